Source: an optimization exercise on an open RTL-to-GDS flow (aim: small area and few clock cycles). Production flows keep margins and buffers that such runs may drop. Where RTL was checked, it was by simulation tests only, not by an equivalence proof against the original. Order is by start time. A run may have started before the one above it ended, and the first run may already hold edits. Not every run is shown, and edits may drop behaviour that the tests do not exercise. No functional check of the RTL was part of run 4. The flow treats the clock pin as an ideal source, which a real chip does not have.

<file path="flow/run.sh">
#!/bin/bash
# synth_recipe.tcl (not shown) runs the flow's synth.tcl, then flattens the netlist and writes it again
# the make line also repeats each setting of config.mk as NAME=value (left out here)
make -C /OpenROAD-flow-scripts/flow DESIGN_CONFIG=/design/flow/config.mk WORK_HOME=/design/flow/orfs CLKGATE_MAP_FILE= SYNTH_SCRIPT=/design/flow/synth_recipe.tcl finish
</file>
<file path="flow/config.mk">
export PLATFORM = sky130hd
export DESIGN_NAME = rob_top
export DESIGN_NICKNAME = rob_top
export VERILOG_FILES = /design/flow/design.v
export SDC_FILE = /design/flow/constraint.sdc
export NUM_CORES = 4
export LEC_CHECK = 0
export CAP_MARGIN = 20
export CORE_MARGIN = 2
export CORE_UTILIZATION = 40
export SLEW_MARGIN = 20
</file>
<file path="flow/constraint.sdc">
create_clock -name core_clock -period 4.0 [get_ports {clk}]
set_input_delay 0.8000 -clock core_clock [delete_from_list [all_inputs] [get_ports {clk}]]
set_output_delay 0.8000 -clock core_clock [all_outputs]
set_load 0.01 [all_outputs]
</file>
<file path="flow/design.v">
`default_nettype none
module rob_line #(
  parameter int W = 1
) (
  input  wire         clk,
  input  wire         rst,
  input  wire         write_en,
  input  wire [W-1:0] data_in,
  output logic [W-1:0] data_out
);
  logic [W-1:0] line_q;
  always_ff @(posedge clk) begin
    if (!rst) begin
      line_q <= '0;
    end else if (write_en) begin
      line_q <= data_in;
    end
  end
  assign data_out = line_q;
endmodule
`default_nettype wire
`default_nettype none
module rob_dispatch (
  input  wire                    clk,
  input  wire                    rst,
  input  wire                    dispatch_valid,
  input  wire                    dispatch_reg_write_en,
  input  wire [5-1:0]  dispatch_reg_write_addr,
  input  wire [31:0]             dispatch_pc,
  input  wire [4-1:0]       dispatch_exc,
  input  wire                    rob_full,
  input  wire                    flush,
  output logic                   alloc,
  output logic [3-1:0]  alloc_tag,
  output logic [(1 + 5 + 32)-1:0]    alloc_entry,
  output logic [(2 + 32 + 4)-1:0]   alloc_result,
  output logic [3-1:0]  dispatch_tag
);
  localparam logic [3-1:0] LAST_TAG = 3'(8 - 1);
  logic [3-1:0] tail_q;
  assign alloc = dispatch_valid && !rob_full && !flush;
  assign alloc_tag    = tail_q;
  assign dispatch_tag = tail_q;
  assign alloc_entry = {dispatch_reg_write_en, dispatch_reg_write_addr, dispatch_pc};
  assign alloc_result = {1'b1, |dispatch_exc, 32'(0), dispatch_exc};
  always_ff @(posedge clk) begin
    if (!rst) begin
      tail_q <= '0;
    end else if (flush) begin
      tail_q <= '0;
    end else if (alloc) begin
      tail_q <= (tail_q == LAST_TAG) ? '0 : tail_q + 1'b1;
    end
  end
endmodule
`default_nettype wire
`default_nettype none
module rob_store (
  input  wire                   clk,
  input  wire                   rst,
  input  wire                   alloc,
  input  wire [3-1:0]  alloc_tag,
  input  wire [(1 + 5 + 32)-1:0]    alloc_entry,
  input  wire [(2 + 32 + 4)-1:0]   alloc_result,
  input  wire                   wb_valid,
  input  wire [3-1:0]  wb_tag,
  input  wire [32-1:0]     wb_data,
  input  wire [4-1:0]      wb_exc,
  input  wire                   retire,
  input  wire                   flush,
  input  wire [3-1:0]  head_tag,
  output logic                  rob_full,
  output logic [(1 + 5 + 32)-1:0]   head_entry,
  output logic [(2 + 32 + 4)-1:0]  head_result
);
  localparam int CNT_W    = $clog2(8 + 1);
  localparam int EW       = (1 + 5 + 32);
  localparam int RW       = (2 + 32 + 4);
  localparam int RES_V    = RW - 1;
  localparam int RES_DONE = RW - 2;
  localparam int RES_DATA = 4;
  logic [8*EW-1:0] entry_q;
  logic [8*RW-1:0] result_q;
  logic [8*RW-1:0] result_d;
  logic [8-1:0]    entry_we;
  logic [8-1:0]    result_we;
  logic [CNT_W-1:0] count;
  for (genvar i = 0; i < 8; i++) begin : g_line
    rob_line #(
      .W(EW)
    ) u_entry (
      .clk      (clk),
      .rst      (rst),
      .write_en (entry_we[i]),
      .data_in  (alloc_entry),
      .data_out (entry_q[i*EW +: EW])
    );
    rob_line #(
      .W(RW)
    ) u_result (
      .clk      (clk),
      .rst      (rst),
      .write_en (result_we[i]),
      .data_in  (result_d[i*RW +: RW]),
      .data_out (result_q[i*RW +: RW])
    );
  end
  always_comb begin
    for (int i = 0; i < 8; i++) begin
      entry_we[i] = alloc && !flush && (alloc_tag == 3'(i));
    end
  end
  always_comb begin
    logic [RW-1:0] line;
    for (int i = 0; i < 8; i++) begin
      line         = result_q[i*RW +: RW];
      result_we[i] = 1'b0;
      if (flush) begin
        result_we[i] = 1'b1;
        line         = '0;
      end else if (alloc && alloc_tag == 3'(i)) begin
        result_we[i] = 1'b1;
        line         = alloc_result;
      end else if (retire && head_tag == 3'(i)) begin
        result_we[i] = 1'b1;
        line         = '0;
      end else if (wb_valid && wb_tag == 3'(i) && line[RES_V]) begin
        result_we[i]              = 1'b1;
        line[RES_DONE]            = 1'b1;        
        line[RES_DATA +: 32] = wb_data;
        line[4-1:0]          = wb_exc;
      end
      result_d[i*RW +: RW] = line;
    end
  end
  always_ff @(posedge clk) begin
    if (!rst) begin
      count <= '0;
    end else if (flush) begin
      count <= '0;
    end else begin
      count <= count + CNT_W'(alloc) - CNT_W'(retire);
    end
  end
  assign rob_full = (count == CNT_W'(8));
  assign head_entry  = entry_q[head_tag*EW +: EW];
  assign head_result = result_q[head_tag*RW +: RW];
endmodule
`default_nettype wire
`default_nettype none
module rob_commit (
  input  wire                     clk,
  input  wire                     rst,
  input  wire [(1 + 5 + 32)-1:0]      head_entry,
  input  wire [(2 + 32 + 4)-1:0]     head_result,
  output logic [3-1:0]   head_tag,
  output logic                    retire,
  output logic                    commit_valid,
  output logic [3-1:0]   commit_tag,
  output logic                    commit_reg_write_en,
  output logic [5-1:0]  commit_reg_write_addr,
  output logic [32-1:0]      commit_data,
  output logic [31:0]             commit_pc,
  output logic [4-1:0]       commit_exc,
  output logic                    flush
);
  localparam logic [3-1:0] LAST_TAG = 3'(8 - 1);
  logic [3-1:0] head_q;
  logic                  head_valid;
  logic                  head_done;
  logic [32-1:0]    head_data;
  logic [4-1:0]     head_exc;
  assign {head_valid, head_done, head_data, head_exc} = head_result;
  assign retire   = head_valid && head_done && !flush;
  assign head_tag = head_q;
  always_ff @(posedge clk) begin
    if (!rst) begin
      head_q       <= '0;
      commit_valid <= 1'b0;
      flush        <= 1'b0;
    end else begin
      commit_valid <= retire;
      flush        <= retire && (|head_exc);
      if (flush) begin
        head_q <= '0;
      end else if (retire) begin
        head_q <= (head_q == LAST_TAG) ? '0 : head_q + 1'b1;
      end
    end
  end
  always_ff @(posedge clk) begin
    if (retire) begin
      commit_tag                                 <= head_q;
      {commit_reg_write_en, commit_reg_write_addr, commit_pc} <= head_entry;
      commit_data                                <= head_data;
      commit_exc                                 <= head_exc;
    end
  end
endmodule
`default_nettype wire
`default_nettype none
module rob_top (
  input  wire                    clk,
  input  wire                    rst,
  input  wire                    dispatch_valid,
  input  wire                    dispatch_reg_write_en,
  input  wire [5-1:0]  dispatch_reg_write_addr,
  input  wire [31:0]             dispatch_pc,
  input  wire [4-1:0]       dispatch_exc,
  output logic                   rob_full,
  output logic [3-1:0]  dispatch_tag,
  input  wire                    wb_valid,
  input  wire [3-1:0]   wb_tag,
  input  wire [32-1:0]      wb_data,
  input  wire [4-1:0]       wb_exc,
  output logic                   commit_valid,
  output logic [3-1:0]  commit_tag,
  output logic                   commit_reg_write_en,
  output logic [5-1:0] commit_reg_write_addr,
  output logic [32-1:0]     commit_data,
  output logic [31:0]            commit_pc,
  output logic [4-1:0]      commit_exc,
  output logic                   flush
);
  logic                  alloc;
  logic [3-1:0] alloc_tag;
  logic [(1 + 5 + 32)-1:0]   alloc_entry;
  logic [(2 + 32 + 4)-1:0]  alloc_result;
  logic                  retire;
  logic [3-1:0] head_tag;
  logic [(1 + 5 + 32)-1:0]   head_entry;
  logic [(2 + 32 + 4)-1:0]  head_result;
  rob_dispatch u_dispatch (
    .clk            (clk),
    .rst            (rst),
    .dispatch_valid (dispatch_valid),
    .dispatch_reg_write_en   (dispatch_reg_write_en),
    .dispatch_reg_write_addr (dispatch_reg_write_addr),
    .dispatch_pc             (dispatch_pc),
    .dispatch_exc            (dispatch_exc),
    .rob_full       (rob_full),
    .flush          (flush),
    .alloc          (alloc),
    .alloc_tag      (alloc_tag),
    .alloc_entry    (alloc_entry),
    .alloc_result   (alloc_result),
    .dispatch_tag   (dispatch_tag)
  );
  rob_store u_store (
    .clk          (clk),
    .rst          (rst),
    .alloc        (alloc),
    .alloc_tag    (alloc_tag),
    .alloc_entry  (alloc_entry),
    .alloc_result (alloc_result),
    .wb_valid     (wb_valid),
    .wb_tag       (wb_tag),
    .wb_data      (wb_data),
    .wb_exc       (wb_exc),
    .retire       (retire),
    .flush        (flush),
    .head_tag     (head_tag),
    .rob_full     (rob_full),
    .head_entry   (head_entry),
    .head_result  (head_result)
  );
  rob_commit u_commit (
    .clk          (clk),
    .rst          (rst),
    .head_entry   (head_entry),
    .head_result  (head_result),
    .head_tag     (head_tag),
    .retire       (retire),
    .commit_valid (commit_valid),
    .commit_tag            (commit_tag),
    .commit_reg_write_en   (commit_reg_write_en),
    .commit_reg_write_addr (commit_reg_write_addr),
    .commit_data           (commit_data),
    .commit_pc             (commit_pc),
    .commit_exc            (commit_exc),
    .flush        (flush)
  );
endmodule
`default_nettype wire
</file>
==> results.tsv, run 1 <==
metric	value	unit
status	complete, no violations	
Stages on worst setup path	4	
Longest Clk Path Bufs	3	
DRT antenna net count	0	
critical path class	register to output pin	
pre-CTS setup slack	0.534	ns
max-slew violation count	0	
I/O pin count	168	
critical path capture point type	output pin	
largest net degree at the start of global routing	169	
Post-synth EDFFs	77	
CP Max Fanout	5	
Post-CTS Setup Repair Bufs	0	
sequential area share after synthesis	0.490	
Final Skew	0.0235	ns
post-cts gate resize count	0	
RSZ-0062 raised after global routing	false	
R2R cell count	6	
fmax	325	MHz
measured slew at the worst slew-check pin	0.794	ns
I/O Buffers	167	
Crit-path slowest cell	clkdlybuf4s50_1	
FFs w/ async S/R, synth	0	
initial antenna violation count	5	
share of cells above drive strength 1	0.118	
Synth top cells by count	1376 x nand2_1, 620 x dfxtp_1, 299 x a21boi_0	
Die Wd	278	um
TritonCTS clock tree	done	
final setup TNS	0	ns
vias	23400	
cell breakdown of the critical path	inv_1 -> ha_1 -> nor3b_2 -> clkdlybuf4s50_1	
final wirelength	90000	um
H-tree depth	3	
Reg2Reg Launch Point	u_commit.flush$_SDFF_PN0_	
Fillers	7032	
Initial DRC Count	1836	
Avg Inst Size Synth	8.99	sq um
Critical R2R Capture	u_store.g_line[3].u_result.line_q[17]$_SDFFE_PN0P_	
max_slew headroom	0.471	
CP peak stage delay	0.65	ns
Critical Path Start	u_store.count[2]$_SDFF_PP0_	
HPWL Detailed	50600	um
wire length of the first global-routing pass	138000	um
min-delay worst type	register to register	
Buf+Inv Stages, Crit Path	2	
Initial DRT Pass Iterations	5	
Yosys reg bits	697	
clock slew at reported path FFs	0.06	ns
Die ar.	77300	sq um
die height	278	um
Hold-fix buffers, CTS	0	
clk sinks	697	
FP Rows	100	
GRT Overall Usage	0.229	
WP data required	3.20	ns
Vias/cell	5.37	
DRC violations left	0	
Initial Util	0.403	
most common cell in the netlist	nand2_1	
final worst slack	0.926	ns
Final Hold Viols	0	
mapped cell area	30000	sq um
total CTS buffers	78	
Root Buffer	clkbuf_16	
post-synthesis cell count	3341	
Synth Warn #	4	
Yosys top cell area share	0.413	
Main synth FF type	dfxtp_1	
top area cells in the synthesized netlist	dfxtp_1 41%, nand2_1 17%, mux4_2 11%	
synth-to-layout area growth	15.6	%
delay-heaviest family, CP	buffers and inverters	
HP Start	u_store.g_line[2].u_result.line_q[21]$_SDFFE_PN0P_	
GPL Wtd Cong	0.808	
worst setup path end	rob_full	
Core ar.	74400	sq um
number of global-route vias before repair	22900	
startpoint class of the critical path	register	
# setup viols final	0	
CP arrival	2.27	ns
Tmin final	3.07	ns
# Max-Cap Violations	0	
post-synth top area cell	dfxtp_1	
Nets	3439	
period utilization	0.768	
clock latency (worst-skew pair)	0.62	ns
ant diodes	0	
post-synth cell types	46	
flop2flop setup slack	0.99	ns
Overflow after GRT	0	
Avg WL per Cell	20.6	um
syn nets	3444	
==> layout make-up <==
class / count / area (sq um) / area share
clock buffer: 111 / 2280 / 0.0657
clock inverter: 26 / 235 / 0.00678
inverter: 18 / 73.8 / 0.00213
multi-input combinational: 2309 / 13900 / 0.400
sequential: 697 / 14700 / 0.424
tap: 969 / 1210 / 0.0349
timing repair buffer: 232 / 2310 / 0.0665
==> kinds of logic (layout without fill, tap and decap cells) <==
group / count (synthesis) / count (layout) / synth area share
buffers and inverters: 335 / 387 / 0.0495
XOR/XNOR: 2 / 2 / 0.000583
AO/OA/AOI/OAI: 630 / 630 / 0.138
multiplexers: 181 / 181 / 0.123
adder cells (fa/ha/maj): 18 / 18 / 0.00775
flip-flops: 697 / 697 / 0.490
AND/OR/NAND/NOR: 1478 / 1478 / 0.191
==> cells in the final DEF, fill, tap and decap left out, types with 30 or more instances in the layout <==
cell,n
clkdlybuf4s50_1,166
nand2_1,1371
a21boi_0,299
a21oi_2,30
a21oi_1,247
edfxtp_1,77
mux4_2,150
nand3_1,35
buf_4,53
clkbuf_16,82
dfxtp_1,617
==> tightest hold or removal path, delay by kind of cell, from the launching register on <==
kind	cells	cell delay, ns
flops	1	0.30
simple gates	1	0.05
compound gates	1	0.05
==> layer usage <==
metal	vias to the layer above	routed length, um	share of wire	global-route usage
met5	-	66	0.00073	0
met4	10	2200	0.024	0.0672
met3	163	5070	0.056	0.0380
met2	663	43800	0.49	0.391
met1	11500	38900	0.43	0.298
li1	11100	-	-	-
==> flip-flops by register name (all words and copies together), names as in the netlist, 3 cells and up <==
signal                          flops
u_commit.head_q                     3
u_commit.commit_exc                 4
u_commit.commit_pc                 32
u_commit.commit_reg_write_addr      5
u_commit.commit_data               32
u_store.count                       4
u_store.g_line.u_entry.line_q     304
u_store.g_line.u_result.line_q    304
u_commit.commit_tag                 3
u_dispatch.tail_q                   3
==> worst min-delay path by stage <==
| stage | end | slack [ns] | cells past startpoint |
|---|---|---|---|
| 2_1_floorplan | u_store.g_line[7].u_result.line_q[29]$_SDFFE_PN0P_ | 0.43 | 2 |
| 6_report | u_store.g_line[2].u_result.line_q[21]$_SDFFE_PN0P_ | 0.45 | 2 |
| 5_1_grt | u_store.g_line[2].u_result.line_q[14]$_SDFFE_PN0P_ | 0.46 | 2 |
| 3_5_place_dp | u_store.g_line[2].u_result.line_q[35]$_SDFFE_PN0P_ | 0.44 | 2 |
| 4_1_cts | u_store.g_line[2].u_result.line_q[35]$_SDFFE_PN0P_ | 0.45 | 2 |
| 3_3_place_gp | u_store.g_line[2].u_result.line_q[35]$_SDFFE_PN0P_ | 0.44 | 2 |
==> metrics by stage <==
stage	utilization	instances	hold slack [ns]	instance area (sq um)
global placement	0.432	4224	0.438	32200
global route	0.466	4362	0.465	34700
detailed placement	0.432	4224	0.443	32200
finish	0.466	4362	0.451	34700
floorplan	-	3341	0.431	30000
CTS	0.466	4361	0.451	34700
Testbench counts, summed over its fixed seeds: cycles 24,941.
Power of run 1 is not shown: the default activity estimate is doubtful for this run.
==> inputs of run 2 (changes only) <==
==> flow/design.v (replaced) <==
`default_nettype none
module rob_top (
  input  wire                    clk,
  input  wire                    rst,
  input  wire                    dispatch_valid,
  input  wire                    dispatch_reg_write_en,
  input  wire [5-1:0]  dispatch_reg_write_addr,
  input  wire [31:0]             dispatch_pc,
  input  wire [4-1:0]       dispatch_exc,
  output logic                   rob_full,
  output logic [3-1:0]  dispatch_tag,
  input  wire                    wb_valid,
  input  wire [3-1:0]   wb_tag,
  input  wire [32-1:0]      wb_data,
  input  wire [4-1:0]       wb_exc,
  output logic                   commit_valid,
  output logic [3-1:0]  commit_tag,
  output logic                   commit_reg_write_en,
  output logic [5-1:0] commit_reg_write_addr,
  output logic [32-1:0]     commit_data,
  output logic [31:0]            commit_pc,
  output logic [4-1:0]      commit_exc,
  output logic                   flush
);
  localparam int N  = 8;
  localparam int TW = 3;
  localparam int EW = (1 + 5 + 32);
  localparam int DW = 32;
  localparam int XW = 4;
  logic [TW-1:0] head_q;
  logic [TW-1:0] tail_q;
  logic [TW:0]   count_q;
  logic [EW-1:0] entry_q [N];
  logic [DW-1:0] data_q  [N];
  logic [N-1:0]  done_q;
  logic          fv_q;
  logic [TW-1:0] ftag_q;
  logic [XW-1:0] fcode_q;
  logic          fdec_q;
  logic [N-1:0]  head_sel;
  logic [N-1:0]  tail_sel;
  logic [N-1:0]  wb_sel;
  logic          nonempty;
  logic          head_done;
  logic          wb_hit;
  logic          fault_head;
  logic          accept;
  logic          clear;
  logic [EW-1:0] head_entry;
  logic [DW-1:0] head_data;
  always_comb begin
    for (int i = 0; i < N; i++) begin
      head_sel[i] = (head_q == TW'(i));
      tail_sel[i] = (tail_q == TW'(i));
      wb_sel[i]   = wb_valid && (wb_tag == TW'(i));
    end
  end
  always_comb begin
    head_entry = '0;
    head_data  = '0;
    for (int i = 0; i < N; i++) begin
      head_entry = head_entry | ({EW{head_sel[i]}} & entry_q[i]);
      head_data  = head_data  | ({DW{head_sel[i]}} & data_q[i]);
    end
  end
  assign nonempty   = |count_q;
  assign head_done  = |(head_sel & done_q);
  assign wb_hit     = wb_valid && (wb_tag == head_q);
  assign fault_head = fv_q && (ftag_q == head_q);
  assign commit_valid = nonempty && (head_done || wb_hit);
  assign commit_tag   = head_q;
  assign {commit_reg_write_en, commit_reg_write_addr, commit_pc} = head_entry;
  assign commit_data  = wb_hit ? wb_data : ((fault_head && fdec_q) ? '0 : head_data);
  assign commit_exc   = wb_hit ? wb_exc : (fault_head ? fcode_q : '0);
  assign flush        = commit_valid && (|commit_exc);
  assign rob_full     = count_q[TW] && !commit_valid;
  assign dispatch_tag = tail_q;
  assign accept       = dispatch_valid && !rob_full && !flush;
  assign clear        = !rst || flush;
  always_ff @(posedge clk) begin
    if (clear) begin
      head_q  <= '0;
      tail_q  <= '0;
      count_q <= '0;
    end else begin
      if (commit_valid) head_q <= head_q + 1'b1;
      if (accept)       tail_q <= tail_q + 1'b1;
      count_q <= count_q + (TW+1)'(accept) - (TW+1)'(commit_valid);
    end
  end
  always_ff @(posedge clk) begin
    for (int i = 0; i < N; i++) begin
      if (tail_sel[i] && !rob_full) entry_q[i] <= {dispatch_reg_write_en, dispatch_reg_write_addr, dispatch_pc};
      if (wb_sel[i])                data_q[i]  <= wb_data;
    end
  end
  always_ff @(posedge clk) begin
    for (int i = 0; i < N; i++) begin
      if (accept && tail_sel[i]) done_q[i] <= |dispatch_exc;
      else if (wb_sel[i])        done_q[i] <= 1'b1;
    end
  end
  logic [TW-1:0] age_wb;
  logic [TW-1:0] age_f;
  assign age_wb = wb_tag - head_q;
  assign age_f  = ftag_q - head_q;
  always_ff @(posedge clk) begin
    if (clear) begin
      fv_q <= 1'b0;
    end else if (wb_valid && (|wb_exc) && (!fv_q || age_wb < age_f)) begin
      fv_q    <= 1'b1;
      ftag_q  <= wb_tag;
      fcode_q <= wb_exc;
      fdec_q  <= 1'b0;
    end else if (!fv_q && accept && (|dispatch_exc)) begin
      fv_q    <= 1'b1;
      ftag_q  <= tail_q;
      fcode_q <= dispatch_exc;
      fdec_q  <= 1'b1;
    end
  end
endmodule
`default_nettype wire
==> run 2 against run 1 <==
  * Clock-buffer cell count shrank 45
  * Global-route usage is 4.3 points lower
  * Die area is 26% lower
  * Routed wire length shrank 40%
  * First-iteration DRC count decreased by 14%
  * Sequential share of layout area up 21 points
  * Final area shrank 20%
  * Worst setup slack lost 0.84 ns
==> results.tsv, run 2 <==
metric	value	unit	change
commonest non-fill, non-tap cell in the layout	edfxtp_1		
HPWL Detailed	29200	um	-42%
H-tree depth	2		-1
Final Skew	0.0139	ns	-0.00965 ns
GPL Wtd Cong	0.763		-5.5%
synth-to-layout area growth	25.3	%	
Nets	1562		-55%
Final Hold Viols	0		unchanged
# setup viols final	0		unchanged
Top Registers	entry_q x304, data_q x256, done_q x8		
total CTS buffers	59		-24%
Largest Register	entry_q		
Vias/cell	5.77		+7.4%
number of global-route vias before repair	13000		-43%
Initial DRC Count	1588		-14%
final setup TNS	0	ns	unchanged
CP peak stage delay	0.49	ns	-0.16 ns
RSZ-0062 raised after global routing	true		
Post-synth EDFFs	576		+650%
CP Max Fanout	19		+14
Initial DRT Pass Iterations	7		+2
DRT antenna net count	0		unchanged
period utilization	0.979		+0.211
most common cell in the netlist	edfxtp_1		
clk sinks	587		-16%
share of cells above drive strength 1	0.147		+0.0288
GRT Overall Usage	0.186		-0.0429
clock latency (worst-skew pair)	0.62	ns	about the same
Crit-path slowest cell	clkdlybuf4s50_1		
die height	239	um	-14%
FFs w/ async S/R, synth	0		unchanged
I/O pin count	168		unchanged
initial antenna violation count	3		-2
Main synth FF type	edfxtp_1		
WP data required	3.20	ns	about the same
max_slew headroom	0.576		+0.105
I/O Buffers	167		unchanged
CP arrival	3.12	ns	+0.85 ns
Post-Layout Cell Count	2207		-49%
FP Rows	86		-14%
min-delay worst type	register to register		
final hold slack	0.551	ns	+0.0999 ns
clock slew at reported path FFs	0.06	ns	about the same
largest net degree at the start of global routing	52		-69%
wire length of the first global-routing pass	80200	um	-42%
startpoint class of the critical path	register		
Placed Cells	2077		-51%
max FFs per register	304		
cell breakdown of the critical path	buf_4 -> ha_4 -> buf_12 -> buf_12 -> a222oi_1 -> nand2_1 -> a222oi_1 -> o21ai_0 -> clkdlybuf4s50_1		
max-slew violation count	0		unchanged
Core ar.	54900	sq um	-26%
vias	12700		-46%
Longest Clk Path Bufs	3		unchanged
Buf+Inv Stages, Crit Path	4		+2
measured slew at the worst slew-check pin	0.635	ns	-0.159 ns
critical path class	register to output pin		
# Max-Cap Violations	0		unchanged
Tmin final	3.92	ns	+0.843 ns
post-synth cell types	47		+2.2%
status	complete, no violations		
TritonCTS clock tree	done		
DRC violations left	0		unchanged
delay-heaviest family, CP	buffers and inverters		
Die ar.	57100	sq um	-26%
Yosys reg bits	587		-16%
post-synth top area cell	edfxtp_1		
Root Buffer	clkbuf_16		
Yosys top cell area share	0.784		+0.370
Overflow after GRT	0		unchanged
top area cells in the synthesized netlist	edfxtp_1 78%, a222oi_1 7.8%, mux2i_1 1.9%		
post-synthesis cell count	1215		-64%
critical path capture point type	output pin		
mapped cell area	22100	sq um	-27%
fmax	255	MHz	-22%
Initial Util	0.402		-0.00128
Die Wd	239	um	-14%
sequential area share after synthesis	0.794		+0.303
final wirelength	53600	um	-40%
Avg WL per Cell	24.3	um	+18%
Avg Inst Size Synth	18.2	sq um	+100%
syn nets	1326		-61%
Synth top cells by count	576 x edfxtp_1, 172 x a222oi_1, 107 x nand2_1		
Synth Warn #	3		-1
commonest non-fill, non-tap cells in the layout	576 x edfxtp_1, 172 x a222oi_1, 149 x clkdlybuf4s50_1		
[run 2: changes by cell type after synthesis, sizes merged, moves of 38 or more]
| cell | previous run | this run |
|---|---|---|
| nand2 | 1376 | 107 |
| clkbuf | 197 | 65 |
| edfxtp | 77 | 576 |
| a21boi | 312 | 0 |
| buf | 120 | 19 |
| a221o | 0 | 38 |
| dfxtp | 620 | 11 |
| mux4 | 150 | 0 |
| a21oi | 277 | 5 |
| a222oi | 0 | 172 |
[run 2: logic make-up (layout without fill, tap and decap cells)]
family / count (synthesis) / after routing / synth area share
buffers and inverters: 109 / 395 / 0.0193
other: 0 / 2 / 0
adders and majority gates: 26 / 26 / 0.0158
muxes: 47 / 47 / 0.0222
AOI/OAI and AO/OA: 283 / 283 / 0.117
and+or+nand+nor: 156 / 156 / 0.0295
DFF: 587 / 587 / 0.794
xor gates and xnor gates: 7 / 7 / 0.00278
[run 2: cell type report]
class	count	area [sq um]
antenna	2	5.00
fill	4500	27200
tap	704	881
clock buffer	66	1500
sequential	587	17500
multi-input combinational	519	4320
inverter	25	95.1
clock inverter	45	462
timing repair buffer	259	2880
[run 2: layer usage]
metal,share of wire,track usage,vias up
met5,0.00021,0,-
met4,0.016,0.0434,2
met3,0.070,0.0411,78
met2,0.51,0.320,466
met1,0.41,0.241,6510
li1,-,-,5685
[run 2: worst register-to-register path: cells and delay by family, from the launching register on]
kind	cells	cell delay (ns)
xor gates and xnor gates	1	0.14
adders and majority gates	5	1.33
muxes	1	0.23
and+or+nand+nor	1	0.05
buffers and inverters	5	0.51
DFF	1	0.31
AOI/OAI and AO/OA	3	0.67
[run 2: path summary, 6_finish.rpt]
path,startpoint,endpoint,slack [ns],depth (start not counted)
setup reg to reg,head_q[0]$_SDFFE_PP0P_,count_q[2]$_SDFF_PP0_,0.65,16
hold reg to reg,tail_q[0]$_SDFFE_PP0P_,tail_q[0]$_SDFFE_PP0P_,0.55,2
hold / removal,tail_q[0]$_SDFFE_PP0P_,tail_q[0]$_SDFFE_PP0P_,0.55,2
setup / recovery,head_q[0]$_SDFFE_PP0P_,commit_data[1],0.08,9
[run 2: through the flow]
step / area (sq um) / utilization / worst slack, ns
2_1_floorplan: 22100 / - / -0.114
3_3_place_gp: 25400 / 0.463 / -0.00515
3_5_place_dp: 25400 / 0.463 / -0.0177
4_1_cts: 27500 / 0.500 / 0.00926
5_1_grt: 27700 / 0.504 / -0.0304
6_report: 27700 / 0.504 / 0.0832
[run 2: timing repair]
action                                 in CTS  in global routing
pin swaps                                   3                 22
setup endpoints to repair                  32                 31
resized for setup                           1                 22
hold buffers                                0                  0
setup buffers                               6                 11
endpoints found under the hold margin       0                  0
Testbench counts for the RTL of run 2, summed over its fixed seeds: cycles 23,465.
Power of run 2 is not shown: the default activity estimate is doubtful for this run.
==> inputs of run 3 (changes only) <==
--- a/flow/config.mk
+++ b/flow/config.mk
@@ -8,4 +8,4 @@
 export CAP_MARGIN = 20
 export CORE_MARGIN = 2
-export CORE_UTILIZATION = 40
+export CORE_UTILIZATION = 65
 export SLEW_MARGIN = 20
==> run 3 against run 2 <==
  * Final area decreased by 3.0%
  * Synthesized cell count unchanged
  * First-iteration DRC count rose by 17%
  * Maximum frequency is 1.3% lower
  * Register-to-register slack better by 0.07 ns
  * Clock-buffer cell count rose by 1
  * Routed wire length down 6.5%
  * Global-route usage rose by 9.6 points
  * Worst setup slack lost 0.051 ns
  * Still clean
  * Utilization up 30 points
  * Highest routed layer unchanged
==> results.tsv, run 3 <==
metric	value	unit	change
RSZ-0062 raised after global routing	true		
most common cell in the netlist	edfxtp_1		
mapped cell area	22100	sq um	unchanged
final core occ	0.802		+0.298
post-synth top area cell	edfxtp_1		
Placed Cells	1800		-13%
post-synth cell types	47		unchanged
Initial Util	0.660		+0.258
Tmin final	3.97	ns	+0.0509 ns
Yosys top cell area share	0.784		unchanged
CP arrival	3.17	ns	+0.05 ns
share of cells above drive strength 1	0.129		-0.0178
final wirelength	50100	um	-6.5%
die height	188	um	-21%
syn nets	1326		unchanged
Top Registers	entry_q x304, data_q x256, done_q x8		
Fillers	1765		-61%
period utilization	0.992		+0.0127
I/O Buffers	167		unchanged
# Max-Cap Violations	0		unchanged
Nets	1536		-1.7%
Core ar.	33400	sq um	-39%
Die ar.	35400	sq um	-38%
I/O pin count	168		unchanged
synth-to-layout area growth	21.5	%	
clock latency (worst-skew pair)	0.60	ns	-0.02 ns
TritonCTS clock tree	done		
Final Skew	0.0164	ns	+0.00257 ns
Synth Warn #	3		unchanged
sequential area share after synthesis	0.794		unchanged
FFs w/ async S/R, synth	0		unchanged
status	complete, no violations		
wire length of the first global-routing pass	75400	um	-6.0%
max_slew headroom	0.516		-0.0598
fmax	252	MHz	-1.3%
max-slew violation count	0		unchanged
HPWL Detailed	26200	um	-10%
critical path class	register to output pin		
Largest Register	entry_q		
Avg Inst Size Synth	18.2	sq um	unchanged
GPL Wtd Cong	0.799		+4.6%
critical path capture point type	output pin		
Post-synth EDFFs	576		unchanged
DRT antenna net count	0		unchanged
clk sinks	587		unchanged
commonest non-fill, non-tap cells in the layout	576 x edfxtp_1, 172 x a222oi_1, 151 x clkdlybuf4s50_1		
largest net degree at the start of global routing	65		+25%
FP Rows	67		-22%
Avg WL per Cell	26.1	um	+7.6%
vias	12900		+1.1%
DRC violations left	0		unchanged
initial antenna violation count	3		unchanged
Main synth FF type	edfxtp_1		
clock slew at reported path FFs	0.06	ns	about the same
WP data required	3.20	ns	about the same
Vias/cell	6.72		+16%
Die Wd	188	um	-21%
number of global-route vias before repair	12900		-0.62%
total CTS buffers	56		-5.1%
# setup viols final	0		unchanged
post-synthesis cell count	1215		unchanged
Initial DRC Count	1858		+17%
Synth top cells by count	576 x edfxtp_1, 172 x a222oi_1, 107 x nand2_1		
H-tree depth	2		unchanged
GRT Overall Usage	0.282		+0.0957
Overflow after GRT	0		unchanged
Yosys reg bits	587		unchanged
top area cells in the synthesized netlist	edfxtp_1 78%, a222oi_1 7.8%, mux2i_1 1.9%		
Multi-input gate area	4310	sq um	-0.23%
Initial DRT Pass Iterations	12		+5
measured slew at the worst slew-check pin	0.719	ns	+0.0845 ns
Root Buffer	clkbuf_16		
Longest Clk Path Bufs	3		unchanged
max FFs per register	304		unchanged
CP Max Fanout	12		-7
Final Hold Viols	0		unchanged
commonest non-fill, non-tap cell in the layout	edfxtp_1		
Post-Layout Cell Count	1918		-13%
min-delay worst type	register to register		
final setup TNS	0	ns	unchanged
startpoint class of the critical path	register		
sequential cell area	17500	sq um	unchanged
## run 3: cell counts after synthesis
No cell type changed its count.
## run 3: per-stage QoR
stage,setup slack [ns],instance area (sq um),hold WS (ns)
3_3_place_gp,0.139,24800,0.563
6_report,0.0323,26800,0.567
3_5_place_dp,0.0604,24800,0.560
5_1_grt,-0.119,26800,0.597
2_1_floorplan,-0.114,22100,0.524
4_1_cts,-0.0195,26700,0.574
## run 3: critical path, stage by stage, from the launching register on
cell and delay (ns):
dfxtp_1 0.38, clkinvlp_4 0.19, ha_4 0.24, buf_12 0.15, buf_4 0.13, buf_4 0.18
a222oi_1 0.38, mux2i_1 0.12, a221o_1 0.32, clkdlybuf4s50_1 0.49
## run 3: area by class of cell
| cell class | instances | area share |
|---|---|---|
| tap | 448 | 0.0209 |
| clock buffer | 67 | 0.0546 |
| clock inverter | 34 | 0.0114 |
| inverter | 25 | 0.00368 |
| antenna | 2 | 0.000187 |
| sequential | 587 | 0.653 |
| timing repair buffer | 236 | 0.0958 |
| multi-input combinational | 519 | 0.160 |
## run 3: final timing paths
path,from,end,slack (ns),cells after the start
min,tail_q[0]$_SDFFE_PP0P_,tail_q[0]$_SDFFE_PP0P_,0.57,2
max,head_q[1]$_SDFFE_PP0P_,commit_pc[1],0.03,9
min reg2reg,tail_q[0]$_SDFFE_PP0P_,tail_q[0]$_SDFFE_PP0P_,0.57,2
max reg2reg,head_q[1]$_SDFFE_PP0P_,count_q[2]$_SDFF_PP0_,0.72,15
## run 3: cells by family after synthesis
family	after synthesis	share of synthesized area
XOR/XNOR	7	0.00278
adder cells (fa/ha/maj)	26	0.0158
multiplexers	47	0.0222
flip-flops	587	0.794
AND/OR/NAND/NOR	156	0.0295
buffers and inverters	109	0.0193
AO/OA/AOI/OAI	283	0.117
## run 3: layer usage
metal | up-vias | wire, um | track usage
met2 | 706 | 24900 | 0.467
met1 | 6472 | 19200 | 0.380
li1 | 5603 | - | -
met5 | - | 72 | 0.0137
met4 | 2 | 1410 | 0.102
met3 | 97 | 4630 | 0.0507
## run 3: what timing repair did
item | in CTS | in global routing
setup buffers | 6 | 9
resized for setup | 0 | 23
pin swaps | 4 | 35
cloned | 0 | 0
setup endpoints to repair | 54 | 33
hold buffers | 0 | 0
Power of run 3 is not shown: the default activity estimate is doubtful for this run.
==> inputs of run 4 (changes only) <==
--- a/flow/design.v
+++ b/flow/design.v
@@ -29,4 +29,5 @@
   localparam int XW = 4;
   logic [TW-1:0] head_q;
+  logic [N-1:0]  hoh_q;       
   logic [TW-1:0] tail_q;
   logic [TW:0]   count_q;
@@ -51,5 +52,5 @@
   always_comb begin
     for (int i = 0; i < N; i++) begin
-      head_sel[i] = (head_q == TW'(i));
+      head_sel[i] = hoh_q[i];
       tail_sel[i] = (tail_q == TW'(i));
       wb_sel[i]   = wb_valid && (wb_tag == TW'(i));
@@ -66,5 +67,5 @@
   assign nonempty   = |count_q;
   assign head_done  = |(head_sel & done_q);
-  assign wb_hit     = wb_valid && (wb_tag == head_q);
+  assign wb_hit     = |(hoh_q & wb_sel);
   assign fault_head = fv_q && (ftag_q == head_q);
   assign commit_valid = nonempty && (head_done || wb_hit);
@@ -81,8 +82,12 @@
     if (clear) begin
       head_q  <= '0;
+      hoh_q   <= N'(1);
       tail_q  <= '0;
       count_q <= '0;
     end else begin
-      if (commit_valid) head_q <= head_q + 1'b1;
+      if (commit_valid) begin
+        head_q <= head_q + 1'b1;
+        hoh_q  <= {hoh_q[N-2:0], hoh_q[N-1]};
+      end
       if (accept)       tail_q <= tail_q + 1'b1;
       count_q <= count_q + (TW+1)'(accept) - (TW+1)'(commit_valid);
==> flow/flow/run.sh (new file) <==
#!/bin/bash
# Standard layout, with the port buffers made of the smallest buffer cell
# instead of the delay buffer buffer_ports picks by default.
set -euo pipefail
export BUFFER_PORTS_ARGS="-buffer_cell sky130_fd_sc_hd__buf_1"
bash standard.sh > standard.log 2>&1
==> flow/standard.sh (new file) <==
#!/bin/bash
# synth_recipe.tcl (not shown) runs the flow's synth.tcl, then flattens the netlist and writes it again
# the make line also repeats each setting of config.mk as NAME=value (left out here)
make -C /OpenROAD-flow-scripts/flow DESIGN_CONFIG=/design/flow/config.mk WORK_HOME=/design/flow/orfs CLKGATE_MAP_FILE= SYNTH_SCRIPT=/design/flow/synth_recipe.tcl "${@:-finish}"
removed: flow/run.sh
==> run 4 against run 3 <==
  * Critical path type is now input port to output pin
  * Largest cell class unchanged
  * Via count increased by 0.57%
  * Final area decreased by 5.3%
  * Area after synthesis increased by 0.83%
  * Global-route usage increased by 0.89 points
  * Utilization decreased by 4.6 points
==> results.tsv, run 4 <==
metric	value	unit	change
status	complete, no violations		
Die Wd	189	um	+0.40%
total CTS buffers	56		unchanged
die height	189	um	+0.40%
number of global-route vias before repair	12800		-0.76%
Core ar.	33600	sq um	+0.50%
GPL Wtd Cong	0.824		+3.2%
GRT Overall Usage	0.291		+0.00888
H-tree depth	2		unchanged
clock latency (worst-skew pair)	0.60	ns	about the same
cell breakdown of the critical path	buf_1 -> buf_4 -> mux2i_1 -> nor2_2 -> or4_4 -> buf_4 -> o21ai_0 -> buf_1		
CP Max Fanout	41		+29
clock slew at reported path FFs	0.06	ns	about the same
Tmin final	3.65	ns	-0.320 ns
commonest non-fill, non-tap cells in the layout	576 x edfxtp_1, 285 x a22oi_1, 167 x buf_1		
fmax	274	MHz	+8.8%
XOR/XNOR Fraction of Synth Area	0.00275		-0.0000228
delay-heaviest family, CP	buffers and inverters		
post-cts gate resize count	0		unchanged
I/O Buffers	167		unchanged
most common cell in the netlist	edfxtp_1		
max_slew headroom	0.236		-0.280
Crit-path slowest cell	or4_4		
Yosys top cell area share	0.777		-0.00643
Final Skew	0.0185	ns	+0.00205 ns
wire length of the first global-routing pass	77000	um	+2.2%
CP peak stage delay	0.54	ns	+0.05 ns
share of cells above drive strength 1	0.106		-0.0230
Largest Register	entry_q		
sequential area share after synthesis	0.794		about the same
DRC violations left	0		unchanged
measured slew at the worst slew-check pin	1.15	ns	+0.426 ns
FP Rows	67		unchanged
final worst slack	0.353	ns	+0.320 ns
Root Buffer	clkbuf_16		
# setup viols final	0		unchanged
Hold-fix buffers, CTS	0		unchanged
Post-CTS Setup Repair Bufs	0		-6
Avg Inst Size Synth	17.1	sq um	-6.0%
clk sinks	595		+1.4%
TritonCTS clock tree	done		
Initial Util	0.662		+0.00214
RSZ-0062 raised after global routing	false		
critical path capture point type	output pin		
period utilization	0.912		-0.0801
mapped cell area	22300	sq um	+0.83%
Longest Clk Path Bufs	3		unchanged
Adder-Cell Fraction of Synth Area	0.0123		-0.00350
largest family of logic cells by synthesized area	compound AO/OA/AOI/OAI gates		
commonest non-fill, non-tap cell in the layout	edfxtp_1		
Synth top cells by count	576 x edfxtp_1, 285 x a22oi_1, 82 x nand2_1		
FFs w/ async S/R, synth	0		unchanged
Initial DRC Count	1380		-26%
max-slew violation count	0		unchanged
Buf+Inv Stages, Crit Path	4		-1
pre-CTS setup slack	0.185	ns	+0.125 ns
largest net degree at the start of global routing	73		+12%
proportion of synthesized area in mux cells	0.00669		-0.0155
Top Registers	entry_q x304, data_q x256		
DRT antenna net count	0		unchanged
post-synthesis cell count	1303		+7.2%
WP data required	3.20	ns	about the same
simple logic cell fraction of the synthesized area	0.0567		+0.0271
Initial DRT Pass Iterations	5		-7
CP arrival	2.85	ns	-0.32 ns
Compound-Gate Fraction of Synth Area	0.109		-0.00821
Synth Warn #	3		unchanged
critical path class	input port to output pin		
syn nets	1408		+6.2%
Avg WL per Cell	25.8	um	-1.2%
post-synth cell types	46		-2.1%
top area cells in the synthesized netlist	edfxtp_1 78%, a22oi_1 9.6%, nand4_1 2.1%		
startpoint class of the critical path	input port		
post-synth top area cell	edfxtp_1		
Final Hold Viols	0		unchanged
initial antenna violation count	3		unchanged
Main synth FF type	edfxtp_1		
final wirelength	51200	um	+2.1%
# Max-Cap Violations	0		unchanged
Yosys reg bits	595		+1.4%
Post-synth EDFFs	576		unchanged
max FFs per register	304		unchanged
HPWL Detailed	25800	um	-1.4%
I/O pin count	168		unchanged
synth-to-layout area growth	14.1	%	
vias	13000		+0.57%
Nets	1593		+3.7%
Die ar.	35700	sq um	+0.81%
Vias/cell	6.54		-2.7%
min-delay worst type	register to register		
Overflow after GRT	0		unchanged
## run 4: cell count changes after synthesis, sizes merged, moves of 7 or more
cell,previous run,this run
a22oi,2,285
a222oi,172,0
nand4,0,76
a221o,38,0
mux2i,42,7
nand3,5,40
o21ai,35,3
nand2,107,82
clkbuf,65,47
buf,19,33
dfxtp,11,19
inv,25,18
## run 4: area by class of cell
| class | count | area, sq um |
|---|---|---|
| flip-flops and latches | 595 | 17700 |
| fillers | 2005 | 8220 |
| multi-input cells | 608 | 4290 |
| clock buffers | 69 | 1490 |
| repair buffers | 207 | 1050 |
| well taps | 448 | 561 |
| clock inverters | 33 | 221 |
| inverters | 20 | 75.1 |
| diodes | 2 | 5.00 |
## run 4: logic make-up after synthesis
family | count (synthesis)
XOR/XNOR | 7
flip-flops | 595
buffers and inverters | 100
multiplexers | 14
adder cells (fa/ha/maj) | 20
AO/OA/AOI/OAI | 319
AND/OR/NAND/NOR | 248
## run 4: path summary, 6_finish.rpt
kind | start | to | slack (ns) | cells after the start
max reg2reg | head_q[1]$_SDFFE_PP0P_ | count_q[2]$_SDFF_PP0_ | 0.63 | 15
min reg2reg | hoh_q[4]$_SDFFE_PP0P_ | hoh_q[5]$_SDFFE_PP0P_ | 0.51 | 1
max | wb_tag[0] | flush | 0.35 | 8
min | hoh_q[4]$_SDFFE_PP0P_ | hoh_q[5]$_SDFFE_PP0P_ | 0.51 | 1
## run 4: per-layer routing
layer / wire length, um / GRT usage / vias up
met5: 13 / 0 / -
met4: 852 / 0.0790 / 2
met3: 3880 / 0.0495 / 72
met2: 24900 / 0.469 / 543
met1: 21500 / 0.419 / 6628
li1: - / - / 5708
## run 4: stage by stage
step | hold WS (ns) | TNS, ns | instances | utilization | area (sq um)
after floorplan | 0.548 | -11.73 | 1303 | - | 22300
after global placement | 0.492 | 0 | 1878 | 0.705 | 23700
after detailed placement | 0.494 | 0 | 1878 | 0.705 | 23700
after CTS | 0.509 | 0 | 1980 | 0.755 | 25400
after global routing | 0.528 | 0 | 1981 | 0.756 | 25400
final | 0.507 | 0 | 1982 | 0.756 | 25400
Power of run 4 is not shown: the default activity estimate is doubtful for this run.
==> inputs of run 5 (changes only) <==
--- a/flow/design.v
+++ b/flow/design.v
@@ -29,5 +29,4 @@
   localparam int XW = 4;
   logic [TW-1:0] head_q;
-  logic [N-1:0]  hoh_q;       
   logic [TW-1:0] tail_q;
   logic [TW:0]   count_q;
@@ -52,5 +51,5 @@
   always_comb begin
     for (int i = 0; i < N; i++) begin
-      head_sel[i] = hoh_q[i];
+      head_sel[i] = (head_q == TW'(i));
       tail_sel[i] = (tail_q == TW'(i));
       wb_sel[i]   = wb_valid && (wb_tag == TW'(i));
@@ -67,5 +66,5 @@
   assign nonempty   = |count_q;
   assign head_done  = |(head_sel & done_q);
-  assign wb_hit     = |(hoh_q & wb_sel);
+  assign wb_hit     = wb_valid && (wb_tag == head_q);
   assign fault_head = fv_q && (ftag_q == head_q);
   assign commit_valid = nonempty && (head_done || wb_hit);
@@ -82,12 +81,8 @@
     if (clear) begin
       head_q  <= '0;
-      hoh_q   <= N'(1);
       tail_q  <= '0;
       count_q <= '0;
     end else begin
-      if (commit_valid) begin
-        head_q <= head_q + 1'b1;
-        hoh_q  <= {hoh_q[N-2:0], hoh_q[N-1]};
-      end
+      if (commit_valid) head_q <= head_q + 1'b1;
       if (accept)       tail_q <= tail_q + 1'b1;
       count_q <= count_q + (TW+1)'(accept) - (TW+1)'(commit_valid);
==> flow/run.sh (new file) <==
#!/bin/bash
# synth_recipe.tcl (not shown) runs the flow's synth.tcl, then flattens the netlist and writes it again
# the make line also repeats each setting of config.mk as NAME=value (left out here)
make -C /OpenROAD-flow-scripts/flow DESIGN_CONFIG=/design/flow/config.mk WORK_HOME=/design/flow/orfs CLKGATE_MAP_FILE= SYNTH_SCRIPT=/design/flow/synth_recipe.tcl finish
--- a/flow/config.mk
+++ b/flow/config.mk
@@ -9,3 +9,6 @@
 export CORE_MARGIN = 2
 export CORE_UTILIZATION = 65
+export CTS_BUF_LIST = sky130_fd_sc_hd__clkbuf_16
+export CTS_CLUSTER_DIAMETER = 60
+export CTS_CLUSTER_SIZE = 30
 export SLEW_MARGIN = 20
removed: flow/flow/run.sh
removed: flow/standard.sh
==> run 5 against run 4 <==
  * Sequential share of layout area fell by 3.3 points
  * Cell count decreased by 4.9%
  * Hold slack gained 0.063 ns
  * Final area up 3.9%
  * Largest cell class unchanged
  * Via count down 2.1%
  * First-iteration DRC count rose by 35%
  * Clock skew rose by 0.011 ns
  * Synthesized cell count decreased by 6.8%
  * Worst setup slack got worse by 0.25 ns
  * Die area down 0.80%
  * Maximum frequency decreased by 6.4%
==> results.tsv, run 5 <==
metric	value	unit	change
total CTS buffers	36		-36%
critical path class	register to output pin		
top area cells in the synthesized netlist	edfxtp_1 78%, a222oi_1 7.8%, mux2i_1 1.9%		
Yosys reg bits	587		-1.3%
sequential cell area	17500	sq um	-1.1%
R2R cell count	16		+1
Nets	1521		-4.5%
HPWL Detailed	26200	um	+1.4%
Main synth FF type	edfxtp_1		
critical path capture point type	output pin		
# Max-Cap Violations	0		unchanged
Die Wd	188	um	-0.40%
post-synth cell types	47		+2.2%
clock slew at reported path FFs	0.09	ns	+0.03 ns
FP Rows	67		unchanged
commonest non-fill, non-tap cells in the layout	576 x edfxtp_1, 172 x a222oi_1, 158 x clkdlybuf4s50_1		
min-delay worst type	register to register		
largest net degree at the start of global routing	65		-11%
startpoint class of the critical path	register		
max FFs per register	304		unchanged
Longest Clk Path Bufs	3		unchanged
Overflow after GRT	0		unchanged
Post-synth EDFFs	576		unchanged
Initial DRC Count	1868		+35%
GPL Wtd Cong	0.799		-3.1%
final wirelength	49500	um	-3.2%
max_slew headroom	0.522		+0.286
number of global-route vias before repair	12700		-0.48%
Yosys top cell area share	0.784		+0.00643
flop2flop setup slack	0.57	ns	-0.06 ns
RSZ-0062 raised after global routing	false		
WP data required	3.20	ns	about the same
HP Start	tail_q[0]$_SDFFE_PP0P_		
wire length of the first global-routing pass	73900	um	-4.0%
Synth top cells by count	576 x edfxtp_1, 172 x a222oi_1, 107 x nand2_1		
Vias/cell	6.73		+3.0%
GRT Overall Usage	0.275		-0.0156
Initial DRT Pass Iterations	10		+5
Hold Path Stages	2		+1
Critical R2R Capture	count_q[2]$_SDFF_PP0_		
Fillers	1810		-9.7%
syn nets	1326		-5.8%
Synth Warn #	3		unchanged
Final Hold Viols	0		unchanged
I/O Buffers	167		unchanged
vias	12700		-2.1%
Tmin final	3.90	ns	+0.250 ns
TritonCTS clock tree	done		
Top Registers	entry_q x304, data_q x256, done_q x8		
clock latency (worst-skew pair)	0.55	ns	-0.05 ns
I/O pin count	168		unchanged
# setup viols final	0		unchanged
Avg WL per Cell	26.3	um	+1.8%
Root Buffer	clkbuf_16		
die height	188	um	-0.40%
final core occ	0.789		+0.0333
Avg Inst Size Synth	18.2	sq um	+6.4%
Final Skew	0.0297	ns	+0.0112 ns
DRT antenna net count	0		unchanged
Die ar.	35400	sq um	-0.80%
Hold EP	tail_q[0]$_SDFFE_PP0P_		
DRC violations left	0		unchanged
initial antenna violation count	4		+1
measured slew at the worst slew-check pin	0.710	ns	-0.435 ns
most common cell in the netlist	edfxtp_1		
H-tree depth	2		unchanged
post-synthesis cell count	1215		-6.8%
Largest Register	entry_q		
mapped cell area	22100	sq um	-0.82%
Core ar.	33400	sq um	-0.50%
Initial Util	0.660		-0.00214
CP arrival	3.10	ns	+0.25 ns
Multi-input gate area	4310	sq um	+0.55%
clk sinks	587		-1.3%
CP Max Fanout	34		-17%
sequential area share after synthesis	0.794		about the same
status	complete, no violations		
fmax	257	MHz	-6.4%
Reg2Reg Launch Point	head_q[1]$_SDFFE_PP0P_		
FFs w/ async S/R, synth	0		unchanged
commonest non-fill, non-tap cell in the layout	edfxtp_1		
post-synth top area cell	edfxtp_1		
max-slew violation count	0		unchanged
period utilization	0.974		+0.0625
synth-to-layout area growth	19.6	%	
share of cells above drive strength 1	0.125		+0.0183
-- run 5: cell types whose count changed after synthesis, moves of 5 or more --
cell and delta:
a22oi_1 -283, a222oi_1 +172, nand4_1 -76, a221o_1 +38, nand3_1 -35, mux2i_1 +34, o21ai_0 +32, nand2_1 +25
clkbuf_1 +18, dfxtp_1 -8, buf_2 -7, ha_1 +6, buf_1 -5
-- run 5: repair_timing --
| item | CTS | global route |
|---|---|---|
| hold buffers | 0 | 0 |
| endpoints found under the setup margin | 46 | 36 |
| cloned | 0 | 0 |
| gates resized for setup | 0 | 18 |
| setup buffers | 6 | 14 |
| pin swaps | 4 | 17 |
-- run 5: worst max-delay path by stage --
stage                                       from                      end  slack [ns]  depth (start not counted)
after CTS                 head_q[0]$_SDFFE_PP0P_                    flush        0.01                          8
final                     head_q[1]$_SDFFE_PP0P_      commit_reg_write_en        0.10                          9
after global routing      head_q[1]$_SDFFE_PP0P_      commit_reg_write_en       0.001                          9
after detailed placement               wb_tag[0]            commit_exc[0]        0.06                          9
after global placement                 wb_tag[0]            commit_exc[3]        0.14                          9
after floorplan           head_q[2]$_SDFFE_PP0P_  entry_q[3][0]$_DFFE_PP_       -0.11                         11
-- run 5: layer usage --
| metal | up-vias | part of all wire | GRT usage |
|---|---|---|---|
| met5 | - | 0.00026 | 0 |
| met4 | 2 | 0.024 | 0.0860 |
| met3 | 83 | 0.090 | 0.0505 |
| met2 | 627 | 0.50 | 0.465 |
| met1 | 6402 | 0.38 | 0.369 |
| li1 | 5571 | - | - |
-- run 5: worst max-delay path: stages, from the launching register on --
cell and delay [ns]:
dfxtp_2 0.36, clkinvlp_4 0.13, buf_4 0.17, ha_4 0.23, buf_12 0.16, buf_12 0.17
a222oi_1 0.37, mux2i_1 0.13, a221o_1 0.28, clkdlybuf4s50_1 0.56
-- run 5: cell type report --
| cell class | count | share of cell area |
|---|---|---|
| sequential | 587 | 0.664 |
| multi-input combinational | 519 | 0.163 |
| timing repair buffer | 241 | 0.0981 |
| clock buffer | 37 | 0.0351 |
| tap | 448 | 0.0212 |
| clock inverter | 26 | 0.0143 |
| inverter | 25 | 0.00375 |
| antenna | 2 | 0.000190 |
-- run 5: cell families (layout without fill, tap and decap cells) --
family | count (synthesis) | count (layout) | share of synthesized area
simple gates | 156 | 156 | 0.0295
other cells | 0 | 2 | 0
mux | 47 | 47 | 0.0222
compound gates | 283 | 283 | 0.117
flops | 587 | 587 | 0.794
fa+ha+maj | 26 | 26 | 0.0158
xor+xnor | 7 | 7 | 0.00278
buf+inv | 109 | 329 | 0.0193
-- run 5: stage by stage --
step           setup TNS [ns]  cells  instance area, sq um  hold WS, ns  setup WS [ns]
2_1_floorplan          -12.46   1215                 22100        0.524         -0.114
3_3_place_gp                0   1800                 24800        0.563          0.139
3_5_place_dp                0   1800                 24800        0.560         0.0604
4_1_cts                     0   1869                 26200        0.579         0.0108
5_1_grt                     0   1885                 26400        0.603        0.00114
6_report                    0   1885                 26400        0.570          0.103
Testbench counts for the RTL of run 5, summed over its fixed seeds: cycles 23,465.
Power of run 5 is not shown: the default activity estimate is doubtful for this run.
==> inputs of run 6 (changes only) <==
==> flow/flow/run.sh (new file) <==
#!/bin/bash
# The standard layout (standard.sh), with these changes:
# - port buffers are the smallest buffer cell, not the delay buffer
#   buffer_ports picks by default;
# - clock tree: larger sink clusters of clkbuf_16, no dummy loads;
# - after global routing, cells on paths with slack are downsized.
# The full make output is in standard.log; ORFS's per-step logs are under orfs/logs.
set -euo pipefail
export BUFFER_PORTS_ARGS="-buffer_cell sky130_fd_sc_hd__buf_1"
export CTS_ARGS="-sink_clustering_enable -repair_clock_nets -sink_clustering_size 30 -sink_clustering_max_diameter 60 -buf_list sky130_fd_sc_hd__clkbuf_16 -dont_use_dummy_load"
export RECOVER_POWER=100
bash standard.sh > standard.log 2>&1
==> flow/standard.sh (new file) <==
#!/bin/bash
# synth_recipe.tcl (not shown) runs the flow's synth.tcl, then flattens the netlist and writes it again
# the make line also repeats each setting of config.mk as NAME=value (left out here)
make -C /OpenROAD-flow-scripts/flow DESIGN_CONFIG=/design/flow/config.mk WORK_HOME=/design/flow/orfs CLKGATE_MAP_FILE= SYNTH_SCRIPT=/design/flow/synth_recipe.tcl "${@:-finish}"
--- a/flow/config.mk
+++ b/flow/config.mk
@@ -9,6 +9,3 @@
 export CORE_MARGIN = 2
 export CORE_UTILIZATION = 65
-export CTS_BUF_LIST = sky130_fd_sc_hd__clkbuf_16
-export CTS_CLUSTER_DIAMETER = 60
-export CTS_CLUSTER_SIZE = 30
 export SLEW_MARGIN = 20
removed: flow/run.sh
==> run 6 against run 5 <==
  * The layout now fails its checks (capacitance limit, slew limit)
  * Non-clock buffer count decreased by 21
  * Register-to-register slack got worse by 0.27 ns
  * Die area unchanged
  * Via count decreased by 1.8%
  * Sequential cell count unchanged
  * Sequential share of layout area increased by 5.4 points
  * Utilization decreased by 5.9 points
  * Critical endpoint unchanged
  * Largest cell class unchanged
==> results.tsv, run 6 <==
metric	value	unit	change
Crit-path slowest cell	clkbuf_4		
die height	188	um	unchanged
cell breakdown of the critical path	ha_1 -> ha_2 -> buf_6 -> clkbuf_4 -> a221o_1 -> clkbuf_1		
Yosys reg bits	587		unchanged
TritonCTS clock tree	done		
Largest Register	entry_q		
sequential area share after synthesis	0.794		unchanged
status	complete, but fails checks		
largest family of logic cells by synthesized area	compound AO/OA/AOI/OAI gates		
Overflow after GRT	0		unchanged
CP Max Fanout	43		+26%
delay-heaviest family, CP	buffers and inverters		
final instance area	24400	sq um	-7.5%
fmax	261	MHz	+1.7%
Initial DRC Count	1635		-12%
Tmin final	3.83	ns	-0.0639 ns
Die Wd	188	um	unchanged
mapped cell area	22100	sq um	unchanged
critical path capture point type	output pin		
measured slew at the worst slew-check pin	2.41	ns	+1.70 ns
Multi-input gate area	4220	sq um	-2.1%
most common cell in the netlist	edfxtp_1		
H-tree depth	2		unchanged
syn nets	1326		unchanged
I/O pin count	168		unchanged
HPWL Detailed	25900	um	-1.1%
Core ar.	33400	sq um	unchanged
WP data required	3.20	ns	about the same
simple logic cell fraction of the synthesized area	0.0295		unchanged
post-synth top area cell	edfxtp_1		
FFs w/ async S/R, synth	0		unchanged
Die ar.	35400	sq um	unchanged
Initial DRT Pass Iterations	9		-1
XOR/XNOR Fraction of Synth Area	0.00278		unchanged
Layout Check Fails	capacitance limit, slew limit		
post-synthesis cell count	1215		unchanged
synth-to-layout area growth	10.5	%	
largest net degree at the start of global routing	71		+9.2%
Avg WL per Cell	25.9	um	-1.3%
Initial Util	0.660		unchanged
# Max-Cap Violations	5		+5
Synth top cells by count	576 x edfxtp_1, 172 x a222oi_1, 107 x nand2_1		
GPL Wtd Cong	0.835		+4.5%
startpoint class of the critical path	register		
GRT Overall Usage	0.267		-0.00825
max FFs per register	304		unchanged
# setup viols final	0		unchanged
Post-synth EDFFs	576		unchanged
FP Rows	67		unchanged
Avg Inst Size Synth	18.2	sq um	unchanged
CP arrival	3.03	ns	-0.07 ns
Nets	1501		-1.3%
Yosys top cell area share	0.784		unchanged
DRC violations left	0		unchanged
period utilization	0.958		-0.0160
post-synth cell types	47		unchanged
vias	12500		-1.8%
clk sinks	587		unchanged
Buf+Inv Stages, Crit Path	3		-2
Synth Warn #	3		unchanged
Adder-Cell Fraction of Synth Area	0.0158		unchanged
max-slew violation count	141		+141
top area cells in the synthesized netlist	edfxtp_1 78%, a222oi_1 7.8%, mux2i_1 1.9%		
critical path class	register to output pin		
final wirelength	47700	um	-3.7%
wire length of the first global-routing pass	71500	um	-3.3%
Fillers	2078		+15%
commonest non-fill, non-tap cells in the layout	576 x edfxtp_1, 172 x a222oi_1, 107 x nand2_1		
number of global-route vias before repair	12300		-3.6%
proportion of synthesized area in mux cells	0.0222		unchanged
Compound-Gate Fraction of Synth Area	0.117		unchanged
Final Skew	0.0507	ns	+0.0210 ns
RSZ-0062 raised after global routing	false		
Vias/cell	6.77		+0.64%
Top Registers	entry_q x304, data_q x256, done_q x8		
Root Buffer	clkbuf_16		
total CTS buffers	37		+2.8%
CP peak stage delay	0.58	ns	+0.02 ns
clock latency (worst-skew pair)	0.54	ns	about the same
sequential cell area	17500	sq um	unchanged
min-delay worst type	register to register		
Hold-fix buffers, CTS	0		unchanged
max_slew headroom	-0.605		-1.13
DRT antenna net count	0		unchanged
Placement Cell Area	23600	sq um	-4.7%
I/O Buffers	167		unchanged
commonest non-fill, non-tap cell in the layout	edfxtp_1		
share of cells above drive strength 1	0.0756		-0.0491
initial antenna violation count	4		unchanged
clock slew at reported path FFs	0.06	ns	-0.03 ns
Longest Clk Path Bufs	3		unchanged
Main synth FF type	edfxtp_1		
Final Hold Viols	0		unchanged
-- run 6: layout make-up --
type / count / share of cell area
clock buffer: 37 / 0.0379
inverter: 25 / 0.00405
antenna: 3 / 0.000308
multi-input combinational: 519 / 0.173
tap: 448 / 0.0230
timing repair buffer: 220 / 0.0437
sequential: 587 / 0.718
-- run 6: worst paths after layout --
path	to	startpoint	slack [ns]	depth (start not counted)
setup / recovery	commit_reg_write_en	head_q[0]$_SDFFE_PP0P_	0.17	6
hold / removal	tail_q[0]$_SDFFE_PP0P_	tail_q[0]$_SDFFE_PP0P_	0.55	2
setup reg to reg	entry_q[0][27]$_DFFE_PP_	head_q[0]$_SDFFE_PP0P_	0.30	11
hold reg to reg	tail_q[0]$_SDFFE_PP0P_	tail_q[0]$_SDFFE_PP0P_	0.55	2
-- run 6: metal layers --
layer | track usage | vias to the layer above | wire [um]
li1 | - | 5478 | -
met1 | 0.366 | 6343 | 18700
met3 | 0.0413 | 65 | 3960
met5 | 0 | - | 13
met4 | 0.0739 | 2 | 982
met2 | 0.452 | 567 | 24000
-- run 6: tightest hold or removal path, stage by stage, from the launching register on --
cell and delay (ns):
dfxtp_1 0.36, nand3_1 0.09, a21oi_1 0.05
-- run 6: repair_timing --
action	CTS	global route
setup buffers	0	3
endpoints found under the setup margin	0	32
resized for setup	0	3
-- run 6: kinds of logic (layout without fill, tap and decap cells) --
logic type | after synthesis | in the layout
muxes | 47 | 47
buffers and inverters | 109 | 282
adders and majority gates | 26 | 26
DFF | 587 | 587
xor gates and xnor gates | 7 | 7
AOI/OAI and AO/OA | 283 | 283
other | 0 | 3
and+or+nand+nor | 156 | 156
-- run 6: through the flow --
step / setup WS (ns) / setup TNS, ns / hold WS (ns) / util / instances
after floorplan: -0.114 / -12.46 / 0.524 / - / 1215
after global placement: 0.358 / 0 / 0.538 / 0.707 / 1796
after detailed placement: 0.260 / 0 / 0.541 / 0.707 / 1796
after CTS: 0.0384 / 0 / 0.552 / 0.735 / 1833
after global routing: 0.0464 / 0 / 0.579 / 0.729 / 1838
final: 0.166 / 0 / 0.552 / 0.729 / 1839
Power of run 6 is not shown: the default activity estimate is doubtful for this run.
==> inputs of run 7 (changes only) <==
==> flow/flow/run.sh (replaced) <==
#!/bin/bash
# The standard layout (standard.sh), with these changes:
# - port buffers are the smallest buffer cell, not the delay buffer
#   buffer_ports picks by default;
# - clock tree: larger sink clusters of clkbuf_16, no dummy loads;
# The full make output is in standard.log; ORFS's per-step logs are under orfs/logs.
set -euo pipefail
export BUFFER_PORTS_ARGS="-buffer_cell sky130_fd_sc_hd__buf_1"
export CTS_ARGS="-sink_clustering_enable -repair_clock_nets -sink_clustering_size 30 -sink_clustering_max_diameter 60 -buf_list sky130_fd_sc_hd__clkbuf_16 -dont_use_dummy_load"
bash standard.sh > standard.log 2>&1
==> run 7 against run 6 <==
  * The run now finishes clean
  * Clock skew fell by 0.0021 ns
  * Global-route usage unchanged
  * Final area increased by 0.95%
  * Synthesized cell count unchanged
  * Routed wire length decreased by 0.14%
  * Hold slack better by 0.0016 ns
  * Area after synthesis unchanged
  * Cell count unchanged
  * Utilization grew 0.69 points
  * Register-to-register slack better by 0.25 ns
  * Critical endpoint is now commit_data[6]
  * Largest cell class unchanged
==> results.tsv, run 7 <==
metric	value	unit	change
wire length of the first global-routing pass	71500	um	unchanged
sequential area share after synthesis	0.794		unchanged
die height	188	um	unchanged
most common cell in the netlist	edfxtp_1		
# setup viols final	0		unchanged
clock slew at reported path FFs	0.06	ns	about the same
vias	12500		+0.21%
largest family of logic cells by synthesized area	compound AO/OA/AOI/OAI gates		
syn nets	1326		unchanged
measured slew at the worst slew-check pin	0.708	ns	-1.70 ns
mapped cell area	22100	sq um	unchanged
DRC violations left	0		unchanged
Avg WL per Cell	25.9	um	-0.14%
share of cells above drive strength 1	0.0937		+0.0180
clock latency (worst-skew pair)	0.54	ns	about the same
Synth Warn #	3		unchanged
final wirelength	47600	um	-0.14%
Hold-fix buffers, CTS	0		unchanged
Initial Util	0.660		unchanged
GPL Wtd Cong	0.835		unchanged
Initial DRC Count	1608		-1.7%
min-delay worst type	register to register		
CP arrival	2.98	ns	-0.05 ns
post-synthesis cell count	1215		unchanged
Die ar.	35400	sq um	unchanged
Yosys top cell area share	0.784		unchanged
I/O Buffers	167		unchanged
Longest Clk Path Bufs	3		unchanged
period utilization	0.945		-0.0139
WP data required	3.20	ns	about the same
commonest non-fill, non-tap cell in the layout	edfxtp_1		
CP Max Fanout	64		+49%
Tmin final	3.78	ns	-0.0554 ns
RSZ-0062 raised after global routing	false		
Avg Inst Size Synth	18.2	sq um	unchanged
status	complete, no violations		
FP Rows	67		unchanged
post-synth top area cell	edfxtp_1		
Main synth FF type	edfxtp_1		
top area cells in the synthesized netlist	edfxtp_1 78%, a222oi_1 7.8%, mux2i_1 1.9%		
Die Wd	188	um	unchanged
Compound-Gate Fraction of Synth Area	0.117		unchanged
Post-synth EDFFs	576		unchanged
simple logic cell fraction of the synthesized area	0.0295		unchanged
GRT Overall Usage	0.267		unchanged
I/O pin count	168		unchanged
synth-to-layout area growth	11.6	%	
FFs w/ async S/R, synth	0		unchanged
Overflow after GRT	0		unchanged
max FFs per register	304		unchanged
max-slew violation count	0		-100%
# Max-Cap Violations	0		-5
Synth top cells by count	576 x edfxtp_1, 172 x a222oi_1, 107 x nand2_1		
HPWL Detailed	25900	um	unchanged
total CTS buffers	37		unchanged
clk sinks	587		unchanged
Nets	1501		unchanged
Final Skew	0.0485	ns	-0.00214 ns
max_slew headroom	0.528		+1.13
H-tree depth	2		unchanged
Root Buffer	clkbuf_16		
XOR/XNOR Fraction of Synth Area	0.00278		unchanged
flop2flop setup slack	0.55	ns	+0.25 ns
number of global-route vias before repair	12300		unchanged
Initial DRT Pass Iterations	10		+1
Adder-Cell Fraction of Synth Area	0.0158		unchanged
Largest Register	entry_q		
Core ar.	33400	sq um	unchanged
Yosys reg bits	587		unchanged
DRT antenna net count	0		unchanged
initial antenna violation count	4		unchanged
Top Registers	entry_q x304, data_q x256, done_q x8		
final setup TNS	0	ns	unchanged
largest net degree at the start of global routing	71		unchanged
fmax	265	MHz	+1.5%
critical path capture point type	output pin		
startpoint class of the critical path	register		
commonest non-fill, non-tap cells in the layout	576 x edfxtp_1, 172 x a222oi_1, 167 x buf_1		
Final Hold Viols	0		unchanged
post-synth cell types	47		unchanged
proportion of synthesized area in mux cells	0.0222		unchanged
critical path class	register to output pin		
Vias/cell	6.79		+0.21%
TritonCTS clock tree	done		
## run 7: final timing paths
path | end | cells past startpoint | startpoint
hold / removal | tail_q[0]$_SDFFE_PP0P_ | 2 | tail_q[0]$_SDFFE_PP0P_
hold reg to reg | tail_q[0]$_SDFFE_PP0P_ | 2 | tail_q[0]$_SDFFE_PP0P_
setup reg to reg | count_q[2]$_SDFF_PP0_ | 15 | head_q[0]$_SDFFE_PP0P_
setup / recovery | commit_data[6] | 8 | head_q[0]$_SDFFE_PP0P_
## run 7: area by class of cell
class                   instances  area, sq um
well taps                     448          561
multi-input cells             519         4300
fillers                      2040         8820
inverters                      25         98.8
clock buffers                  37          926
flip-flops and latches        587        17500
repair buffers                220         1220
diodes                          3         7.51
## run 7: through the flow
stage                     cells  instance area (sq um)  setup slack, ns  hold WS, ns   util
final                      1839                  24600            0.222        0.553  0.736
after global routing       1838                  24600           0.0761        0.579  0.736
after CTS                  1833                  24600           0.0384        0.552  0.735
after detailed placement   1796                  23600            0.260        0.541  0.707
after global placement     1796                  23600            0.358        0.538  0.707
after floorplan            1215                  22100           -0.114        0.524      -
## run 7: routing by layer
layer,routed length [um],track usage,part of all wire,up-vias
li1,-,-,-,5491
met1,18400,0.366,0.39,6308
met2,23900,0.452,0.50,613
met3,4300,0.0413,0.090,67
met4,986,0.0739,0.021,2
met5,13,0,0.00027,-
## run 7: what timing repair did
item / in CTS / in global routing
resized for setup: 0 / 3
setup buffers: 0 / 3
setup endpoints to repair: 0 / 32
## run 7: logic make-up after synthesis
group,after synthesis
flip-flops,587
AO/OA/AOI/OAI,283
AND/OR/NAND/NOR,156
buffers and inverters,109
multiplexers,47
adder cells (fa/ha/maj),26
XOR/XNOR,7
## run 7: critical path, stage by stage, from the launching register on
cell      delay (ns)
dfxtp_1         0.51
inv_1           0.18
ha_4            0.29
buf_12          0.24
a222oi_1        0.27
nand2_1         0.09
a222oi_1        0.55
o21ai_0         0.16
buf_1           0.15
Power of run 7 is not shown: the default activity estimate is doubtful for this run.
==> inputs of run 8 (changes only) <==
==> flow/flow/run.sh (replaced) <==
#!/bin/bash
# The standard layout (standard.sh), with these changes:
# - synthesis: the same script (synth_recipe.tcl), but ABC maps the logic with
#   flow/abc.script (area-oriented, no buffering or sizing; the resizer does
#   that after placement) in place of ORFS's abc_speed.script;
# - port buffers are the smallest buffer cell, not the delay buffer
#   buffer_ports picks by default;
# - clock tree: larger sink clusters of clkbuf_16, no dummy loads.
# The full make output is in standard.log; ORFS's per-step logs are under orfs/logs.
set -euo pipefail
here=$(pwd)
rm -rf "$here/scripts"
cp -r "$FLOW_HOME/scripts" "$here/scripts"
cp "$here/flow/abc.script" "$here/scripts/abc_speed.script"
{ echo "set ::env(SCRIPTS_DIR) $here/scripts"; cat "$here/synth_recipe.tcl"; } > "$here/own_synth.tcl"
sed -e "s#$here/synth_recipe.tcl#$here/own_synth.tcl#" standard.sh > own_standard.sh
grep -q own_synth.tcl own_standard.sh
export BUFFER_PORTS_ARGS="-buffer_cell sky130_fd_sc_hd__buf_1"
export CTS_ARGS="-sink_clustering_enable -repair_clock_nets -sink_clustering_size 30 -sink_clustering_max_diameter 60 -buf_list sky130_fd_sc_hd__clkbuf_16 -dont_use_dummy_load"
bash own_standard.sh > standard.log 2>&1
==> flow/flow/abc.script (new file) <==
&get -n
&st
&dch
&nf
&put
topo
stime -c
==> run 8 against run 7 <==
  * Via count is 3.3% lower
  * Sequential cell count did not move
  * Critical path depth rose by 2
  * Die area fell by 3.3%
  * Worst setup slack worse by 0.078 ns
==> results.tsv, run 8 <==
metric	value	unit	change
status	complete, no violations		
fmax	259	MHz	-2.0%
Multi-input gate area	3910	sq um	-8.9%
HPWL Detailed	24800	um	-4.3%
measured slew at the worst slew-check pin	0.896	ns	+0.188 ns
I/O pin count	168		unchanged
min-delay worst type	register to register		
Die Wd	185	um	-1.6%
mapped cell area	21300	sq um	-3.3%
Final Skew	0.0550	ns	+0.00642 ns
post-synth cell types	34		-28%
Overflow after GRT	0		unchanged
Synth Warn #	3		unchanged
Main synth FF type	edfxtp_1		
clk sinks	587		unchanged
Final Hold Viols	0		unchanged
top area cells in the synthesized netlist	edfxtp_1 81%, a222oi_1 5.4%, a22oi_1 2.4%		
final wirelength	47100	um	-0.98%
post-synthesis cell count	1102		-9.3%
share of cells above drive strength 1	0.0850		-0.00866
Avg WL per Cell	26.2	um	+1.4%
Initial DRC Count	1670		+3.9%
Initial Util	0.657		-0.00241
Nets	1466		-2.3%
sequential area share after synthesis	0.821		+0.0273
Root Buffer	clkbuf_16		
commonest non-fill, non-tap cells in the layout	576 x edfxtp_1, 167 x buf_1, 115 x a222oi_1		
HP Start	fv_q$_SDFFE_PP0P_		
max_slew headroom	0.402		-0.127
Yosys top cell area share	0.811		+0.0270
GRT Overall Usage	0.279		+0.0126
syn nets	1213		-8.5%
Synth top cells by count	576 x edfxtp_1, 115 x a222oi_1, 68 x a22oi_1		
die height	185	um	-1.6%
number of global-route vias before repair	12000		-2.1%
Tmin final	3.86	ns	+0.0781 ns
total CTS buffers	37		unchanged
I/O Buffers	167		unchanged
Placement Cell Area	23100	sq um	-2.4%
sequential cell area	17500	sq um	about the same
startpoint class of the critical path	register		
GPL Wtd Cong	0.831		-0.41%
DRT antenna net count	0		unchanged
period utilization	0.964		+0.0195
CP Max Fanout	32		-50%
Core ar.	32500	sq um	-3.0%
CP dominant cell by count	buf_4		
clock latency (worst-skew pair)	0.54	ns	about the same
most common cell in the netlist	edfxtp_1		
final core occ	0.742		+0.00534
CP peak stage delay	0.39	ns	-0.16 ns
# Max-Cap Violations	0		unchanged
clock slew at reported path FFs	0.07	ns	about the same
# setup viols final	0		unchanged
Die ar.	34300	sq um	-3.3%
Fillers	1993		-2.3%
Largest Register	entry_q		
FFs w/ async S/R, synth	0		unchanged
wire length of the first global-routing pass	70600	um	-1.3%
Crit-path slowest cell	dfxtp_1		
DRC violations left	0		unchanged
vias	12100		-3.3%
Avg Inst Size Synth	19.4	sq um	+6.6%
initial antenna violation count	3		-1
FP Rows	66		-1.5%
Yosys reg bits	587		unchanged
commonest non-fill, non-tap cell in the layout	edfxtp_1		
Initial DRT Pass Iterations	8		-2
final instance area	24100	sq um	-2.3%
largest net degree at the start of global routing	71		unchanged
critical path class	register to output pin		
Critical Path Start	head_q[1]$_SDFFE_PP0P_		
WP data required	3.20	ns	about the same
Post-synth EDFFs	576		unchanged
Reg2Reg Launch Point	head_q[0]$_SDFFE_PP0P_		
critical path capture point type	output pin		
synth-to-layout area growth	12.8	%	
max FFs per register	304		unchanged
Longest Clk Path Bufs	3		unchanged
max-slew violation count	0		unchanged
Top Registers	entry_q x304, data_q x256, done_q x8		
H-tree depth	2		unchanged
cell breakdown of the critical path	clkinv_1 -> buf_4 -> ha_1 -> and3_1 -> and2_4 -> buf_4 -> a21oi_4 -> buf_4 -> a22o_1 -> buf_1		
CP arrival	3.06	ns	+0.08 ns
Vias/cell	6.72		-1.0%
post-synth top area cell	edfxtp_1		
TritonCTS clock tree	done		
-- run 8: cell types whose count changed in the layout (fill, tap and decap cells not counted), sizes merged, moves of 7 or more --
cell / change
nand3: +62
a22o: +29
clkinv: +31
o21ai: -31
a22oi: +66
mux2i: -40
a222oi: -57
a221o: -13
inv: -23
nand4: +7
nand2: -60
or3: -7
buf: -7
-- run 8: kinds of logic after synthesis --
family / count (synthesis) / synth area share
buffers and inverters: 32 / 0.00563
muxes: 6 / 0.00305
AOI/OAI and AO/OA: 276 / 0.114
xor gates and xnor gates: 7 / 0.00287
adders and majority gates: 26 / 0.0163
DFF: 587 / 0.821
and+or+nand+nor: 168 / 0.0369
-- run 8: metal layers --
metal,vias up,wire [um],track usage
li1,5297,-,-
met1,6082,19300,0.411
met2,626,22600,0.449
met3,58,4410,0.0488
met4,2,791,0.0613
met5,-,11,0
-- run 8: worst paths after layout --
kind,endpoint,slack [ns],cells after the start
max,commit_data[15],0.14,10
min,fv_q$_SDFFE_PP0P_,0.49,2
max reg2reg,count_q[2]$_SDFF_PP0_,0.35,16
min reg2reg,fv_q$_SDFFE_PP0P_,0.49,2
-- run 8: critical path: cells and delay by family, from the launching register on --
kind                     cells  cell delay (ns)
buffers and inverters        5             1.10
flip-flops                   1             0.39
AO/OA/AOI/OAI                2             0.38
AND/OR/NAND/NOR              2             0.36
adder cells (fa/ha/maj)      1             0.26
-- run 8: stage by stage --
stage	TNS [ns]	setup WS [ns]	hold WS, ns	std cells
2_1_floorplan	-42.82	-0.208	0.447	1102
5_1_grt	-0.0353	-0.0144	0.548	1795
4_1_cts	0	0.00335	0.488	1791
6_report	0	0.144	0.492	1796
3_3_place_gp	0	0.275	0.472	1753
3_5_place_dp	0	0.166	0.480	1753
-- run 8: repair_timing --
item | 4_1_cts | 5_1_grt
setup buffers | 0 | 4
cloned | 1 | 0
hold buffers | 0 | 0
resized for setup | 0 | 5
pin swaps | 0 | 1
endpoints found under the setup margin | 1 | 16
-- run 8: final cells by class --
type	count	area share
flip-flops and latches	587	0.728
multi-input cells	484	0.162
repair buffers	213	0.0431
clock buffers	37	0.0385
well taps	442	0.0230
inverters	32	0.00504
diodes	1	0.000104
Power of run 8 is not shown: the default activity estimate is doubtful for this run.
==> inputs of run 9 (changes only) <==
--- a/flow/flow/run.sh
+++ b/flow/flow/run.sh
@@ -17,4 +17,4 @@
 grep -q own_synth.tcl own_standard.sh
 export BUFFER_PORTS_ARGS="-buffer_cell sky130_fd_sc_hd__buf_1"
-export CTS_ARGS="-sink_clustering_enable -repair_clock_nets -sink_clustering_size 30 -sink_clustering_max_diameter 60 -buf_list sky130_fd_sc_hd__clkbuf_16 -dont_use_dummy_load"
+export CTS_ARGS="-sink_clustering_enable -repair_clock_nets -sink_clustering_size 30 -sink_clustering_max_diameter 100 -buf_list sky130_fd_sc_hd__clkbuf_16 -dont_use_dummy_load"
 bash own_standard.sh > standard.log 2>&1
--- a/flow/config.mk
+++ b/flow/config.mk
@@ -6,6 +6,6 @@
 export NUM_CORES = 4
 export LEC_CHECK = 0
-export CAP_MARGIN = 20
+export CAP_MARGIN = 10
 export CORE_MARGIN = 2
-export CORE_UTILIZATION = 65
-export SLEW_MARGIN = 20
+export CORE_UTILIZATION = 75
+export SLEW_MARGIN = 10
==> run 9 against run 8 <==
  * Cell count shrank 4.7%
  * Worst setup slack gained 0.068 ns
  * Critical path type unchanged
  * Critical path depth shrank 1
  * Hold slack gained 0.0010 ns
  * Final area shrank 2.0%
  * Via count grew 2.2%
  * Highest routed layer unchanged
  * Utilization grew 10 points
  * Sequential share of layout area grew 1.5 points
  * Register-to-register slack gained 0.03 ns
  * Still clean on timing, DRC and antenna
  * Non-clock buffer count shrank 6
==> results.tsv, run 9 <==
metric	value	unit	change
FP Rows	61		-7.6%
most common cell in the netlist	edfxtp_1		
Initial Util	0.764		+0.106
Avg Inst Size Synth	19.4	sq um	unchanged
Yosys top cell area share	0.811		unchanged
status	complete, no violations		
# Max-Cap Violations	0		unchanged
startpoint class of the critical path	register		
Vias/cell	7.20		+7.2%
final core occ	0.845		+0.103
commonest non-fill, non-tap cell in the layout	edfxtp_1		
wire length of the first global-routing pass	69700	um	-1.3%
I/O pin count	168		unchanged
fmax	264	MHz	+1.8%
# setup viols final	0		unchanged
worst setup path end	commit_data[20]		
period utilization	0.947		-0.0170
HPWL Detailed	25000	um	+0.66%
I/O Buffers	167		unchanged
vias	12300		+2.2%
clk sinks	587		unchanged
Placed Cells	1687		-3.8%
Critical Path Start	head_q[1]$_SDFFE_PP0P_		
FFs w/ async S/R, synth	0		unchanged
Crit-path slowest cell	dfxtp_1		
delay-heaviest family, CP	buffers and inverters		
H-tree depth	1		-1
max-slew violation count	0		unchanged
Nets	1445		-1.4%
critical path class	register to output pin		
Initial DRC Count	2240		+34%
DRC violations left	0		unchanged
Final Skew	0.0345	ns	-0.0205 ns
clock slew at reported path FFs	0.11	ns	+0.04 ns
GRT Overall Usage	0.310		+0.0303
Root Buffer	clkbuf_16		
cell breakdown of the critical path	clkinv_1 -> ha_1 -> and3_1 -> and2_4 -> buf_4 -> a21oi_4 -> buf_4 -> a22o_1 -> buf_1		
Post-CTS Setup Repair Bufs	0		unchanged
Final Hold Viols	0		unchanged
max_slew headroom	0.480		+0.0789
Synth top cells by count	576 x edfxtp_1, 115 x a222oi_1, 68 x a22oi_1		
Yosys reg bits	587		unchanged
initial antenna violation count	2		-1
Critical R2R Capture	count_q[2]$_SDFF_PP0_		
sequential area share after synthesis	0.821		unchanged
Post-synth EDFFs	576		unchanged
WP data required	3.20	ns	about the same
synth-to-layout area growth	10.6	%	
top area cells in the synthesized netlist	edfxtp_1 81%, a222oi_1 5.4%, a22oi_1 2.4%		
measured slew at the worst slew-check pin	0.779	ns	-0.116 ns
share of cells above drive strength 1	0.0721		-0.0129
final wirelength	46500	um	-1.3%
commonest non-fill, non-tap cells in the layout	576 x edfxtp_1, 167 x buf_1, 115 x a222oi_1		
number of global-route vias before repair	12100		+0.81%
CP dominant cell by count	buf_4		
total CTS buffers	23		-38%
CP peak stage delay	0.40	ns	about the same
syn nets	1213		unchanged
RSZ-0062 raised after global routing	false		
CP Max Fanout	32		unchanged
Post-Layout Cell Count	1711		-4.7%
DRT antenna net count	0		unchanged
Buf+Inv Stages, Crit Path	4		-1
Tmin final	3.79	ns	-0.0680 ns
Largest Register	entry_q		
largest net degree at the start of global routing	71		unchanged
Die Wd	173	um	-6.8%
GPL Wtd Cong	0.887		+6.7%
Main synth FF type	edfxtp_1		
min-delay worst type	register to register		
TritonCTS clock tree	done		
max FFs per register	304		unchanged
Longest Clk Path Bufs	3		unchanged
post-synth top area cell	edfxtp_1		
Overflow after GRT	0		unchanged
die height	173	um	-6.8%
Top Registers	entry_q x304, data_q x256, done_q x8		
R2R cell count	15		-1
Synth Warn #	3		unchanged
flop2flop setup slack	0.38	ns	+0.03 ns
critical path capture point type	output pin		
Initial DRT Pass Iterations	10		+2
Reg2Reg Launch Point	head_q[2]$_SDFFE_PP0P_		
Core ar.	27900	sq um	-14%
mapped cell area	21300	sq um	unchanged
Hold-fix buffers, CTS	0		unchanged
post-synth cell types	34		unchanged
Avg WL per Cell	27.2	um	+3.6%
post-synthesis cell count	1102		unchanged
clock latency (worst-skew pair)	0.56	ns	+0.02 ns
CP arrival	2.99	ns	-0.07 ns
Stages on worst setup path	9		-1
Die ar.	29800	sq um	-13%
-- run 9: tightest hold or removal path, cell delays in order (launching register included) --
cell	delay (ns)
dfxtp_1	0.36
clkinv_1	0.05
a21oi_1	0.04
-- run 9: worst min path at each step --
stage | start | end | slack, ns | cells past startpoint
2_1_floorplan | fv_q$_SDFFE_PP0P_ | fv_q$_SDFFE_PP0P_ | 0.45 | 2
3_3_place_gp | fv_q$_SDFFE_PP0P_ | fv_q$_SDFFE_PP0P_ | 0.48 | 2
3_5_place_dp | fv_q$_SDFFE_PP0P_ | fv_q$_SDFFE_PP0P_ | 0.48 | 2
4_1_cts | rst | head_q[2]$_SDFFE_PP0P_ | 0.49 | 2
5_1_grt | rst | head_q[2]$_SDFFE_PP0P_ | 0.51 | 2
6_report | fv_q$_SDFFE_PP0P_ | fv_q$_SDFFE_PP0P_ | 0.49 | 2
-- run 9: final cells by class --
class	count	area, sq um
Antenna cell	1	2.50
Clock buffer	23	576
Fill cell	1307	4340
Inverter	32	121
Multi-Input combinational cell	483	3910
Sequential cell	587	17500
Tap cell	378	473
Timing Repair Buffer	207	992
-- run 9: logic make-up (layout without fill, tap and decap cells) --
group / Yosys count / in the layout / share of synthesized area
DFF: 587 / 587 / 0.821
AOI/OAI and AO/OA: 276 / 276 / 0.114
and+or+nand+nor: 168 / 168 / 0.0369
buffers and inverters: 32 / 262 / 0.00563
adders and majority gates: 26 / 26 / 0.0163
xor gates and xnor gates: 7 / 7 / 0.00287
muxes: 6 / 6 / 0.00305
other: 0 / 1 / 0
-- run 9: timing repair --
action / CTS / global route
pin swaps: 0 / 0
gates resized for setup: 4 / 8
endpoints found under the setup margin: 7 / 9
hold endpoints to repair: 0 / 0
-- run 9: stage by stage --
step	cell area [sq um]	setup TNS [ns]	hold WS (ns)	setup slack, ns
4_1_cts	23600	0	0.490	0.0525
5_1_grt	23600	0	0.507	0.0151
6_report	23600	0	0.493	0.212
2_1_floorplan	21400	-42.82	0.447	-0.208
3_5_place_dp	23000	0	0.480	0.139
3_3_place_gp	23000	0	0.476	0.275
-- run 9: routing by layer --
metal  share of wire  vias up  GRT usage
met5         0.00028        -          0
met1            0.37     6129      0.458
met3            0.12       77     0.0429
met4           0.017        2     0.0826
li1                -     5258          -
met2            0.50      860      0.504
Power of run 9 is not shown: the default activity estimate is doubtful for this run.
==> inputs of run 10 (changes only) <==
--- a/flow/design.v
+++ b/flow/design.v
@@ -28,7 +28,9 @@
   localparam int DW = 32;
   localparam int XW = 4;
-  logic [TW-1:0] head_q;
-  logic [TW-1:0] tail_q;
-  logic [TW:0]   count_q;
+  logic [TW:0]   head_q;
+  logic [TW:0]   tail_q;
+  logic [TW-1:0] head_tag;
+  logic [TW-1:0] tail_tag;
+  logic          full;
   logic [EW-1:0] entry_q [N];
   logic [DW-1:0] data_q  [N];
@@ -51,6 +53,6 @@
   always_comb begin
     for (int i = 0; i < N; i++) begin
-      head_sel[i] = (head_q == TW'(i));
-      tail_sel[i] = (tail_q == TW'(i));
+      head_sel[i] = (head_tag == TW'(i));
+      tail_sel[i] = (tail_tag == TW'(i));
       wb_sel[i]   = wb_valid && (wb_tag == TW'(i));
     end
@@ -64,16 +66,19 @@
     end
   end
-  assign nonempty   = |count_q;
+  assign head_tag   = head_q[TW-1:0];
+  assign tail_tag   = tail_q[TW-1:0];
+  assign nonempty   = (head_q != tail_q);
+  assign full       = (head_tag == tail_tag) && (head_q[TW] != tail_q[TW]);
   assign head_done  = |(head_sel & done_q);
-  assign wb_hit     = wb_valid && (wb_tag == head_q);
-  assign fault_head = fv_q && (ftag_q == head_q);
+  assign wb_hit     = wb_valid && (wb_tag == head_tag);
+  assign fault_head = fv_q && (ftag_q == head_tag);
   assign commit_valid = nonempty && (head_done || wb_hit);
-  assign commit_tag   = head_q;
+  assign commit_tag   = head_tag;
   assign {commit_reg_write_en, commit_reg_write_addr, commit_pc} = head_entry;
   assign commit_data  = wb_hit ? wb_data : ((fault_head && fdec_q) ? '0 : head_data);
   assign commit_exc   = wb_hit ? wb_exc : (fault_head ? fcode_q : '0);
   assign flush        = commit_valid && (|commit_exc);
-  assign rob_full     = count_q[TW] && !commit_valid;
-  assign dispatch_tag = tail_q;
+  assign rob_full     = full && !commit_valid;
+  assign dispatch_tag = tail_tag;
   assign accept       = dispatch_valid && !rob_full && !flush;
   assign clear        = !rst || flush;
@@ -82,9 +87,7 @@
       head_q  <= '0;
       tail_q  <= '0;
-      count_q <= '0;
     end else begin
       if (commit_valid) head_q <= head_q + 1'b1;
       if (accept)       tail_q <= tail_q + 1'b1;
-      count_q <= count_q + (TW+1)'(accept) - (TW+1)'(commit_valid);
     end
   end
@@ -103,6 +106,6 @@
   logic [TW-1:0] age_wb;
   logic [TW-1:0] age_f;
-  assign age_wb = wb_tag - head_q;
-  assign age_f  = ftag_q - head_q;
+  assign age_wb = wb_tag - head_tag;
+  assign age_f  = ftag_q - head_tag;
   always_ff @(posedge clk) begin
     if (clear) begin
@@ -115,5 +118,5 @@
     end else if (!fv_q && accept && (|dispatch_exc)) begin
       fv_q    <= 1'b1;
-      ftag_q  <= tail_q;
+      ftag_q  <= tail_tag;
       fcode_q <= dispatch_exc;
       fdec_q  <= 1'b1;
==> flow/flow/abc.script (replaced) <==
&get -n
&st
&syn2
&dch
&nf -R 1000 -p -F 8 -A 4
&put
topo
stime -c
==> run 10 against run 9 <==
  * Sequential share of layout area rose by 0.37 points
  * Via count decreased by 1.8%
  * Area after synthesis shrank 0.87%
  * Register-to-register slack better by 0.23 ns
  * Die area down 0.86%
  * Maximum frequency is 1.3% lower
  * Worst setup slack worse by 0.051 ns
  * Critical endpoint is now commit_pc[26]
==> results.tsv, run 10 <==
metric	value	unit	change
Top Registers	entry_q x304, data_q x256, done_q x8		
Nets	1388		-3.9%
top area cells in the synthesized netlist	edfxtp_1 82%, a222oi_1 6.6%, a22oi_1 2.4%		
fmax	260	MHz	-1.3%
critical path capture point type	output pin		
CP arrival	3.04	ns	+0.05 ns
# Max-Cap Violations	0		unchanged
critical path class	register to output pin		
die height	172	um	-0.43%
Synth Warn #	3		unchanged
clock latency (worst-skew pair)	0.57	ns	about the same
FP Rows	61		unchanged
final setup TNS	0	ns	unchanged
number of global-route vias before repair	11900		-2.2%
Post-synth EDFFs	576		unchanged
Initial DRT Pass Iterations	10		unchanged
Die ar.	29600	sq um	-0.86%
cell breakdown of the critical path	clkinv_1 -> ha_1 -> and2_4 -> buf_4 -> buf_6 -> a222oi_1 -> nand3_1 -> buf_1		
Buf+Inv Stages, Crit Path	4		unchanged
most common cell in the netlist	edfxtp_1		
clk sinks	585		-0.34%
WP data required	3.20	ns	about the same
post-synth top area cell	edfxtp_1		
HPWL Detailed	23400	um	-6.2%
Overflow after GRT	0		unchanged
commonest non-fill, non-tap cell in the layout	edfxtp_1		
syn nets	1171		-3.5%
Vias/cell	7.30		+1.3%
max_slew headroom	0.392		-0.0883
Fillers	1332		+1.9%
Initial Util	0.761		-0.00251
mapped cell area	21200	sq um	-0.87%
sequential cell area	17500	sq um	-0.24%
total CTS buffers	23		unchanged
status	complete, no violations		
Post-Layout Cell Count	1660		-3.0%
CP Max Fanout	42		+31%
Multi-input gate area	3770	sq um	-3.4%
post-synthesis cell count	1066		-3.3%
TritonCTS clock tree	done		
FFs w/ async S/R, synth	0		unchanged
Placed Cells	1636		-3.0%
commonest non-fill, non-tap cells in the layout	576 x edfxtp_1, 167 x buf_1, 140 x a222oi_1		
# setup viols final	0		unchanged
Placement Cell Area	22800	sq um	-0.68%
DRT antenna net count	0		unchanged
post-synth cell types	33		-2.9%
I/O Buffers	167		unchanged
Yosys reg bits	585		-0.34%
Initial DRC Count	2235		-0.22%
Yosys top cell area share	0.818		+0.00714
CP peak stage delay	0.43	ns	+0.03 ns
sequential area share after synthesis	0.826		+0.00534
period utilization	0.960		+0.0128
Synth top cells by count	576 x edfxtp_1, 140 x a222oi_1, 81 x nand3_1		
vias	12100		-1.8%
H-tree depth	1		unchanged
Avg Inst Size Synth	19.8	sq um	+2.5%
initial antenna violation count	3		+1
Hold-fix buffers, CTS	0		unchanged
share of cells above drive strength 1	0.0695		-0.00260
clock slew at reported path FFs	0.11	ns	about the same
final wirelength	45800	um	-1.6%
Tmin final	3.84	ns	+0.0511 ns
GPL Wtd Cong	0.852		-4.0%
Root Buffer	clkbuf_16		
Die Wd	172	um	-0.43%
final instance area	23400	sq um	-0.73%
Core ar.	27800	sq um	-0.55%
Longest Clk Path Bufs	3		unchanged
RSZ-0062 raised after global routing	false		
Final Skew	0.0508	ns	+0.0163 ns
synth-to-layout area growth	10.7	%	
wire length of the first global-routing pass	67400	um	-3.3%
largest net degree at the start of global routing	71		unchanged
Largest Register	entry_q		
delay-heaviest family, CP	buffers and inverters		
Final Hold Viols	0		unchanged
GRT Overall Usage	0.311		+0.000803
Main synth FF type	edfxtp_1		
measured slew at the worst slew-check pin	0.910	ns	+0.130 ns
DRC violations left	0		unchanged
min-delay worst type	register to register		
startpoint class of the critical path	register		
Crit-path slowest cell	a222oi_1		
max FFs per register	304		unchanged
I/O pin count	168		unchanged
max-slew violation count	0		unchanged
Avg WL per Cell	27.6	um	+1.5%
-- run 10: through the flow --
step | worst slack, ns | util | hold slack (ns)
after floorplan | 0.0484 | - | 0.481
after global placement | 0.373 | 0.822 | 0.521
after detailed placement | 0.252 | 0.822 | 0.526
after CTS | 0.0823 | 0.843 | 0.555
after global routing | 0.0396 | 0.843 | 0.562
final | 0.161 | 0.843 | 0.556
-- run 10: worst paths after layout --
check        cells after the start              startpoint                 endpoint  slack (ns)
min reg2reg                      2  head_q[3]$_SDFFE_PP0P_   head_q[3]$_SDFFE_PP0P_        0.56
max reg2reg                     14  head_q[0]$_SDFFE_PP0P_  done_q[6]$_SDFFCE_PN1P_        0.61
min                              2  head_q[3]$_SDFFE_PP0P_   head_q[3]$_SDFFE_PP0P_        0.56
max                              8  head_q[0]$_SDFFE_PP0P_            commit_pc[26]        0.16
-- run 10: kinds of logic (layout without fill, tap and decap cells) --
| kind of cell | after synthesis | in the layout | share of synthesized area |
|---|---|---|---|
| DFF | 585 | 585 | 0.826 |
| muxes | 5 | 5 | 0.00260 |
| buffers and inverters | 22 | 237 | 0.00497 |
| and+or+nand+nor | 153 | 153 | 0.0352 |
| AOI/OAI and AO/OA | 269 | 269 | 0.113 |
| xor gates and xnor gates | 12 | 12 | 0.00497 |
| adders and majority gates | 20 | 20 | 0.0125 |
| other | 0 | 1 | 0 |
-- run 10: what timing repair did --
action                     in CTS  in global routing
gates resized for setup         4                  3
setup buffers                   0                  0
setup endpoints to repair      10                  3
-- run 10: final cells by class --
cell class | count | share of cell area
Antenna cell | 1 | 0.000107
Clock buffer | 23 | 0.0246
Inverter | 16 | 0.00262
Multi-Input combinational cell | 459 | 0.161
Sequential cell | 585 | 0.746
Tap cell | 378 | 0.0202
Timing Repair Buffer | 198 | 0.0450
-- run 10: routing by layer --
metal | wire [um] | track usage | vias to the layer above
li1 | - | - | 5138
met1 | 16500 | 0.433 | 5984
met2 | 23000 | 0.518 | 890
met3 | 5240 | 0.0453 | 94
met4 | 1060 | 0.106 | 4
met5 | 25 | 0 | -
-- run 10: worst register-to-register path, stage by stage (launching register included) --
cell	delay [ns]
dfxtp_2	0.42
clkinv_1	0.17
ha_1	0.25
nor2b_4	0.14
a22o_1	0.24
a221oi_1	0.21
nand3_1	0.15
o22ai_2	0.25
inv_2	0.12
nand2_1	0.10
clkinv_1	0.11
nor3b_4	0.20
buf_4	0.24
and2_0	0.40
nand3_1	0.14
Testbench counts for the RTL of run 10, summed over its fixed seeds: cycles 23,465.
Power of run 10 is not shown: the default activity estimate is doubtful for this run.
==> inputs of run 11 (changes only) <==
--- a/flow/config.mk
+++ b/flow/config.mk
@@ -8,4 +8,5 @@
 export CAP_MARGIN = 10
 export CORE_MARGIN = 2
-export CORE_UTILIZATION = 75
+export CORE_UTILIZATION = 82
+export PLACE_DENSITY = 0.9
 export SLEW_MARGIN = 10
==> run 11 against run 10 <==
  * The run now fails in 3_5_place_dp
  * Synthesized cell count unchanged
  * Area after synthesis unchanged
==> results.tsv, run 11 <==
metric	value	unit	change
mapped cell area	21200	sq um	unchanged
FFs w/ async S/R, synth	0		unchanged
GPL Wtd Cong	0.894		+4.9%
Post-synth EDFFs	576		unchanged
most common cell in the netlist	edfxtp_1		
Yosys top cell area share	0.818		unchanged
Run Error	[ERROR DPL-0033] detailed placement checks failed during check placement.		
Avg Inst Size Synth	19.8	sq um	unchanged
Die Wd	165	um	-4.3%
Last stage	3_5_place_dp		
Main synth FF type	edfxtp_1		
Synth Warn #	3		unchanged
Initial Util	0.838		+0.0762
HPWL Detailed	29300	um	+25%
post-synth top area cell	edfxtp_1		
I/O pin count	168		unchanged
top area cells in the synthesized netlist	edfxtp_1 82%, a222oi_1 6.6%, a22oi_1 2.4%		
syn nets	1171		unchanged
Yosys reg bits	585		unchanged
Synth top cells by count	576 x edfxtp_1, 140 x a222oi_1, 81 x nand3_1		
die height	165	um	-4.3%
I/O Buffers	167		unchanged
FP Rows	58		-4.9%
status	stopped before the end		
post-synth cell types	33		unchanged
post-synthesis cell count	1066		unchanged
sequential area share after synthesis	0.826		unchanged
-- run 11: cell counts after synthesis --
Identical to the previous run, type by type.
-- run 11: cell families after synthesis --
kind of cell               share of synthesized area
adders and majority gates                     0.0125
muxes                                        0.00260
DFF                                            0.826
AOI/OAI and AO/OA                              0.113
xor gates and xnor gates                     0.00497
and+or+nand+nor                               0.0352
buffers and inverters                        0.00497
-- run 11: metrics by stage --
stage	instance area, sq um	hold WS [ns]	cells	worst slack (ns)
after floorplan	21300	0.481	1066	0.0484
after global placement	22700	0.522	1594	0.538
-- run 11: worst max path at each step --
| stage | cells after the start | endpoint |
|---|---|---|
| after global placement | 11 | entry_q[7][35]$_DFFE_PP_ |
| after floorplan | 14 | fcode_q[0]$_DFFE_PP_ |
==> inputs of run 12 (changes only) <==
--- a/flow/flow/run.sh
+++ b/flow/flow/run.sh
@@ -17,4 +17,4 @@
 grep -q own_synth.tcl own_standard.sh
 export BUFFER_PORTS_ARGS="-buffer_cell sky130_fd_sc_hd__buf_1"
-export CTS_ARGS="-sink_clustering_enable -repair_clock_nets -sink_clustering_size 30 -sink_clustering_max_diameter 100 -buf_list sky130_fd_sc_hd__clkbuf_16 -dont_use_dummy_load"
+export CTS_ARGS="-sink_clustering_enable -repair_clock_nets -sink_clustering_size 33 -sink_clustering_max_diameter 110 -buf_list sky130_fd_sc_hd__clkbuf_16 -dont_use_dummy_load"
 bash own_standard.sh > standard.log 2>&1
--- a/flow/config.mk
+++ b/flow/config.mk
@@ -8,5 +8,5 @@
 export CAP_MARGIN = 10
 export CORE_MARGIN = 2
-export CORE_UTILIZATION = 82
-export PLACE_DENSITY = 0.9
+export CORE_UTILIZATION = 75
+export GPL_TIMING_DRIVEN = 0
 export SLEW_MARGIN = 10
==> run 12 against run 11 <==
  * The run now finishes clean
  * Synthesized cell count stayed put
  * Area after synthesis stayed put
==> results.tsv, run 12 <==
metric	value	unit	change
cell breakdown of the critical path	clkinvlp_4 -> ha_4 -> and2_4 -> a222oi_1 -> nand3_1 -> o22ai_4 -> clkinv_2 -> nor3b_4 -> buf_1		
Main synth FF type	edfxtp_1		
min-delay worst type	register to register		
vias	12700		
Yosys top cell area share	0.818		unchanged
Hold Path Stages	2		
FP Rows	61		+5.2%
most common cell in the netlist	edfxtp_1		
max-slew violation count	0		
# Max-Cap Violations	0		
clock slew at reported path FFs	0.12	ns	
top area cells in the synthesized netlist	edfxtp_1 82%, a222oi_1 6.6%, a22oi_1 2.4%		
Synth top cells by count	576 x edfxtp_1, 140 x a222oi_1, 81 x nand3_1		
status	complete, no violations		
Top Registers	entry_q x304, data_q x256, done_q x8		
# setup viols final	0		
Overflow after GRT	0		
Crit-path slowest cell	a222oi_1		
total CTS buffers	21		
Critical R2R Capture	fcode_q[3]$_DFFE_PP_		
Yosys reg bits	585		unchanged
number of global-route vias before repair	12500		
synth-to-layout area growth	13.3	%	
die height	172	um	+4.5%
sequential area share after synthesis	0.826		unchanged
final setup TNS	0	ns	
Largest Register	entry_q		
Avg WL per Cell	30.9	um	
Hold-fix buffers, CTS	0		
CP Max Fanout	18		
fmax	252	MHz	
Root Buffer	clkbuf_16		
Final Skew	0.0390	ns	
Tmin final	3.97	ns	
Die ar.	29600	sq um	
GRT Overall Usage	0.350		
HPWL Detailed	27300	um	-7.1%
Reg2Reg Launch Point	head_q[0]$_SDFFE_PP0P_		
Final Hold Viols	0		
WP data required	3.20	ns	
Core ar.	27800	sq um	
final wirelength	52300	um	
clock latency (worst-skew pair)	0.57	ns	
post-synthesis cell count	1066		unchanged
critical path capture point type	output pin		
Vias/cell	7.47		
delay-heaviest family, CP	simple AND/OR/NAND/NOR gates		
commonest non-fill, non-tap cell in the layout	edfxtp_1		
DRC violations left	0		
Die Wd	172	um	+4.5%
critical path class	register to output pin		
share of cells above drive strength 1	0.0989		
syn nets	1171		unchanged
post-synth top area cell	edfxtp_1		
GPL Wtd Cong	0.760		-15%
H-tree depth	1		
measured slew at the worst slew-check pin	1.20	ns	
Avg Inst Size Synth	19.8	sq um	unchanged
I/O Buffers	167		unchanged
mapped cell area	21200	sq um	unchanged
commonest non-fill, non-tap cells in the layout	576 x edfxtp_1, 167 x buf_1, 140 x a222oi_1		
max FFs per register	304		
period utilization	0.992		
TritonCTS clock tree	done		
RSZ-0062 raised after global routing	true		
CP arrival	3.17	ns	
Nets	1422		
Longest Clk Path Bufs	3		
DRT antenna net count	0		
I/O pin count	168		unchanged
Initial DRC Count	2478		
wire length of the first global-routing pass	74700	um	
Initial DRT Pass Iterations	7		
Hold EP	fv_q$_SDFFE_PP0P_		
Fillers	1222		
HP Start	fv_q$_SDFFE_PP0P_		
initial antenna violation count	2		
max_slew headroom	0.201		
post-synth cell types	33		unchanged
R2R cell count	13		
Buf+Inv Stages, Crit Path	3		
clk sinks	585		
FFs w/ async S/R, synth	0		unchanged
Initial Util	0.761		-0.0762
startpoint class of the critical path	register		
Post-synth EDFFs	576		unchanged
CP peak stage delay	0.46	ns	
largest net degree at the start of global routing	49		
Synth Warn #	3		unchanged
flop2flop setup slack	0.29	ns	
## run 12: metrics by stage
| step | area [sq um] | utilization | hold slack (ns) | instances | setup WS [ns] |
|---|---|---|---|---|---|
| final | 24000 | 0.862 | 0.555 | 1696 | 0.0310 |
| after global placement | 22400 | 0.805 | 0.508 | 1611 | -1.94 |
| after detailed placement | 23100 | 0.833 | 0.511 | 1646 | -0.980 |
| after CTS | 23900 | 0.859 | 0.541 | 1684 | 0.00467 |
| after floorplan | 21300 | - | 0.481 | 1066 | 0.0484 |
| after global routing | 24000 | 0.862 | 0.561 | 1694 | -0.0211 |
## run 12: cell type report
class / count / area (sq um) / area share
buffer: 6 / 45.0 / 0.00188
clock buffer: 21 / 526 / 0.0219
multi-input combinational: 468 / 3930 / 0.164
timing repair buffer: 219 / 1430 / 0.0595
tap: 378 / 473 / 0.0197
antenna: 3 / 7.51 / 0.000313
inverter: 16 / 70.1 / 0.00292
sequential: 585 / 17500 / 0.730
## run 12: cell families (layout without fill, tap and decap cells)
family                     Yosys count  in the layout  synth area share
buffers and inverters               22            262           0.00497
AOI/OAI and AO/OA                  269            269             0.113
xor gates and xnor gates            12             12           0.00497
DFF                                585            585             0.826
adders and majority gates           20             20            0.0125
and+or+nand+nor                    153            162            0.0352
muxes                                5              5           0.00260
other                                0              3                 0
## run 12: routing by layer
| layer | global-route usage | up-vias | wire (um) |
|---|---|---|---|
| li1 | - | 5224 | - |
| met1 | 0.502 | 6212 | 17800 |
| met2 | 0.558 | 1080 | 25500 |
| met3 | 0.0639 | 150 | 7020 |
| met4 | 0.126 | 0 | 1980 |
| met5 | 0 | - | 0 |
## run 12: repair_timing
action,4_1_cts,5_1_grt
resized for setup,14,6
gates cloned,9,0
pin swaps,10,4
setup buffers,8,9
endpoints found under the setup margin,372,16
## run 12: worst max-delay path by stage
stage	startpoint	end	slack (ns)	cells after the start
floorplan	head_q[1]$_SDFFE_PP0P_	fcode_q[0]$_DFFE_PP_	0.05	14
global placement	head_q[1]$_SDFFE_PP0P_	entry_q[5][20]$_DFFE_PP_	-1.94	10
detailed placement	wb_tag[1]	fdec_q$_SDFFCE_PN0P_	-0.98	11
CTS	head_q[0]$_SDFFE_PP0P_	rob_full	0.005	10
global route	head_q[0]$_SDFFE_PP0P_	rob_full	-0.02	9
finish	head_q[0]$_SDFFE_PP0P_	rob_full	0.03	9
## run 12: tightest hold or removal path, stage by stage (launching register included)
cell	delay (ns)
dfxtp_1	0.38
nor3_1	0.07
nor2_1	0.08
Power of run 12 is not shown: the default activity estimate is doubtful for this run.
==> inputs of run 13 (changes only) <==
--- a/flow/flow/run.sh
+++ b/flow/flow/run.sh
@@ -17,4 +17,4 @@
 grep -q own_synth.tcl own_standard.sh
 export BUFFER_PORTS_ARGS="-buffer_cell sky130_fd_sc_hd__buf_1"
-export CTS_ARGS="-sink_clustering_enable -repair_clock_nets -sink_clustering_size 33 -sink_clustering_max_diameter 110 -buf_list sky130_fd_sc_hd__clkbuf_16 -dont_use_dummy_load"
+export CTS_ARGS="-sink_clustering_enable -repair_clock_nets -sink_clustering_size 30 -sink_clustering_max_diameter 100 -buf_list sky130_fd_sc_hd__clkbuf_16 -dont_use_dummy_load"
 bash own_standard.sh > standard.log 2>&1
--- a/flow/config.mk
+++ b/flow/config.mk
@@ -6,7 +6,6 @@
 export NUM_CORES = 4
 export LEC_CHECK = 0
-export CAP_MARGIN = 10
+export CAP_MARGIN = 0
 export CORE_MARGIN = 2
 export CORE_UTILIZATION = 75
-export GPL_TIMING_DRIVEN = 0
-export SLEW_MARGIN = 10
+export SLEW_MARGIN = 0
==> run 13 against run 12 <==
  * Final area fell by 2.3%
  * Maximum frequency rose by 3.4%
  * Area after synthesis unchanged
  * Register-to-register slack better by 0.32 ns
  * Global-route usage fell by 4.0 points
  * Critical path depth down 1
  * Worst setup slack improved by 0.13 ns
  * Sequential share of layout area rose by 1.6 points
  * Critical endpoint is now commit_pc[26]
==> results.tsv, run 13 <==
metric	value	unit	change
status	complete, no violations		
DRT antenna net count	0		unchanged
DRC violations left	0		unchanged
Initial DRC Count	2235		-9.8%
Yosys top cell area share	0.818		unchanged
HP Start	head_q[3]$_SDFFE_PP0P_		
Synth top cells by count	576 x edfxtp_1, 140 x a222oi_1, 81 x nand3_1		
final core occ	0.843		-0.0194
Synth Warn #	3		unchanged
vias	12100		-4.4%
Vias/cell	7.30		-2.3%
Final Hold Viols	0		unchanged
min-delay worst type	register to register		
Die ar.	29600	sq um	unchanged
total CTS buffers	23		+9.5%
Hold-fix buffers, CTS	0		unchanged
RSZ-0062 raised after global routing	false		
Reg2Reg Launch Point	head_q[0]$_SDFFE_PP0P_		
commonest non-fill, non-tap cells in the layout	576 x edfxtp_1, 167 x buf_1, 140 x a222oi_1		
post-synth top area cell	edfxtp_1		
Tmin final	3.84	ns	-0.130 ns
Nets	1388		-2.4%
GRT Overall Usage	0.311		-0.0399
most common cell in the netlist	edfxtp_1		
FP Rows	61		unchanged
WP data required	3.20	ns	about the same
post-synth cell types	33		unchanged
I/O pin count	168		unchanged
# setup viols final	0		unchanged
max_slew headroom	0.392		+0.191
Core ar.	27800	sq um	unchanged
TritonCTS clock tree	done		
top area cells in the synthesized netlist	edfxtp_1 82%, a222oi_1 6.6%, a22oi_1 2.4%		
flop2flop setup slack	0.61	ns	+0.32 ns
clock latency (worst-skew pair)	0.57	ns	about the same
delay-heaviest family, CP	buffers and inverters		
CP peak stage delay	0.43	ns	-0.03 ns
Yosys reg bits	585		unchanged
commonest non-fill, non-tap cell in the layout	edfxtp_1		
Root Buffer	clkbuf_16		
sequential area share after synthesis	0.826		unchanged
critical path capture point type	output pin		
post-synthesis cell count	1066		unchanged
CP Max Fanout	42		+24
CP arrival	3.04	ns	-0.13 ns
Post-synth EDFFs	576		unchanged
Initial DRT Pass Iterations	10		+3
Buf+Inv Stages, Crit Path	4		+1
clk sinks	585		unchanged
Die Wd	172	um	unchanged
Final Skew	0.0508	ns	+0.0117 ns
measured slew at the worst slew-check pin	0.910	ns	-0.289 ns
critical path class	register to output pin		
startpoint class of the critical path	register		
Crit-path slowest cell	a222oi_1		
Overflow after GRT	0		unchanged
final wirelength	45800	um	-12%
share of cells above drive strength 1	0.0695		-0.0294
# Max-Cap Violations	0		unchanged
I/O Buffers	167		unchanged
period utilization	0.960		-0.0324
syn nets	1171		unchanged
H-tree depth	1		unchanged
GPL Wtd Cong	0.852		+12%
die height	172	um	unchanged
Avg WL per Cell	27.6	um	-11%
largest net degree at the start of global routing	71		+45%
wire length of the first global-routing pass	67400	um	-9.8%
HPWL Detailed	23400	um	-14%
max-slew violation count	0		unchanged
final setup TNS	0	ns	unchanged
fmax	260	MHz	+3.4%
Largest Register	entry_q		
FFs w/ async S/R, synth	0		unchanged
initial antenna violation count	3		+1
Top Registers	entry_q x304, data_q x256, done_q x8		
Initial Util	0.761		unchanged
Longest Clk Path Bufs	3		unchanged
Main synth FF type	edfxtp_1		
Avg Inst Size Synth	19.8	sq um	unchanged
max FFs per register	304		unchanged
clock slew at reported path FFs	0.11	ns	about the same
Critical Path Start	head_q[0]$_SDFFE_PP0P_		
cell breakdown of the critical path	clkinv_1 -> ha_1 -> and2_4 -> buf_4 -> buf_6 -> a222oi_1 -> nand3_1 -> buf_1		
mapped cell area	21200	sq um	unchanged
synth-to-layout area growth	10.7	%	
number of global-route vias before repair	11900		-5.2%
run 13: cell count changes in the layout (fill, tap and decap cells not counted), sizes merged:
| cell | before | now |
|---|---|---|
| clkbuf | 21 | 23 |
| buf | 225 | 198 |
| diode | 3 | 1 |
| and2 | 9 | 4 |
| nor2 | 24 | 22 |
| nor2b | 8 | 6 |
| inv | 0 | 1 |
| clkinvlp | 1 | 0 |
run 13: layout make-up:
type                            instances  area [sq um]
Clock buffer                           23           576
Inverter                               16          61.3
Tap cell                              378           473
Timing Repair Buffer                  198          1050
Multi-Input combinational cell        459          3770
Fill cell                            1332          4360
Sequential cell                       585         17500
Antenna cell                            1          2.50
run 13: kinds of logic (layout without fill, tap and decap cells):
logic type / count (synthesis) / after routing / share of synthesized area
compound gates: 269 / 269 / 0.113
xor+xnor: 12 / 12 / 0.00497
fa+ha+maj: 20 / 20 / 0.0125
buf+inv: 22 / 237 / 0.00497
flops: 585 / 585 / 0.826
mux: 5 / 5 / 0.00260
other cells: 0 / 1 / 0
simple gates: 153 / 153 / 0.0352
run 13: path summary, 6_finish.rpt:
path	end	cells after the start
max	commit_pc[26]	8
min	head_q[3]$_SDFFE_PP0P_	2
max reg2reg	done_q[6]$_SDFFCE_PN1P_	14
min reg2reg	head_q[3]$_SDFFE_PP0P_	2
run 13: worst min-delay path, cell delays in order, from the launching register on:
cell     delay, ns
dfxtp_1       0.37
xnor2_1       0.08
nor2_1        0.07
run 13: timing repair:
action | in CTS | in global routing
resized for setup | 4 | 3
setup endpoints to repair | 10 | 3
setup buffers | 0 | 0
gates cloned | 0 | 0
run 13: per-layer routing:
metal  part of all wire  up-vias  GRT usage
met5            0.00055        -          0
met2               0.50      890      0.518
met1               0.36     5984      0.433
met3               0.11       94     0.0453
li1                   -     5138          -
met4              0.023        4      0.106
run 13: through the flow:
stage	hold WS (ns)	setup WS (ns)	cells	cell area, sq um
after floorplan	0.481	0.0484	1066	21300
after global placement	0.521	0.373	1636	22800
after detailed placement	0.526	0.252	1636	22800
after CTS	0.555	0.0823	1659	23400
after global routing	0.562	0.0396	1660	23400
final	0.556	0.161	1660	23400
Power of run 13 is not shown: the default activity estimate is doubtful for this run.

static timing again, ports no longer ideal:
How much do the figures lean on ideal ports? The routed layouts below were timed once more, with nothing changed but the port constraints. Step 1 sets driving cells, clkbuf_16 on the clock port and buf_2 on the other inputs (assumed; they add their load-dependent delay and slew). Step 2 also shifts input and output timing later by t, the mid clock arrival at the registers, as if the neighbouring blocks saw the same clock. Three values: no drivers, after step 1, after step 2; two values: the first two.
| run | t, ns | setup slack, ns | hold slack, ns | clock arrival spread, ns | cell pins on the clock port's net |
|---|---|---|---|---|---|
| run 1 | 0.674 | 0.926 / 0.862 / 0.390 | 0.451 / 0.451 / 0.451 | 0.028 / 0.028 | 1 |
| run 2 | 0.664 | 0.083 / 0.027 / 0.079 | 0.551 / 0.551 / 0.551 | 0.016 / 0.016 | 1 |
| run 3 | 0.643 | 0.032 / -0.021 / 0.118 | 0.567 / 0.567 / 0.567 | 0.017 / 0.017 | 1 |
| run 4 | 0.640 | 0.353 / 0.328 / 0.133 | 0.507 / 0.507 / 0.507 | 0.019 / 0.020 | 1 |
| run 5 | 0.587 | 0.103 / 0.048 / 0.041 | 0.570 / 0.570 / 0.570 | 0.035 / 0.036 | 1 |
| run 6 | 0.570 | 0.166 / 0.111 / -0.226 | 0.552 / 0.552 / 0.552 | 0.056 / 0.056 | 1 |
| run 7 | 0.572 | 0.222 / 0.167 / 0.181 | 0.553 / 0.553 / 0.553 | 0.052 / 0.053 | 1 |
| run 8 | 0.568 | 0.144 / 0.088 / 0.185 | 0.492 / 0.492 / 0.492 | 0.055 / 0.055 | 1 |
| run 9 | 0.595 | 0.212 / 0.157 / 0.172 | 0.493 / 0.471 / 0.493 | 0.034 / 0.035 | 1 |
| run 10 | 0.593 | 0.161 / 0.110 / 0.448 | 0.556 / 0.542 / 0.556 | 0.054 / 0.054 | 1 |
| run 12 | 0.589 | 0.031 / -0.020 / -0.122 | 0.555 / 0.537 / 0.555 | 0.071 / 0.072 | 1 |
| run 13 | 0.593 | 0.161 / 0.110 / 0.448 | 0.556 / 0.542 / 0.556 | 0.054 / 0.054 | 1 |
The setup slack of run 1, which loses most, moves by -0.064 ns with the drivers and by -0.536 ns with both steps.
